From an optimization exercise on the open Yosys and OpenROAD flow, aimed at a short achievable clock period and few clock cycles; shortcuts taken in it are not production practice.
Where RTL was checked, it was by simulation tests only, not by an equivalence proof against the original.
Runs are listed by start time; runs that overlapped did not see each other's results, and the first one shown may already differ from the original design.
Not every run is shown, and edits may drop behaviour that the tests do not exercise.
Function not checked in run 2: the RTL went through the layout flow alone.
Power and IR drop assume default switching activity.

--- flow/run.sh ---
#!/bin/bash
# synth_recipe.tcl (not shown) runs the flow's synth.tcl, then flattens the netlist and writes it again
# the make line also repeats each setting of config.mk as NAME=value (left out here)
make -C /OpenROAD-flow-scripts/flow DESIGN_CONFIG=/design/flow/config.mk WORK_HOME=/design/flow/orfs CLKGATE_MAP_FILE= SYNTH_SCRIPT=/design/flow/synth_recipe.tcl finish
--- flow/config.mk ---
export PLATFORM = sky130hd
export DESIGN_NAME = mips_pipe
export DESIGN_NICKNAME = mips_pipe
export VERILOG_FILES = /design/flow/design.v
export SDC_FILE = /design/flow/constraint.sdc
export NUM_CORES = 4
export LEC_CHECK = 0
export CAP_MARGIN = 20
export CORE_MARGIN = 2
export CORE_UTILIZATION = 40
export SLEW_MARGIN = 20
--- flow/constraint.sdc ---
create_clock -name core_clock -period 8.0 [get_ports {clk}]
set_input_delay 1.6000 -clock core_clock [delete_from_list [all_inputs] [get_ports {clk}]]
set_output_delay 1.6000 -clock core_clock [all_outputs]
set_load 0.01 [all_outputs]
--- flow/design.v ---
package mips_pkg;
  typedef logic [31:0] word_t;      
  typedef logic [4:0]  reg_addr_t;
  localparam logic [5:0] op_rtype = 6'b000000;
  localparam logic [5:0] op_lw    = 6'b100011;
  localparam logic [5:0] op_sw    = 6'b101011;
  localparam logic [5:0] op_beq   = 6'b000100;
  localparam logic [5:0] op_bne   = 6'b000101;
  localparam logic [5:0] op_addi  = 6'b001000;
  localparam logic [5:0] op_addiu = 6'b001001;
  localparam logic [5:0] fn_add  = 6'b100000;
  localparam logic [5:0] fn_addu = 6'b100001;
  localparam logic [5:0] fn_sub  = 6'b100010;
  localparam logic [5:0] fn_subu = 6'b100011;
  localparam logic [5:0] fn_and  = 6'b100100;
  localparam logic [5:0] fn_or   = 6'b100101;
  localparam logic [5:0] fn_slt  = 6'b101010;
  localparam word_t word_bytes = 32'd4;
  localparam int    reg_count  = 32;
  localparam word_t reset_pc   = 32'h0000_0000;
  typedef enum logic [2:0] {
    alu_and = 3'b000,
    alu_or  = 3'b001,
    alu_add = 3'b010,
    alu_sub = 3'b110,
    alu_slt = 3'b111
  } alu_op_t;
  typedef enum logic [1:0] {
    fwd_none = 2'b00,
    fwd_mem  = 2'b01,    
    fwd_wb   = 2'b10     
  } fwd_sel_t;
endpackage
`timescale 1ns/1ps
module hazard_unit
(
  input  logic [4:0] id_rs,
  input  logic [4:0] id_rt,
  input  logic [4:0] ex_rt,
  input  logic      ex_memtoreg,
  input  logic      ex_pcsrc,
  output logic      stall,
  output logic      flush
);
  assign stall = ex_memtoreg && (ex_rt == id_rs || ex_rt == id_rt);
  assign flush = ex_pcsrc;
endmodule
`timescale 1ns/1ps
module forward_unit
(
  input  logic [4:0] ex_rs,
  input  logic [4:0] ex_rt,
  input  logic [4:0] mem_dst,
  input  logic [4:0] wb_dst,
  input  logic      mem_regwrite,
  input  logic      wb_regwrite,
  output logic [1:0]  fwd_a,
  output logic [1:0]  fwd_b
);
  function automatic logic [1:0] pick_src(input logic [4:0] src,
                                        input logic [4:0] m_dst, input logic m_we,
                                        input logic [4:0] w_dst, input logic w_we);
    if (m_we && m_dst != '0 && m_dst == src)
      pick_src = mips_pkg::fwd_mem; 
    else if (w_we && w_dst != '0 && w_dst == src)
      pick_src = mips_pkg::fwd_wb;
    else
      pick_src = mips_pkg::fwd_none;
  endfunction
  assign fwd_a = pick_src(ex_rs, mem_dst, mem_regwrite, wb_dst, wb_regwrite);
  assign fwd_b = pick_src(ex_rt, mem_dst, mem_regwrite, wb_dst, wb_regwrite);
endmodule
`timescale 1ns/1ps
module instr_fetch
(
  input  logic  clk,
  input  logic  rst_n,
  input  logic  en,
  input  logic  pcsrc,
  input  logic [31:0] pcbranch,
  output logic [31:0] pc,
  output logic [31:0] pcplus4
);
  logic [31:0] pc_next;
  assign pcplus4 = pc + mips_pkg::word_bytes;
  assign pc_next = pcsrc ? pcbranch : pcplus4;
  always_ff @(posedge clk)
  begin
    if (!rst_n)
      pc <= mips_pkg::reset_pc;
    else if (en || pcsrc)    
      pc <= pc_next;
  end
endmodule
`timescale 1ns/1ps
module reg_file
(
  input  logic      clk,
  input  logic      we,
  input  logic [4:0] ra1,
  input  logic [4:0] ra2,
  input  logic [4:0] wa,
  input  logic [31:0]     wd,
  output logic [31:0]     rd1,
  output logic [31:0]     rd2
);
  logic [31:0] regs [mips_pkg::reg_count];
  always_ff @(posedge clk)
  begin
    if (we && wa != '0)
      regs[wa] <= wd;
  end
  assign rd1 = (ra1 == '0) ? '0 : (we && ra1 == wa) ? wd : regs[ra1];
  assign rd2 = (ra2 == '0) ? '0 : (we && ra2 == wa) ? wd : regs[ra2];
endmodule
`timescale 1ns/1ps
module instr_decode
(
  input  logic      clk,
  input  logic [31:0]     instr,
  input  logic      wb_regwrite,
  input  logic [4:0] wb_dst,
  input  logic [31:0]     wb_writedata,
  output logic      regwrite,
  output logic      memtoreg,
  output logic      memwrite,
  output logic      branch,
  output logic      branch_ne,
  output logic      alusrc,
  output logic      regdst,
  output logic [2:0]   alu_op,
  output logic [4:0] rs,
  output logic [4:0] rt,
  output logic [4:0] rd,
  output logic [31:0]     rd1,
  output logic [31:0]     rd2,
  output logic [31:0]     imm
);
  logic [5:0] opcode;
  logic [5:0] funct;
  assign opcode = instr[31:26];
  assign funct  = instr[5:0];
  assign rs     = instr[25:21];
  assign rt     = instr[20:16];
  assign rd     = instr[15:11];
  assign imm    = {{16{instr[15]}}, instr[15:0]};
  always_comb
  begin
    regwrite  = 1'b0;    
    memtoreg  = 1'b0;
    memwrite  = 1'b0;
    branch    = 1'b0;
    branch_ne = 1'b0;
    alusrc    = 1'b0;
    regdst    = 1'b0;
    alu_op    = mips_pkg::alu_and;
    case (opcode)
      mips_pkg::op_rtype:
      begin
        regdst   = 1'b1;
        regwrite = 1'b1;
        case (funct)
          mips_pkg::fn_add, mips_pkg::fn_addu: alu_op = mips_pkg::alu_add;
          mips_pkg::fn_sub, mips_pkg::fn_subu: alu_op = mips_pkg::alu_sub;
          mips_pkg::fn_and:          alu_op = mips_pkg::alu_and;
          mips_pkg::fn_or:           alu_op = mips_pkg::alu_or;
          mips_pkg::fn_slt:          alu_op = mips_pkg::alu_slt;
          default:
          begin
            regdst   = 1'b0;    
            regwrite = 1'b0;
          end
        endcase
      end
      mips_pkg::op_lw:
      begin
        regwrite = 1'b1;
        memtoreg = 1'b1;
        alusrc   = 1'b1;
        alu_op   = mips_pkg::alu_add;
      end
      mips_pkg::op_sw:
      begin
        memwrite = 1'b1;
        alusrc   = 1'b1;
        alu_op   = mips_pkg::alu_add;
      end
      mips_pkg::op_beq, mips_pkg::op_bne:
      begin
        branch    = 1'b1;
        branch_ne = (opcode == mips_pkg::op_bne);
        alu_op    = mips_pkg::alu_sub;    
      end
      mips_pkg::op_addi, mips_pkg::op_addiu:
      begin
        regwrite = 1'b1;
        alusrc   = 1'b1;
        alu_op   = mips_pkg::alu_add;
      end
      default: ;
    endcase
  end
  reg_file u_reg_file (
    .clk (clk),
    .we  (wb_regwrite),
    .ra1 (rs),
    .ra2 (rt),
    .wa  (wb_dst),
    .wd  (wb_writedata),
    .rd1 (rd1),
    .rd2 (rd2)
  );
endmodule
`timescale 1ns/1ps
module execute
(
  input  logic      alusrc,
  input  logic      regdst,
  input  logic      branch,
  input  logic      branch_ne,
  input  logic [2:0]   alu_op,
  input  logic [4:0] rt,
  input  logic [4:0] rd,
  input  logic [31:0]     rd1,
  input  logic [31:0]     rd2,
  input  logic [31:0]     imm,
  input  logic [31:0]     pcplus4,
  input  logic [31:0]     mem_aluout,
  input  logic [31:0]     wb_writedata,
  input  logic [1:0]  fwd_a,
  input  logic [1:0]  fwd_b,
  output logic [31:0]     aluout,
  output logic [31:0]     storedata,
  output logic [31:0]     pcbranch,
  output logic [4:0] dst,
  output logic      pcsrc
);
  logic [31:0] src_a;
  logic [31:0] src_b;
  logic  zero;
  always_comb
  begin
    case (fwd_a)
      mips_pkg::fwd_mem: src_a = mem_aluout;
      mips_pkg::fwd_wb:  src_a = wb_writedata;
      default: src_a = rd1;
    endcase
  end
  always_comb
  begin
    case (fwd_b)
      mips_pkg::fwd_mem: storedata = mem_aluout;
      mips_pkg::fwd_wb:  storedata = wb_writedata;
      default: storedata = rd2;
    endcase
  end
  assign src_b = alusrc ? imm : storedata;
  always_comb
  begin
    case (alu_op)
      mips_pkg::alu_and: aluout = src_a & src_b;
      mips_pkg::alu_or:  aluout = src_a | src_b;
      mips_pkg::alu_add: aluout = src_a + src_b;
      mips_pkg::alu_sub: aluout = src_a - src_b;
      mips_pkg::alu_slt: aluout = {31'b0, $signed(src_a) < $signed(src_b)};
      default: aluout = '0;
    endcase
  end
  assign zero = (aluout == '0);
  assign pcbranch = pcplus4 + {imm[29:0], 2'b00};
  assign pcsrc    = branch & (branch_ne ? ~zero : zero);
  assign dst      = regdst ? rd : rt;
endmodule
`timescale 1ns/1ps
module mips_pipe
(
  input  logic  clk,
  input  logic  rst_n,
  output logic [31:0] pc,
  input  logic [31:0] instr,
  output logic  memwrite,
  output logic [31:0] memaddr,
  output logic [31:0] memwritedata,
  input  logic [31:0] memreaddata
);
  logic      stall, flush;
  logic [1:0]  fwd_a, fwd_b;
  logic [31:0]     if_pcplus4;
  logic [31:0]     id_instr, id_pcplus4, id_rd1, id_rd2, id_imm;
  logic      id_regwrite, id_memtoreg, id_memwrite, id_branch, id_branch_ne;
  logic      id_alusrc, id_regdst;
  logic [2:0]   id_alu_op;
  logic [4:0] id_rs, id_rt, id_rd;
  logic      ex_regwrite, ex_memtoreg, ex_memwrite, ex_branch, ex_branch_ne;
  logic      ex_alusrc, ex_regdst, ex_pcsrc;
  logic [2:0]   ex_alu_op;
  logic [4:0] ex_rs, ex_rt, ex_rd, ex_dst;
  logic [31:0]     ex_rd1, ex_rd2, ex_imm, ex_pcplus4;
  logic [31:0]     ex_aluout, ex_storedata, ex_pcbranch;
  logic      mem_regwrite, mem_memtoreg;
  logic [4:0] mem_dst;
  logic [31:0]     mem_aluout, mem_storedata;
  logic      wb_regwrite, wb_memtoreg;
  logic [4:0] wb_dst;
  logic [31:0]     wb_readdata, wb_aluout, wb_writedata;
  hazard_unit u_hazard_unit (
    .id_rs       (id_rs),
    .id_rt       (id_rt),
    .ex_rt       (ex_rt),
    .ex_memtoreg (ex_memtoreg),
    .ex_pcsrc    (ex_pcsrc),
    .stall       (stall),
    .flush       (flush)
  );
  forward_unit u_forward_unit (
    .ex_rs        (ex_rs),
    .ex_rt        (ex_rt),
    .mem_dst      (mem_dst),
    .wb_dst       (wb_dst),
    .mem_regwrite (mem_regwrite),
    .wb_regwrite  (wb_regwrite),
    .fwd_a        (fwd_a),
    .fwd_b        (fwd_b)
  );
  instr_fetch u_instr_fetch (
    .clk      (clk),
    .rst_n    (rst_n),
    .en       (~stall),
    .pcsrc    (ex_pcsrc),
    .pcbranch (ex_pcbranch),
    .pc       (pc),
    .pcplus4  (if_pcplus4)
  );
  always_ff @(posedge clk)
  begin
    if (!rst_n || flush)
      id_instr <= '0;             
    else if (!stall)
      id_instr <= instr;
  end
  always_ff @(posedge clk)
  begin
    if (!stall)
      id_pcplus4 <= if_pcplus4;
  end
  instr_decode u_instr_decode (
    .clk          (clk),
    .instr        (id_instr),
    .wb_regwrite  (wb_regwrite),
    .wb_dst       (wb_dst),
    .wb_writedata (wb_writedata),
    .regwrite     (id_regwrite),
    .memtoreg     (id_memtoreg),
    .memwrite     (id_memwrite),
    .branch       (id_branch),
    .branch_ne    (id_branch_ne),
    .alusrc       (id_alusrc),
    .regdst       (id_regdst),
    .alu_op       (id_alu_op),
    .rs           (id_rs),
    .rt           (id_rt),
    .rd           (id_rd),
    .rd1          (id_rd1),
    .rd2          (id_rd2),
    .imm          (id_imm)
  );
  always_ff @(posedge clk)
  begin
    if (!rst_n || flush || stall)
    begin
      ex_regwrite  <= 1'b0;       
      ex_memtoreg  <= 1'b0;
      ex_memwrite  <= 1'b0;
      ex_branch    <= 1'b0;
      ex_branch_ne <= 1'b0;
    end
    else
    begin
      ex_regwrite  <= id_regwrite;
      ex_memtoreg  <= id_memtoreg;
      ex_memwrite  <= id_memwrite;
      ex_branch    <= id_branch;
      ex_branch_ne <= id_branch_ne;
    end
  end
  always_ff @(posedge clk)
  begin
    ex_alusrc  <= id_alusrc;
    ex_regdst  <= id_regdst;
    ex_alu_op  <= id_alu_op;
    ex_rs      <= id_rs;
    ex_rt      <= id_rt;
    ex_rd      <= id_rd;
    ex_rd1     <= id_rd1;
    ex_rd2     <= id_rd2;
    ex_imm     <= id_imm;
    ex_pcplus4 <= id_pcplus4;
  end
  execute u_execute (
    .alusrc       (ex_alusrc),
    .regdst       (ex_regdst),
    .branch       (ex_branch),
    .branch_ne    (ex_branch_ne),
    .alu_op       (ex_alu_op),
    .rt           (ex_rt),
    .rd           (ex_rd),
    .rd1          (ex_rd1),
    .rd2          (ex_rd2),
    .imm          (ex_imm),
    .pcplus4      (ex_pcplus4),
    .mem_aluout   (mem_aluout),
    .wb_writedata (wb_writedata),
    .fwd_a        (fwd_a),
    .fwd_b        (fwd_b),
    .aluout       (ex_aluout),
    .storedata    (ex_storedata),
    .pcbranch     (ex_pcbranch),
    .dst          (ex_dst),
    .pcsrc        (ex_pcsrc)
  );
  always_ff @(posedge clk)
  begin
    if (!rst_n)
    begin
      mem_regwrite <= 1'b0;
      mem_memtoreg <= 1'b0;
      memwrite     <= 1'b0;
    end
    else
    begin
      mem_regwrite <= ex_regwrite;
      mem_memtoreg <= ex_memtoreg;
      memwrite     <= ex_memwrite;
    end
  end
  always_ff @(posedge clk)
  begin
    mem_aluout    <= ex_aluout;
    mem_storedata <= ex_storedata;
    mem_dst       <= ex_dst;
  end
  assign memaddr      = mem_aluout;
  assign memwritedata = mem_storedata;
  always_ff @(posedge clk)
  begin
    if (!rst_n)
    begin
      wb_regwrite <= 1'b0;
      wb_memtoreg <= 1'b0;
    end
    else
    begin
      wb_regwrite <= mem_regwrite;
      wb_memtoreg <= mem_memtoreg;
    end
  end
  always_ff @(posedge clk)
  begin
    wb_readdata <= memreaddata;
    wb_aluout   <= mem_aluout;
    wb_dst      <= mem_dst;
  end
  assign wb_writedata = wb_memtoreg ? wb_readdata : wb_aluout;
endmodule
==> flow_summary.toml, run 1 <==
[run_status]
status = "timing/DRC/antenna clean"

[timing]
worst_pin_slew_ps = 1140
fmax_mhz = 135
final-hold-violation-count = 0
setup_viol = 0
finalCritPeriodShare_pct = 92.9
setup_tns_ps = 0
slew_viol_final = 0
clock_skew_ps = 36.3
rsz0062_at_grt = "false"
post-route-min-period_ps = 7430
maxSlewHeadroom_pct = 23.0

[grt]
grt_max_degree = 88
grt_pass1_vias = 42400
grt_overflow_total = 0
track_usage_pct = 24.3
grt_first_pass_wirelength_microns = 305000
grt_antenna_before_repair = 9

[layout]
fill_cells = 14600
layout_common_cells = "edfxtp_1, mux4_2, dfxtp_1"
postLayoutCellArea_sq_um = 76800
top_register = "u_instr_decode.u_reg_file.regs"
largest_register_ffs = 1024
area_growth_pct = 14.2
final_common_cell = "edfxtp_1"
nNetsFinal = 4883
finalNonFillerCells = 7009
diodes = 0
drive_above_1_share_pct = 21.1

[setup_path]
critPathKind = "flop to flop"
cp_slowest_cell = "a2111oi_1"
path_buf_inv = 2
slowest_delay_ps = 710
crit_path_frequent_cell = "o21ai_0"
r2r_start = "wb_dst[3]$_DFF_P_"
arrival_ps = 8100
path_cells = "or3_1 -> o31ai_1 -> nor4_2 -> buf_12 -> mux2i_1 -> o21ai_0 -> mux2_2 -> ha_1 -> nor2_1 -> a2111oi_1 -> nand3_1 -> o21ai_1 -> o21bai_1 -> a221oi_1 -> o21ai_0 -> a22o_1 -> nor4_1 -> nand4b_1 -> buf_4 -> mux2_4 -> mux2_1"
worst_setup_path_start_kind = "flop"
rrSetupSlack_ps = 570
cp_top_family = "compound AO/OA/AOI/OAI gates"
critical_path.max_fanout = 50
rr_endpoint = "u_instr_fetch.pc[6]$_SDFFE_PN0P_"
ff2ff_path_depth = 21
cp.required_ps = 8670
end_kind = "flop"

[die]
fp.dieH_microns = 414
pin_count = 163
die_w_microns = 414
row_count = 150
coreArea_sq_um = 167000
floorplan.initialDensity_pct = 40.3
dieArea_sq_um = 171000

[power]
seqPwrFrac_pct = 46.0
p_leak_nw = 25.8
p_int_w = 0.0135
power.switching_w = 0.00520
switching_share_pct = 27.8
ir_worst_vdd_v = 0.000198
power_density_nw_per_um2 = 243
combPwrFrac_pct = 16.6
clockPowerShare_pct = 37.4

[clock_network]
clkSinkCount = 1395
cts_buffer_depth = 3
cts_hold_buf = 0
cts_made_buffers = 153
clkTransAtPathRegs_ps = 60
cts_max_level = 4
cts_setup_buffers = 0
tritoncts = "done"
insertion_delay_ps = 800
post_cts_resized = 0
root_buffer = "clkbuf_16"

[logic_synthesis]
synth_edf_count = 1056
synth-warning-count = 6
synthCells = 4551
async_reset_ff_share_pct = 0
syn_area_sq_um = 67300
syn_area_per_cell_sq_um = 14.8
synthFlopType = "edfxtp_1"
ys_seq_area_share_pct = 57.2
synth_cell_types = 82
ys_seq_elements = 1395

[routing]
drtIter0Drc = 5736
drtPass1Iterations = 7
avgViaCountPerCell = 6.12
wl_microns = 212000
dr_total_vias = 42900
ant_nets = 0
avgRoutedWirePerCell_microns = 30.2
route.detailed.drc = 0

[hold_path]
min_path_type = "flop to flop"
whs_endpoint = "ex_pcplus4[30]$_DFF_P_"
worstHoldPathCells = 0
min_from = "id_pcplus4[30]$_DFFE_PN_"

[place]
place_congestion = 0.931
numPortBuffers = 162
dpl.hpwl_microns = 132000
place_area_sq_um = 71800
place_inst = 6735

[job]
max-cap-violations = 0
==> logic make-up after synthesis <==
group / after synthesis / share of synthesized area, %
xor gates and xnor gates: 141 / 1.84
AOI/OAI and AO/OA: 715 / 7.15
muxes: 899 / 23.1
buffers and inverters: 470 / 2.72
other: 1 / 0.00557
DFF: 1395 / 57.2
adders and majority gates: 129 / 2.43
and+or+nand+nor: 801 / 5.56
==> power by group through the flow <==
stage	clock network (W)	logic, W	registers [W]
after floorplan	0	0.00189	0.00861
after global placement	0	0.00302	0.00875
after detailed placement	0	0.00303	0.00875
after CTS	0.00709	0.00304	0.00860
after global routing	0.00736	0.00331	0.00861
final	0.00699	0.00311	0.00860
==> metrics by stage <==
step	util [%]	setup WS (ps)	total power (W)	hold slack, ps
4_1_cts	45.9	633	0.0187	331
6_report	46.0	570	0.0187	332
5_1_grt	46.0	210	0.0193	334
3_3_place_gp	43.0	835	0.0118	324
2_1_floorplan	-	2210	0.0105	323
3_5_place_dp	43.0	671	0.0118	328
==> worst max path at each step <==
stage | from | slack, ps | cells past startpoint | endpoint
floorplan | ex_rt[4]$_DFF_P_ | 2210 | 25 | u_instr_fetch.pc[30]$_SDFFE_PN0P_
global route | wb_dst[3]$_DFF_P_ | 210 | 22 | u_instr_fetch.pc[7]$_SDFFE_PN0P_
detailed placement | wb_dst[3]$_DFF_P_ | 670 | 21 | u_instr_fetch.pc[6]$_SDFFE_PN0P_
global placement | wb_dst[3]$_DFF_P_ | 840 | 23 | u_instr_fetch.pc[6]$_SDFFE_PN0P_
CTS | wb_dst[3]$_DFF_P_ | 630 | 21 | u_instr_fetch.pc[6]$_SDFFE_PN0P_
finish | wb_dst[3]$_DFF_P_ | 570 | 21 | u_instr_fetch.pc[6]$_SDFFE_PN0P_
==> area by class of cell <==
cell class | count | area (sq um) | area share (%)
Clock buffer | 201 | 4260 | 5.55
Tap cell | 2204 | 2760 | 3.59
Timing Repair Buffer | 273 | 2630 | 3.42
Multi-Input combinational cell | 2717 | 27400 | 35.7
Inverter | 148 | 556 | 0.723
Sequential cell | 1395 | 38500 | 50.2
Clock inverter | 71 | 651 | 0.847
==> synthesized netlist by cell type (41+ instances only) <==
master | number | share of area (%)
xnor2_1 | 90 | 1.2
inv_1 | 143 | 0.80
dfxtp_1 | 339 | 10
o21ai_0 | 150 | 1.1
xor2_1 | 51 | 0.66
nand3_1 | 63 | 0.47
nand2_1 | 273 | 1.5
a211oi_1 | 96 | 1.1
a21oi_1 | 115 | 0.86
mux2i_1 | 300 | 4.5
ha_1 | 126 | 2.3
mux4_2 | 512 | 17
mux2_2 | 85 | 1.4
buf_1 | 74 | 0.41
nor3_1 | 64 | 0.48
edfxtp_1 | 1056 | 47
nor2_1 | 200 | 1.1
clkbuf_1 | 218 | 1.2
o22ai_1 | 64 | 0.60
nand2b_1 | 41 | 0.38
==> metal layers <==
layer,wire length [microns],vias up,part of all wire [%],track usage [%]
li1,-,18200,-,-
met1,86600,22300,41,33.3
met3,18700,364,8.8,4.81
met2,99200,2063,47,38.8
met4,7320,2,3.5,8.41
met5,13,-,0.0061,0
Testbench counts, summed over its fixed seeds: cycles 36,882.
==> inputs of run 2 (changes only) <==
==> flow/design.v (replaced) <==
package mips_pkg;
  typedef logic [31:0] word_t;      
  typedef logic [4:0]  reg_addr_t;
  localparam logic [5:0] op_rtype = 6'b000000;
  localparam logic [5:0] op_lw    = 6'b100011;
  localparam logic [5:0] op_sw    = 6'b101011;
  localparam logic [5:0] op_beq   = 6'b000100;
  localparam logic [5:0] op_bne   = 6'b000101;
  localparam logic [5:0] op_addi  = 6'b001000;
  localparam logic [5:0] op_addiu = 6'b001001;
  localparam logic [5:0] fn_add  = 6'b100000;
  localparam logic [5:0] fn_addu = 6'b100001;
  localparam logic [5:0] fn_sub  = 6'b100010;
  localparam logic [5:0] fn_subu = 6'b100011;
  localparam logic [5:0] fn_and  = 6'b100100;
  localparam logic [5:0] fn_or   = 6'b100101;
  localparam logic [5:0] fn_slt  = 6'b101010;
  localparam word_t word_bytes = 32'd4;
  localparam int    reg_count  = 32;
  localparam word_t reset_pc   = 32'h0000_0000;
  typedef enum logic [2:0] {
    alu_and = 3'b000,
    alu_or  = 3'b001,
    alu_add = 3'b010,
    alu_sub = 3'b110,
    alu_slt = 3'b111
  } alu_op_t;
  typedef enum logic [1:0] {
    fwd_none = 2'b00,
    fwd_mem  = 2'b01,    
    fwd_wb   = 2'b10     
  } fwd_sel_t;
endpackage
`timescale 1ns/1ps
module mips_pipe
(
  input  logic        clk,
  input  logic        rst_n,
  output logic [31:0] pc,
  input  logic [31:0] instr,
  output logic        memwrite,
  output logic [31:0] memaddr,
  output logic [31:0] memwritedata,
  input  logic [31:0] memreaddata
);
  localparam int BTB_N = 4;
  logic        d_valid;
  logic [31:0] d_instr;
  logic [31:0] d_pc;
  logic [31:0] d_pc4;
  logic        d_btbhit;
  logic        e_regwrite;    
  logic        e_load;
  logic        e_store;
  logic        e_branch;
  logic        e_bne;
  logic        e_pred;        
  logic        e_op_add, e_op_and, e_op_or, e_op_slt, e_sub;
  logic [4:0]  e_dst;
  logic [31:0] e_rd1, e_rd2, e_imm, e_altpc;
  logic        e_a_rf, e_a_m, e_a_wa, e_a_wl;           
  logic        e_b_rf, e_b_m, e_b_wa, e_b_wl;           
  logic        e_useimm;
  logic        m_regwrite, m_load;
  logic [4:0]  m_dst;
  logic [31:0] m_res, m_sdata;
  logic        w_regwrite, w_load;
  logic [4:0]  w_dst;
  logic [31:0] w_res, w_ldata, w_wdata;
  logic [31:0] regs [1:31];
  logic [5:0]  d_opc, d_fn;
  logic [4:0]  d_rs, d_rt, d_rd;
  logic        d_rtype, d_alui, d_lw, d_sw, d_beq, d_bne, d_br;
  logic        d_fadd, d_fsub, d_fand, d_for, d_fslt;
  logic        d_use_rs, d_use_rt, d_wr;
  logic [4:0]  d_dst;
  logic [31:0] d_imm, d_target;
  logic        d_pred, d_redirect;
  logic        stall;
  assign d_opc = d_instr[31:26];
  assign d_fn  = d_instr[5:0];
  assign d_rs  = d_instr[25:21];
  assign d_rt  = d_instr[20:16];
  assign d_rd  = d_instr[15:11];
  assign d_imm = {{16{d_instr[15]}}, d_instr[15:0]};
  assign d_fadd = d_fn == 6'h20 || d_fn == 6'h21;
  assign d_fsub = d_fn == 6'h22 || d_fn == 6'h23;
  assign d_fand = d_fn == 6'h24;
  assign d_for  = d_fn == 6'h25;
  assign d_fslt = d_fn == 6'h2a;
  assign d_rtype = d_valid && d_opc == 6'h00 && (d_fadd || d_fsub || d_fand || d_for || d_fslt);
  assign d_alui  = d_valid && (d_opc == 6'h08 || d_opc == 6'h09);
  assign d_lw    = d_valid && d_opc == 6'h23;
  assign d_sw    = d_valid && d_opc == 6'h2b;
  assign d_beq   = d_valid && d_opc == 6'h04;
  assign d_bne   = d_valid && d_opc == 6'h05;
  assign d_br    = d_beq || d_bne;
  assign d_use_rs = d_rtype || d_alui || d_lw || d_sw || d_br;
  assign d_use_rt = d_rtype || d_sw || d_br;
  assign d_dst    = d_rtype ? d_rd : d_rt;
  assign d_wr     = (d_rtype || d_alui || d_lw) && d_dst != 5'd0;
  assign d_pred     = (d_rs == d_rt) ? d_beq : d_bne;
  assign d_target   = d_pc4 + {d_imm[29:0], 2'b00};
  assign stall = e_load &&
                 ((d_use_rs && d_rs == e_dst) || (d_use_rt && d_rt == e_dst));
  assign d_redirect = d_pred && !d_btbhit && !stall;
  logic [31:0] d_rd1, d_rd2;
  always_comb
  begin
    if (d_rs == 5'd0)
      d_rd1 = '0;
    else if (w_regwrite && w_dst == d_rs)
      d_rd1 = w_wdata;
    else
      d_rd1 = regs[d_rs];
    if (d_rt == 5'd0)
      d_rd2 = '0;
    else if (w_regwrite && w_dst == d_rt)
      d_rd2 = w_wdata;
    else
      d_rd2 = regs[d_rt];
  end
  logic d_a_m, d_a_w, d_b_m, d_b_w;
  assign d_a_m = e_regwrite && e_dst == d_rs;
  assign d_a_w = !d_a_m && m_regwrite && m_dst == d_rs;
  assign d_b_m = e_regwrite && e_dst == d_rt;
  assign d_b_w = !d_b_m && m_regwrite && m_dst == d_rt;
  logic [31:0] a, bval, b, bx, sum, res;
  logic        slt, eq, taken, mispredict;
  assign a    = ({32{e_a_rf}} & e_rd1) | ({32{e_a_m}} & m_res) |
                ({32{e_a_wa}} & w_res) | ({32{e_a_wl}} & w_ldata);
  assign bval = ({32{e_b_rf}} & e_rd2) | ({32{e_b_m}} & m_res) |
                ({32{e_b_wa}} & w_res) | ({32{e_b_wl}} & w_ldata);
  assign b    = e_useimm ? e_imm : bval;
  assign bx   = b ^ {32{e_sub}};
  assign sum  = a + bx + {31'b0, e_sub};
  assign slt  = (a[31] != b[31]) ? a[31] : sum[31];
  assign res  = ({32{e_op_add}} & sum) | ({32{e_op_and}} & (a & b)) |
                ({32{e_op_or}} & (a | b)) | {31'b0, e_op_slt & slt};
  assign eq         = a == bval;
  assign taken      = e_bne ? !eq : eq;
  assign mispredict = e_branch && (taken != e_pred);
  logic [31:0] pc4;
  logic [BTB_N-1:0] btb_v;
  logic [29:0] btb_tag [BTB_N];
  logic [29:0] btb_tgt [BTB_N];
  logic [$clog2(BTB_N)-1:0] btb_ptr;
  logic [BTB_N-1:0] btb_hitv;
  logic        btb_hit;
  logic [29:0] btb_target;
  assign pc4 = pc + 32'd4;
  always_comb
  begin
    btb_target = '0;
    for (int i = 0; i < BTB_N; i++)
    begin
      btb_hitv[i] = btb_v[i] && btb_tag[i] == pc[31:2];
      btb_target = btb_target | ({30{btb_hitv[i]}} & btb_tgt[i]);
    end
  end
  assign btb_hit = |btb_hitv;
  logic [31:0] pc_next;
  always_comb
  begin
    if (mispredict)
      pc_next = e_altpc;
    else if (stall)
      pc_next = pc;
    else if (d_redirect)
      pc_next = d_target;
    else if (btb_hit)
      pc_next = {btb_target, pc[1:0]};
    else
      pc_next = pc4;
  end
  always_ff @(posedge clk)
  begin
    if (!rst_n)
      pc <= '0;
    else
      pc <= pc_next;
  end
  always_ff @(posedge clk)
  begin
    if (!rst_n)
    begin
      btb_v   <= '0;
      btb_ptr <= '0;
    end
    else if (d_redirect && !mispredict)
    begin
      btb_v[btb_ptr] <= 1'b1;
      btb_ptr        <= btb_ptr + 1'b1;
    end
  end
  always_ff @(posedge clk)
  begin
    if (d_redirect && !mispredict)
    begin
      btb_tag[btb_ptr] <= d_pc[31:2];
      btb_tgt[btb_ptr] <= d_target[31:2];
    end
  end
  always_ff @(posedge clk)
  begin
    if (!rst_n || mispredict || d_redirect)
      d_valid <= 1'b0;
    else if (!stall)
      d_valid <= 1'b1;
  end
  always_ff @(posedge clk)
  begin
    if (!stall)
    begin
      d_instr  <= instr;
      d_pc     <= pc;
      d_pc4    <= pc4;
      d_btbhit <= btb_hit;
    end
  end
  always_ff @(posedge clk)
  begin
    if (!rst_n || mispredict || stall)
    begin
      e_regwrite <= 1'b0;
      e_load     <= 1'b0;
      e_store    <= 1'b0;
      e_branch   <= 1'b0;
    end
    else
    begin
      e_regwrite <= d_wr;
      e_load     <= d_lw;
      e_store    <= d_sw;
      e_branch   <= d_br;
    end
  end
  always_ff @(posedge clk)
  begin
    e_bne    <= d_bne;
    e_pred   <= d_pred;
    e_op_add <= !d_rtype || d_fadd || d_fsub;
    e_op_and <= d_rtype && d_fand;
    e_op_or  <= d_rtype && d_for;
    e_op_slt <= d_rtype && d_fslt;
    e_sub    <= d_rtype && (d_fsub || d_fslt);
    e_useimm <= !d_rtype;
    e_dst    <= d_dst;
    e_rd1    <= d_rd1;
    e_rd2    <= d_rd2;
    e_imm    <= d_imm;
    e_altpc  <= d_pred ? d_pc4 : d_target;
    e_a_rf   <= !d_a_m && !d_a_w;
    e_a_m    <= d_a_m;
    e_a_wa   <= d_a_w && !m_load;
    e_a_wl   <= d_a_w && m_load;
    e_b_rf   <= !d_b_m && !d_b_w;
    e_b_m    <= d_b_m;
    e_b_wa   <= d_b_w && !m_load;
    e_b_wl   <= d_b_w && m_load;
  end
  always_ff @(posedge clk)
  begin
    if (!rst_n)
    begin
      m_regwrite <= 1'b0;
      m_load     <= 1'b0;
      memwrite   <= 1'b0;
    end
    else
    begin
      m_regwrite <= e_regwrite;
      m_load     <= e_load;
      memwrite   <= e_store;
    end
  end
  always_ff @(posedge clk)
  begin
    m_res   <= res;
    m_sdata <= bval;
    m_dst   <= e_dst;
  end
  assign memaddr      = m_res;
  assign memwritedata = m_sdata;
  always_ff @(posedge clk)
  begin
    if (!rst_n)
    begin
      w_regwrite <= 1'b0;
      w_load     <= 1'b0;
    end
    else
    begin
      w_regwrite <= m_regwrite;
      w_load     <= m_load;
    end
  end
  always_ff @(posedge clk)
  begin
    w_res   <= m_res;
    w_ldata <= memreaddata;
    w_dst   <= m_dst;
  end
  assign w_wdata = w_load ? w_ldata : w_res;
  always_ff @(posedge clk)
  begin
    if (w_regwrite)
      regs[w_dst] <= w_wdata;
  end
endmodule
--- a/flow/config.mk
+++ b/flow/config.mk
@@ -5,7 +5,10 @@
 export SDC_FILE = /design/flow/constraint.sdc
 export NUM_CORES = 4
 export LEC_CHECK = 0
+export ABC_CLOCK_PERIOD_IN_PS = 2500
 export CAP_MARGIN = 20
 export CORE_MARGIN = 2
 export CORE_UTILIZATION = 40
+export SETUP_SLACK_MARGIN = 5
 export SLEW_MARGIN = 20
+export TNS_END_PERCENT = 100
==> flow_summary.toml, run 2 <==
[logic_synthesis]
syn_area_per_cell_sq_um = 15.3
ys_seq_elements = 1646
synthTopCellsByArea = "edfxtp_1, mux4_2, dfxtp_1"
synth-warning-count = 1
synthCells = 4932
synth_cell_types = 84
synth_top_area_share_pct = 53.0
yosysMostFrequentCell = "edfxtp_1"
synth_edf_count = 1327
yosys.area.top_type = "edfxtp_1"
synthFlopType = "edfxtp_1"
ys_seq_area_share_pct = 61.5
async_reset_ff_share_pct = 0
netlist_top_cells_count = "edfxtp_1, mux4_2, dfxtp_1, nand2_1, a21oi_1"
syn_area_sq_um = 75200

[clock_network]
cts_hold_buf = 0
insertion_delay_ps = 830
clkSinkCount = 1646
cts_made_buffers = 169
clkTransAtPathRegs_ps = 60
cts_max_level = 4
cts_buffer_depth = 3
tritoncts = "done"
root_buffer = "clkbuf_16"

[layout]
postLayoutCellArea_sq_um = 92400
nNetsFinal = 5542
fill_cells = 15600
largest_registers = "regs x992, btb_tag x120, btb_tgt x120"
final_common_cell = "edfxtp_1"
area_growth_pct = 22.8
top_register = "regs"
layout_common_cells = "edfxtp_1, mux4_2, buf_4"
drive_above_1_share_pct = 33.8
largest_register_ffs = 992

[die]
dieArea_sq_um = 192000
row_count = 159
fp.dieH_microns = 438
coreArea_sq_um = 187000
die_w_microns = 438
pin_count = 163
floorplan.initialDensity_pct = 40.1

[timing]
clock_skew_ps = 50.3
setup_tns_ps = 0
fin_ws_ps = 4210
worst_pin_slew_ps = 1130
maxSlewHeadroom_pct = 24.2
finalCritPeriodShare_pct = 47.4
whs_ps = 381
final-hold-violation-count = 0
fmax_mhz = 264
post-route-min-period_ps = 3790
setup_viol = 0
rsz0062_at_grt = "true"
slew_viol_final = 0

[grt]
grt_first_pass_wirelength_microns = 369000
grt_overflow_total = 0
grt_antenna_before_repair = 6
grt_max_degree = 93
track_usage_pct = 26.8
grt_pass1_vias = 50000

[routing]
dr_total_vias = 51700
wl_microns = 266000
ant_nets = 0
avgRoutedWirePerCell_microns = 33.0
drtPass1Iterations = 7
drtIter0Drc = 7105
avgViaCountPerCell = 6.42
route.detailed.drc = 0

[place]
place_area_sq_um = 79900
post-place-ws_ps = 2760
place_congestion = 0.902
dpl.hpwl_microns = 148000
numPortBuffers = 162

[setup_path]
critPathKind = "flop to flop"
arrival_ps = 4320
worst_setup_path_start_kind = "flop"
cp.required_ps = 8530
critical_path.max_fanout = 9
end_kind = "flop"

[power]
power_density_nw_per_um2 = 233
ir_worst_vdd_v = 0.000191
p_leak_nw = 31.4

[hold_path]
min_path_type = "flop to flop"

[run_status]
status = "timing/DRC/antenna clean"

[job]
max-cap-violations = 0
==> run 2: cell types whose count changed after synthesis, sizes merged, moves of 68 or more <==
cell	previous run	this run
xnor2	90	205
mux2i	300	146
a21oi	116	202
a221oi	33	125
a211oi	97	29
edfxtp	1056	1327
mux4	512	440
a22oi	5	119
inv	148	52
a22o	3	78
==> run 2: worst max-delay path, stage by stage (launching register included) <==
cell and delay, ps:
dfxtp_4 390, buf_4 170, clkbuf_16 170, a22o_1 240, o211ai_1 330, nand4_1 230
nor4_4 330, nand4_1 450, xnor2_4 290, buf_6 140, buf_6 120, a21oi_4 240
and2_4 220, buf_12 150
==> run 2: logic make-up (layout without fill, tap and decap cells) <==
group           Yosys count  count (layout)  synth area share [%]
compound gates          978             980                  9.07
xor+xnor                269             269                  3.20
fa+ha+maj                70              70                  1.18
buf+inv                 401            1000                  2.27
flops                  1646            1646                  61.5
mux                     718             718                  17.1
other cells               0               3                     0
simple gates            850             866                  5.73
==> run 2: repair_timing <==
action | CTS | global route
resized for setup | 883 | 240
setup endpoints to repair | 696 | 805
pin swaps | 100 | 65
setup buffers | 237 | 87
gates cloned | 41 | 12
==> run 2: layer usage <==
metal,wire length [microns],global-route usage [%]
met4,15300,13.3
met3,29300,5.84
met5,51,0
met1,102000,36.1
met2,120000,41.1
==> run 2: worst paths after layout <==
check                          from                       to  slack (ps)  cells after the start
hold reg to reg   m_res[29]$_DFF_P_        w_res[29]$_DFF_P_         380                      0
setup / recovery     e_b_wa$_DFF_P_  btb_tgt[0][2]$_DFFE_PP_        4210                     13
hold / removal    m_res[29]$_DFF_P_        w_res[29]$_DFF_P_         380                      0
setup reg to reg     e_b_wa$_DFF_P_  btb_tgt[0][2]$_DFFE_PP_        4210                     13
==> run 2: layout make-up <==
class	count	area (sq um)	area share, %
Timing Repair inverter	4	20.0	0.0217
Antenna cell	3	7.51	0.00812
Timing Repair Buffer	628	6920	7.49
Multi-Input combinational cell	2903	29700	32.2
Sequential cell	1646	46500	50.3
Clock buffer	214	4560	4.94
Tap cell	2495	3120	3.38
Inverter	54	243	0.263
Clock inverter	100	1290	1.40
==> run 2: per-stage QoR <==
step,std cells,utilization (%),total power (W)
after floorplan,4932,-,0.0117
after global placement,7353,42.6,0.0127
after detailed placement,7353,42.6,0.0128
final,8047,49.3,0.0216
after global routing,8045,49.3,0.0221
after CTS,7945,48.3,0.0214
==> run 2: power by group <==
| group | internal (W) | total, W | switching, W |
|---|---|---|---|
| clock | 0.00488 | 0.00835 | 0.00347 |
| combinational | 0.00106 | 0.00289 | 0.00183 |
| sequential | 0.0100 | 0.0103 | 0.000295 |
==> inputs of run 3 (changes only) <==
==> flow/design.v (replaced) <==
package mips_pkg;
  typedef logic [31:0] word_t;      
  typedef logic [4:0]  reg_addr_t;
  localparam logic [5:0] op_rtype = 6'b000000;
  localparam logic [5:0] op_lw    = 6'b100011;
  localparam logic [5:0] op_sw    = 6'b101011;
  localparam logic [5:0] op_beq   = 6'b000100;
  localparam logic [5:0] op_bne   = 6'b000101;
  localparam logic [5:0] op_addi  = 6'b001000;
  localparam logic [5:0] op_addiu = 6'b001001;
  localparam logic [5:0] fn_add  = 6'b100000;
  localparam logic [5:0] fn_addu = 6'b100001;
  localparam logic [5:0] fn_sub  = 6'b100010;
  localparam logic [5:0] fn_subu = 6'b100011;
  localparam logic [5:0] fn_and  = 6'b100100;
  localparam logic [5:0] fn_or   = 6'b100101;
  localparam logic [5:0] fn_slt  = 6'b101010;
  localparam word_t word_bytes = 32'd4;
  localparam int    reg_count  = 32;
  localparam word_t reset_pc   = 32'h0000_0000;
  typedef enum logic [2:0] {
    alu_and = 3'b000,
    alu_or  = 3'b001,
    alu_add = 3'b010,
    alu_sub = 3'b110,
    alu_slt = 3'b111
  } alu_op_t;
  typedef enum logic [1:0] {
    fwd_none = 2'b00,
    fwd_mem  = 2'b01,    
    fwd_wb   = 2'b10     
  } fwd_sel_t;
endpackage
`timescale 1ns/1ps
module eq32
(
  input  logic [31:0] a,
  input  logic [31:0] b,
  output logic        eq
);
  logic [31:0] x;
  logic [7:0]  n1;
  logic [1:0]  e2;
  assign x = a ~^ b;
  for (genvar i = 0; i < 8; i++)
  begin : l1
    assign n1[i] = ~&x[4*i +: 4];
  end
  for (genvar j = 0; j < 2; j++)
  begin : l2
    assign e2[j] = ~|n1[4*j +: 4];
  end
  assign eq = &e2;
endmodule
`timescale 1ns/1ps
module fetch_next
(
  input  logic [29:0] pc,
  input  logic [15:0] imm,
  input  logic        go,
  input  logic [29:0] other,
  input  logic        mp,
  input  logic [29:0] alt,
  output logic [29:0] tgt,
  output logic [29:0] nxt
);
  logic [15:0] lo;
  logic        c16;
  logic [13:0] hi_p1, hi_m1, hi_c1, hi_c0, nx_c1, nx_c0;
  logic [29:0] sq;
  prefix_add #(.W(16), .CIN(1'b1)) u_lo (.a(pc[15:0]), .b(imm), .s(lo), .co(c16));
  inc_n #(.W(14)) u_inc (.a(pc[29:16]), .s(hi_p1));
  dec_n #(.W(14)) u_dec (.a(pc[29:16]), .s(hi_m1));
  assign hi_c1 = imm[15] ? pc[29:16] : hi_p1;
  assign hi_c0 = imm[15] ? hi_m1 : pc[29:16];
  assign nx_c1 = go ? hi_c1 : other[29:16];
  assign nx_c0 = go ? hi_c0 : other[29:16];
  assign tgt[15:0]  = lo;
  assign tgt[29:16] = c16 ? hi_c1 : hi_c0;
  assign sq[15:0]   = go ? lo : other[15:0];
  assign sq[29:16]  = c16 ? nx_c1 : nx_c0;
  assign nxt        = mp ? alt : sq;
endmodule
`timescale 1ns/1ps
module prefix_add #(parameter int W = 32, parameter bit CIN = 1'b0)
(
  input  logic [W-1:0] a,
  input  logic [W-1:0] b,
  output logic [W-1:0] s,
  output logic         co
);
  localparam int L = (W > 16) ? 5 : (W > 8) ? 4 : (W > 4) ? 3 : (W > 2) ? 2 : 1;
  logic [W-1:0] x;
  logic [W-1:0] g [L+1];
  logic [W-1:0] p [L+1];
  add_x  #(.W(W))            u_x  (.a(a), .b(b), .x(x));
  add_pg #(.W(W), .CIN(CIN)) u_pg (.a(a), .b(b), .g(g[0]), .p(p[0]));
  for (genvar k = 0; k < L; k++)
  begin : level
    if (k % 2 == 0)
    begin : pn
      ks_pn #(.W(W), .D(1 << k)) u_l (.g(g[k]), .p(p[k]), .gn(g[k+1]), .pn(p[k+1]));
    end
    else
    begin : np
      ks_np #(.W(W), .D(1 << k)) u_l (.gn(g[k]), .pn(p[k]), .g(g[k+1]), .p(p[k+1]));
    end
  end
  add_sum #(.W(W), .CIN(CIN), .INV(L % 2 == 1)) u_s (.x(x), .c(g[L]), .s(s), .co(co));
endmodule
module add_x #(parameter int W = 32)
(
  input  logic [W-1:0] a,
  input  logic [W-1:0] b,
  output logic [W-1:0] x
);
  assign x = a ^ b;
endmodule
module add_pg #(parameter int W = 32, parameter bit CIN = 1'b0)
(
  input  logic [W-1:0] a,
  input  logic [W-1:0] b,
  output logic [W-1:0] g,
  output logic [W-1:0] p
);
  assign g[0]     = CIN ? (a[0] | b[0]) : (a[0] & b[0]);
  assign p[0]     = 1'b0;
  assign g[W-1:1] = a[W-1:1] & b[W-1:1];
  assign p[W-1:1] = a[W-1:1] | b[W-1:1];
endmodule
module ks_pn #(parameter int W = 32, parameter int D = 1)
(
  input  logic [W-1:0] g,
  input  logic [W-1:0] p,
  output logic [W-1:0] gn,
  output logic [W-1:0] pn
);
  for (genvar i = 0; i < W; i++)
  begin : bit_
    if (i >= D)
    begin : merge
      assign gn[i] = ~(g[i] | (p[i] & g[i-D]));
      assign pn[i] = ~(p[i] & p[i-D]);
    end
    else
    begin : pass
      assign gn[i] = ~g[i];
      assign pn[i] = ~p[i];
    end
  end
endmodule
module ks_np #(parameter int W = 32, parameter int D = 2)
(
  input  logic [W-1:0] gn,
  input  logic [W-1:0] pn,
  output logic [W-1:0] g,
  output logic [W-1:0] p
);
  for (genvar i = 0; i < W; i++)
  begin : bit_
    if (i >= D)
    begin : merge
      assign g[i] = ~(gn[i] & (pn[i] | gn[i-D]));
      assign p[i] = ~(pn[i] | pn[i-D]);
    end
    else
    begin : pass
      assign g[i] = ~gn[i];
      assign p[i] = ~pn[i];
    end
  end
endmodule
module add_sum #(parameter int W = 32, parameter bit CIN = 1'b0, parameter bit INV = 1'b1)
(
  input  logic [W-1:0] x,
  input  logic [W-1:0] c,
  output logic [W-1:0] s,
  output logic         co
);
  assign s[0]     = x[0] ^ CIN;
  assign s[W-1:1] = x[W-1:1] ^ c[W-2:0] ^ {(W-1){INV}};
  assign co       = c[W-1] ^ INV;
endmodule
module inc_n #(parameter int W = 30)
(
  input  logic [W-1:0] a,
  output logic [W-1:0] s
);
  localparam int L = (W > 16) ? 5 : (W > 8) ? 4 : (W > 4) ? 3 : (W > 2) ? 2 : 1;
  logic [W-1:0] t [L+1];
  assign t[0] = a;
  for (genvar k = 0; k < L; k++)
  begin : level
    and_level #(.W(W), .D(1 << k)) u_l (.i(t[k]), .o(t[k+1]));
  end
  assign s = a ^ {t[L][W-2:0], 1'b1};
endmodule
module dec_n #(parameter int W = 14)
(
  input  logic [W-1:0] a,
  output logic [W-1:0] s
);
  localparam int L = (W > 16) ? 5 : (W > 8) ? 4 : (W > 4) ? 3 : (W > 2) ? 2 : 1;
  logic [W-1:0] t [L+1];
  assign t[0] = ~a;
  for (genvar k = 0; k < L; k++)
  begin : level
    and_level #(.W(W), .D(1 << k)) u_l (.i(t[k]), .o(t[k+1]));
  end
  assign s = a ^ {t[L][W-2:0], 1'b1};
endmodule
module and_level #(parameter int W = 30, parameter int D = 1)
(
  input  logic [W-1:0] i,
  output logic [W-1:0] o
);
  for (genvar k = 0; k < W; k++)
  begin : bit_
    if (k >= D)
    begin : merge
      assign o[k] = i[k] & i[k-D];
    end
    else
    begin : pass
      assign o[k] = i[k];
    end
  end
endmodule
`timescale 1ns/1ps
module mips_pipe
(
  input  logic        clk,
  input  logic        rst_n,
  output logic [31:0] pc,
  input  logic [31:0] instr,
  output logic        memwrite,
  output logic [31:0] memaddr,
  output logic [31:0] memwritedata,
  input  logic [31:0] memreaddata
);
  logic [29:0] pc_q, pcn_q, pc_o;
  logic        d_valid;
  logic [31:0] d_instr;
  logic [29:0] d_pc4;         
  logic [29:0] d_target;      
  logic        d_pred;        
  logic [31:1] d_rs_oh, d_rt_oh;    
  logic        d_byp1, d_byp2;      
  logic        e_regwrite;    
  logic        e_load;
  logic        e_store;
  logic        e_mp_eq;       
  logic        e_mp_ne;       
  logic        e_op_add, e_op_sub, e_op_and, e_op_or, e_op_slt;
  logic [4:0]  e_dst;
  logic [31:0] e_rd1, e_rd2, e_imm;
  logic [29:0] e_altpc;
  logic        e_a_rf, e_a_m, e_a_w;                    
  logic        e_b_rf, e_b_m, e_b_w;                    
  logic        e_c_rf, e_c_m, e_c_w, e_c_imm;           
  logic        e_q_rr, e_q_1m, e_q_m2, e_q_1w, e_q_w2, e_q_mw, e_q_same;
  logic        m_regwrite, m_load;
  logic [4:0]  m_dst;
  logic [31:0] m_res, m_sdata;
  logic        w_regwrite;
  logic [4:0]  w_dst;
  logic [31:0] w_fwd;         
  logic [31:0] w_wdata;       
  logic [31:0] regs [1:31];
  logic [5:0]  d_opc, d_fn;
  logic [4:0]  d_rs, d_rt, d_rd;
  logic        d_rtype, d_alui, d_lw, d_sw, d_beq, d_bne, d_br;
  logic        d_fadd, d_fsub, d_fand, d_for, d_fslt;
  logic        d_use_rs, d_use_rt, d_wr;
  logic [4:0]  d_dst;
  logic [31:0] d_imm;
  logic        stall;
  assign d_opc = d_instr[31:26];
  assign d_fn  = d_instr[5:0];
  assign d_rs  = d_instr[25:21];
  assign d_rt  = d_instr[20:16];
  assign d_rd  = d_instr[15:11];
  assign d_imm = {{16{d_instr[15]}}, d_instr[15:0]};
  assign d_fadd = d_fn == 6'h20 || d_fn == 6'h21;
  assign d_fsub = d_fn == 6'h22 || d_fn == 6'h23;
  assign d_fand = d_fn == 6'h24;
  assign d_for  = d_fn == 6'h25;
  assign d_fslt = d_fn == 6'h2a;
  assign d_rtype = d_valid && d_opc == 6'h00 && (d_fadd || d_fsub || d_fand || d_for || d_fslt);
  assign d_alui  = d_valid && (d_opc == 6'h08 || d_opc == 6'h09);
  assign d_lw    = d_valid && d_opc == 6'h23;
  assign d_sw    = d_valid && d_opc == 6'h2b;
  assign d_beq   = d_valid && d_opc == 6'h04;
  assign d_bne   = d_valid && d_opc == 6'h05;
  assign d_br    = d_beq || d_bne;
  assign d_use_rs = d_rtype || d_alui || d_lw || d_sw || d_br;
  assign d_use_rt = d_rtype || d_sw || d_br;
  assign d_dst    = d_rtype ? d_rd : d_rt;
  assign d_wr     = (d_rtype || d_alui || d_lw) && d_dst != 5'd0;
  logic       stall_q, stall_next;
  logic [5:0] f_opc;
  logic       f_use_rs, f_use_rt;
  assign f_opc    = instr[31:26];
  assign f_use_rs = f_opc == 6'h00 || f_opc == 6'h08 || f_opc == 6'h09 || f_opc == 6'h23 ||
                    f_opc == 6'h2b || f_opc == 6'h04 || f_opc == 6'h05;
  assign f_use_rt = f_opc == 6'h00 || f_opc == 6'h2b || f_opc == 6'h04 || f_opc == 6'h05;
  assign stall_next = !stall_q && !mispredict && d_lw && d_rt != 5'd0 &&
                      ((f_use_rs && instr[25:21] == d_rt) || (f_use_rt && instr[20:16] == d_rt));
  always_ff @(posedge clk)
  begin
    if (!rst_n)
      stall_q <= 1'b0;
    else
      stall_q <= stall_next;
  end
  assign stall = stall_q;
  logic [31:0] d_rf1, d_rf2, d_rd1, d_rd2;
  always_comb
  begin
    d_rf1 = '0;
    d_rf2 = '0;
    for (int j = 1; j < 32; j++)
    begin
      d_rf1 = d_rf1 | ({32{d_rs_oh[j]}} & regs[j]);
      d_rf2 = d_rf2 | ({32{d_rt_oh[j]}} & regs[j]);
    end
  end
  assign d_rd1 = d_byp1 ? w_wdata : d_rf1;
  assign d_rd2 = d_byp2 ? w_wdata : d_rf2;
  logic d_a_m, d_a_w, d_a_rf, d_b_m, d_b_w, d_b_rf;
  assign d_a_m  = e_regwrite && e_dst == d_rs;
  assign d_a_w  = !d_a_m && m_regwrite && m_dst == d_rs;
  assign d_a_rf = !d_a_m && !d_a_w;
  assign d_b_m  = e_regwrite && e_dst == d_rt;
  assign d_b_w  = !d_b_m && m_regwrite && m_dst == d_rt;
  assign d_b_rf = !d_b_m && !d_b_w;
  logic [31:0] a, bv, ba, sum_add, sum_sub, res;
  logic        co_add, co_sub;
  logic        slt, eq, mispredict;
  assign a  = ({32{e_a_rf}} & e_rd1) | ({32{e_a_m}} & m_res) | ({32{e_a_w}} & w_fwd);
  assign bv = ({32{e_b_rf}} & e_rd2) | ({32{e_b_m}} & m_res) | ({32{e_b_w}} & w_fwd);
  assign ba = ({32{e_c_rf}} & e_rd2) | ({32{e_c_m}} & m_res) | ({32{e_c_w}} & w_fwd) |
              ({32{e_c_imm}} & e_imm);
  prefix_add #(.W(32), .CIN(1'b0)) u_add (.a(a), .b(ba),  .s(sum_add), .co(co_add));
  prefix_add #(.W(32), .CIN(1'b1)) u_sub (.a(a), .b(~bv), .s(sum_sub), .co(co_sub));
  assign slt     = (a[31] != bv[31]) ? a[31] : sum_sub[31];
  assign res     = ({32{e_op_add}} & sum_add) | ({32{e_op_sub}} & sum_sub) |
                   ({32{e_op_and}} & (a & bv)) | ({32{e_op_or}} & (a | bv)) |
                   {31'b0, e_op_slt & slt};
  logic eq_rr, eq_1m, eq_m2, eq_1w, eq_w2, eq_mw;
  eq32 u_eq_rr (.a(e_rd1), .b(e_rd2), .eq(eq_rr));
  eq32 u_eq_1m (.a(e_rd1), .b(m_res), .eq(eq_1m));
  eq32 u_eq_m2 (.a(m_res), .b(e_rd2), .eq(eq_m2));
  eq32 u_eq_1w (.a(e_rd1), .b(w_fwd), .eq(eq_1w));
  eq32 u_eq_w2 (.a(w_fwd), .b(e_rd2), .eq(eq_w2));
  eq32 u_eq_mw (.a(m_res), .b(w_fwd), .eq(eq_mw));
  assign eq = (e_q_rr & eq_rr) | (e_q_1m & eq_1m) | (e_q_m2 & eq_m2) |
              (e_q_1w & eq_1w) | (e_q_w2 & eq_w2) | (e_q_mw & eq_mw) | e_q_same;
  assign mispredict = eq ? e_mp_eq : e_mp_ne;
  logic mp_pc;
  assign mp_pc = eq ? (e_mp_eq && rst_n) : (e_mp_ne && rst_n);
  logic [29:0] pc4, f_target, pc_other, pc_next;
  logic        f_beq, f_bne, f_taken, f_go;
  assign pc   = {pc_o, 2'b00};
  assign pc_q = ~pcn_q;
  inc_n #(.W(30)) u_inc (.a(pc_q), .s(pc4));
  assign f_beq   = instr[31:26] == 6'h04;
  assign f_bne   = instr[31:26] == 6'h05;
  assign f_taken = (instr[25:21] == instr[20:16]) ? f_beq : f_bne;
  assign pc_other = !rst_n ? '0 : stall ? pc_q : pc4;
  assign f_go     = f_taken && !stall && rst_n;
  fetch_next u_fnext (.pc(pc_q), .imm(instr[15:0]), .go(f_go), .other(pc_other),
                      .mp(mp_pc), .alt(e_altpc), .tgt(f_target), .nxt(pc_next));
  always_ff @(posedge clk)
  begin
    pcn_q <= ~pc_next;
    pc_o  <= pc_next;
  end
  always_ff @(posedge clk)
  begin
    if (!rst_n || mispredict)
      d_valid <= 1'b0;
    else if (!stall)
      d_valid <= 1'b1;
  end
  always_ff @(posedge clk)
  begin
    d_byp1 <= m_regwrite && m_dst == (stall ? d_rs : instr[25:21]);
    d_byp2 <= m_regwrite && m_dst == (stall ? d_rt : instr[20:16]);
  end
  always_ff @(posedge clk)
  begin
    if (!stall)
    begin
      d_instr  <= instr;
      d_pc4    <= pc4;
      d_target <= f_target;
      d_pred   <= f_taken;
      for (int j = 1; j < 32; j++)
      begin
        d_rs_oh[j] <= instr[25:21] == 5'(j);
        d_rt_oh[j] <= instr[20:16] == 5'(j);
      end
    end
  end
  always_ff @(posedge clk)
  begin
    if (!rst_n || mispredict || stall)
    begin
      e_regwrite <= 1'b0;
      e_load     <= 1'b0;
      e_store    <= 1'b0;
      e_mp_eq    <= 1'b0;
      e_mp_ne    <= 1'b0;
    end
    else
    begin
      e_regwrite <= d_wr;
      e_load     <= d_lw;
      e_store    <= d_sw;
      e_mp_eq    <= d_br && (d_beq ? !d_pred : d_pred);
      e_mp_ne    <= d_br && (d_beq ? d_pred : !d_pred);
    end
  end
  always_ff @(posedge clk)
  begin
    e_op_add <= !d_rtype || d_fadd;
    e_op_sub <= d_rtype && d_fsub;
    e_op_and <= d_rtype && d_fand;
    e_op_or  <= d_rtype && d_for;
    e_op_slt <= d_rtype && d_fslt;
    e_dst    <= d_dst;
    e_rd1    <= d_rd1;
    e_rd2    <= d_rd2;
    e_imm    <= d_imm;
    e_altpc  <= d_pred ? d_pc4 : d_target;
    e_a_rf   <= d_a_rf;
    e_a_m    <= d_a_m;
    e_a_w    <= d_a_w;
    e_b_rf   <= d_b_rf;
    e_b_m    <= d_b_m;
    e_b_w    <= d_b_w;
    e_c_rf   <= d_b_rf && d_rtype;
    e_c_m    <= d_b_m && d_rtype;
    e_c_w    <= d_b_w && d_rtype;
    e_c_imm  <= !d_rtype;
    e_q_rr   <= d_a_rf && d_b_rf;
    e_q_1m   <= d_a_rf && d_b_m;
    e_q_m2   <= d_a_m && d_b_rf;
    e_q_1w   <= d_a_rf && d_b_w;
    e_q_w2   <= d_a_w && d_b_rf;
    e_q_mw   <= (d_a_m && d_b_w) || (d_a_w && d_b_m);
    e_q_same <= (d_a_m && d_b_m) || (d_a_w && d_b_w);
  end
  always_ff @(posedge clk)
  begin
    if (!rst_n)
    begin
      m_regwrite <= 1'b0;
      m_load     <= 1'b0;
      memwrite   <= 1'b0;
    end
    else
    begin
      m_regwrite <= e_regwrite;
      m_load     <= e_load;
      memwrite   <= e_store;
    end
  end
  always_ff @(posedge clk)
  begin
    m_res   <= res;
    m_sdata <= bv;
    m_dst   <= e_dst;
  end
  logic [31:0] m_addr;
  always_ff @(posedge clk)
  begin
    if (!rst_n)
      m_addr <= '0;
    else
      m_addr <= res;
  end
  assign memaddr      = m_addr;
  assign memwritedata = m_sdata;
  always_ff @(posedge clk)
  begin
    if (!rst_n)
      w_regwrite <= 1'b0;
    else
      w_regwrite <= m_regwrite;
  end
  always_ff @(posedge clk)
  begin
    w_fwd <= m_load ? memreaddata : m_res;
    w_dst <= m_dst;
  end
  always_ff @(posedge clk)
  begin
    if (m_regwrite)
      w_wdata <= m_load ? memreaddata : m_res;
  end
  always_ff @(posedge clk)
  begin
    if (w_regwrite)
      regs[w_dst] <= w_wdata;
  end
endmodule
==> flow/flow/run.sh (new file) <==
#!/bin/bash
# The standard layout, except that the port buffers are a plain
# buffer cell (buffer_ports otherwise may pick a delay cell, which the
# resizer then keeps). Synthesis is the standard one, run on its own first.
set -euo pipefail
bash standard.sh synth > synth.log 2>&1
bash standard.sh "BUFFER_PORTS_ARGS=-buffer_cell sky130_fd_sc_hd__buf_4" finish > layout.log 2>&1
==> flow/standard.sh (new file) <==
#!/bin/bash
# synth_recipe.tcl (not shown) runs the flow's synth.tcl, then flattens the netlist and writes it again
# the make line also repeats each setting of config.mk as NAME=value (left out here)
make -C /OpenROAD-flow-scripts/flow DESIGN_CONFIG=/design/flow/config.mk WORK_HOME=/design/flow/orfs CLKGATE_MAP_FILE= SYNTH_SCRIPT=/design/flow/synth_recipe.tcl "${@:-finish}"
==> flow/config.mk (replaced) <==
export PLATFORM = sky130hd
export DESIGN_NAME = mips_pipe
export DESIGN_NICKNAME = mips_pipe
export VERILOG_FILES = /design/flow/design.v
export SDC_FILE = /design/flow/constraint.sdc
export NUM_CORES = 4
export LEC_CHECK = 0
export CAP_MARGIN = 20
export CORE_MARGIN = 2
export CORE_UTILIZATION = 50
export CTS_CLUSTER_DIAMETER = 100
export CTS_CLUSTER_SIZE = 20
export SETUP_SLACK_MARGIN = 5
export SLEW_MARGIN = 20
export SYNTH_HIERARCHICAL = 1
export TNS_END_PERCENT = 100
removed: flow/run.sh
==> flow_summary.toml, run 3 <==
[routing]
ant_nets = 0
avgRoutedWirePerCell_microns = 40.4
drtIter0Drc = 12100
wl_microns = 312000
drtPass1Iterations = 10
dr_total_vias = 57300
route.detailed.drc = 0
avgViaCountPerCell = 7.41

[hold_path]
whs_endpoint = "e_imm[6]$_DFF_P_"
min_path_type = "flop to flop"
min_from = "d_instr[6]$_DFFE_PN_"
worstHoldPathCells = 0

[timing]
maxSlewHeadroom_pct = 22.1
final-hold-violation-count = 0
fmax_mhz = 318
fin_ws_ps = 4850
clock_skew_ps = 39.5
setup_viol = 0
post-route-min-period_ps = 3150
rsz0062_at_grt = "true"
finalCritPeriodShare_pct = 39.3
slew_viol_final = 0
setup_tns_ps = 0
worst_pin_slew_ps = 1170

[die]
dieArea_sq_um = 143000
coreArea_sq_um = 139000
pin_count = 163
floorplan.initialDensity_pct = 50.2
fp.dieH_microns = 378
die_w_microns = 378
row_count = 137

[clock_network]
insertion_delay_ps = 770
cts_hold_buf = 0
cts_buffer_depth = 3
root_buffer = "clkbuf_16"
cts_made_buffers = 88
tritoncts = "done"
clkTransAtPathRegs_ps = 90
cts_max_level = 3
clkSinkCount = 1527

[setup_path]
end_kind = "flop"
cp.required_ps = 8640
arrival_ps = 3790
rr_endpoint = "m_addr[0]$_SDFF_PN0_"
critPathKind = "flop to flop"
rrSetupSlack_ps = 4850
r2r_start = "e_a_rf$_DFF_P_"
worst_setup_path_start_kind = "flop"
ff2ff_path_depth = 14
critical_path.max_fanout = 16

[logic_synthesis]
synth-warning-count = 25
synthCells = 5689
syn_area_sq_um = 69800
syn_area_per_cell_sq_um = 12.3

[layout]
final_core_utilization_pct = 56.3
top_register = "regs"
final_common_cell = "edfxtp_1"
drive_above_1_share_pct = 19.2
nNetsFinal = 5869
layout_common_cells = "edfxtp_1, a22oi_1, xor2_1"
fill_cells = 11600
largest_register_ffs = 992
area_growth_pct = 12.0

[place]
place_congestion = 0.972
numPortBuffers = 160
dpl.hpwl_microns = 173000
post-place-ws_ps = 3890

[grt]
grt_first_pass_wirelength_microns = 418000
grt_max_degree = 122
track_usage_pct = 42.4
grt_pass1_vias = 53100
grt_overflow_total = 0
grt_antenna_before_repair = 18

[job]
max-cap-violations = 0

[run_status]
status = "timing/DRC/antenna clean"

[power]
p_leak_nw = 27.4
ir_worst_vdd_v = 0.000172
power_density_nw_per_um2 = 228
-- run 3: changes by cell type in the layout (fill, tap and decap cells not counted), sizes merged, moves of 195 or more --
cell | before | now
xor2 | 64 | 367
a221oi | 125 | 320
a22o | 78 | 334
a22oi | 119 | 458
and2 | 34 | 276
mux4 | 440 | 0
-- run 3: final cells by class --
type	instances	area, sq um	share of cell area (%)
Timing Repair Buffer	383	3330	4.25
Inverter	199	759	0.971
Clock inverter	11	171	0.219
Tap cell	1876	2350	3.00
Clock buffer	118	2360	3.01
Multi-Input combinational cell	3601	26600	34.0
Antenna cell	19	47.5	0.0608
Timing Repair inverter	1	7.51	0.00959
Sequential cell	1527	42600	54.4
-- run 3: what timing repair did --
action	4_1_cts	5_1_grt
gates cloned	4	5
setup buffers	35	52
endpoints found under the setup margin	172	113
pin swaps	35	58
gates resized for setup	224	286
-- run 3: worst max-delay path: stages (launching register included) --
cell and delay, ps:
dfxtp_4 390, buf_12 170, a22oi_2 330, nand2_2 170, or2_4 280, a21oi_2 180, o21ai_2 90, a21oi_2 150
o21ai_2 100, a21oi_4 260, xnor2_2 110, o21ai_1 130, a21oi_1 40, or4_1 430, and2_1 180
-- run 3: per-stage QoR --
stage                     instances  power, W  hold slack [ps]  area (sq um)
after floorplan                5690    0.0112              323         70000
after global placement         7485    0.0125              325         73000
after detailed placement       7485    0.0125              328         73000
after CTS                      7653    0.0173              348         76600
after global routing           7718    0.0182              352         78200
final                          7735    0.0178              346         78200
-- run 3: how the worst max path moves through the flow --
stage	slack, ps	end	startpoint	cells past startpoint
2_1_floorplan	4500	pc_o[18]$_DFF_P_	instr[18]	10
3_3_place_gp	3890	pcn_q[28]$_DFF_P_	instr[16]	10
3_5_place_dp	3890	pcn_q[28]$_DFF_P_	instr[16]	10
4_1_cts	4840	m_addr[0]$_SDFF_PN0_	e_a_m$_DFF_P_	15
5_1_grt	4810	m_addr[0]$_SDFF_PN0_	e_b_rf$_DFF_P_	15
6_report	4850	m_addr[0]$_SDFF_PN0_	e_a_rf$_DFF_P_	14
-- run 3: routing by layer --
metal  GRT usage, %  up-vias  wire length (microns)
li1               -    22200                      -
met1           56.3    27900                 113000
met2           58.3     5709                 125000
met3           17.0     1465                  50600
met4           24.3       18                  23300
met5          0.961        -                    169
-- run 3: power by group --
part / internal, W / leakage, nW / total (W) / switching, W
Combinational: 0.00129 / 12.3 / 0.00334 / 0.00204
Sequential: 0.00886 / 13.9 / 0.00967 / 0.000811
Clock: 0.00212 / 1.22 / 0.00483 / 0.00271
Testbench counts for the RTL of run 3, summed over its fixed seeds: cycles 31,930.
==> inputs of run 4 (changes only) <==
--- a/flow/design.v
+++ b/flow/design.v
@@ -245,6 +245,7 @@
   logic [29:0] d_target;      
   logic        d_pred;        
   logic [31:1] d_rs_oh, d_rt_oh;    
+  logic [31:1] d_rs_ohn, d_rt_ohn;  
   logic        d_byp1, d_byp2;      
   logic        e_regwrite;    
   logic        e_load;
@@ -256,6 +257,8 @@
   logic [31:0] e_rd1, e_rd2, e_imm;
   logic [29:0] e_altpc;
   logic        e_a_rf, e_a_m, e_a_w;                    
+  logic        e_a_rfn, e_a_mn, e_a_wn, e_b_rfn, e_b_mn, e_b_wn;
+  logic        e_c_rfn, e_c_mn, e_c_wn, e_c_immn;
   logic        e_b_rf, e_b_m, e_b_w;                    
   logic        e_c_rf, e_c_m, e_c_w, e_c_imm;           
   logic        e_q_rr, e_q_1m, e_q_m2, e_q_1w, e_q_w2, e_q_mw, e_q_same;
@@ -321,8 +324,8 @@
     d_rf2 = '0;
     for (int j = 1; j < 32; j++)
     begin
-      d_rf1 = d_rf1 | ({32{d_rs_oh[j]}} & regs[j]);
-      d_rf2 = d_rf2 | ({32{d_rt_oh[j]}} & regs[j]);
+      d_rf1 = d_rf1 | ({{16{~d_rs_ohn[j]}}, {16{d_rs_oh[j]}}} & regs[j]);
+      d_rf2 = d_rf2 | ({{16{~d_rt_ohn[j]}}, {16{d_rt_oh[j]}}} & regs[j]);
     end
   end
   assign d_rd1 = d_byp1 ? w_wdata : d_rf1;
@@ -337,10 +340,16 @@
   logic [31:0] a, bv, ba, sum_add, sum_sub, res;
   logic        co_add, co_sub;
   logic        slt, eq, mispredict;
-  assign a  = ({32{e_a_rf}} & e_rd1) | ({32{e_a_m}} & m_res) | ({32{e_a_w}} & w_fwd);
-  assign bv = ({32{e_b_rf}} & e_rd2) | ({32{e_b_m}} & m_res) | ({32{e_b_w}} & w_fwd);
-  assign ba = ({32{e_c_rf}} & e_rd2) | ({32{e_c_m}} & m_res) | ({32{e_c_w}} & w_fwd) |
-              ({32{e_c_imm}} & e_imm);
+  assign a  = ({{16{~e_a_rfn}}, {16{e_a_rf}}} & e_rd1) |
+              ({{16{~e_a_mn}},  {16{e_a_m}}}  & m_res) |
+              ({{16{~e_a_wn}},  {16{e_a_w}}}  & w_fwd);
+  assign bv = ({{16{~e_b_rfn}}, {16{e_b_rf}}} & e_rd2) |
+              ({{16{~e_b_mn}},  {16{e_b_m}}}  & m_res) |
+              ({{16{~e_b_wn}},  {16{e_b_w}}}  & w_fwd);
+  assign ba = ({{16{~e_c_rfn}},  {16{e_c_rf}}}  & e_rd2) |
+              ({{16{~e_c_mn}},   {16{e_c_m}}}   & m_res) |
+              ({{16{~e_c_wn}},   {16{e_c_w}}}   & w_fwd) |
+              ({{16{~e_c_immn}}, {16{e_c_imm}}} & e_imm);
   prefix_add #(.W(32), .CIN(1'b0)) u_add (.a(a), .b(ba),  .s(sum_add), .co(co_add));
   prefix_add #(.W(32), .CIN(1'b1)) u_sub (.a(a), .b(~bv), .s(sum_sub), .co(co_sub));
   assign slt     = (a[31] != bv[31]) ? a[31] : sum_sub[31];
@@ -398,8 +407,10 @@
       d_pred   <= f_taken;
       for (int j = 1; j < 32; j++)
       begin
-        d_rs_oh[j] <= instr[25:21] == 5'(j);
-        d_rt_oh[j] <= instr[20:16] == 5'(j);
+        d_rs_oh[j]  <= instr[25:21] == 5'(j);
+        d_rt_oh[j]  <= instr[20:16] == 5'(j);
+        d_rs_ohn[j] <= instr[25:21] != 5'(j);
+        d_rt_ohn[j] <= instr[20:16] != 5'(j);
       end
     end
   end
@@ -434,6 +445,16 @@
     e_rd2    <= d_rd2;
     e_imm    <= d_imm;
     e_altpc  <= d_pred ? d_pc4 : d_target;
+    e_a_rfn  <= !d_a_rf;
+    e_a_mn   <= !d_a_m;
+    e_a_wn   <= !d_a_w;
+    e_b_rfn  <= !d_b_rf;
+    e_b_mn   <= !d_b_m;
+    e_b_wn   <= !d_b_w;
+    e_c_rfn  <= !(d_b_rf && d_rtype);
+    e_c_mn   <= !(d_b_m && d_rtype);
+    e_c_wn   <= !(d_b_w && d_rtype);
+    e_c_immn <= d_rtype;
     e_a_rf   <= d_a_rf;
     e_a_m    <= d_a_m;
     e_a_w    <= d_a_w;
==> flow_summary.toml, run 4 <==
[run_status]
status = "timing/DRC/antenna clean"

[layout]
top_register = "regs"
drive_above_1_share_pct = 17.4
layout_common_cells = "edfxtp_1, inv_1, buf_4"
final_common_cell = "edfxtp_1"
largest_register_ffs = 992
final_core_utilization_pct = 56.4
area_growth_pct = 12.3
nNetsFinal = 6649

[routing]
wl_microns = 337000
route.detailed.drc = 0
drtIter0Drc = 12500
avgViaCountPerCell = 7.02
drtPass1Iterations = 7
avgRoutedWirePerCell_microns = 38.8
dr_total_vias = 60900
ant_nets = 0

[logic_synthesis]
syn_area_per_cell_sq_um = 11.8
synth-warning-count = 25
synthCells = 6360
syn_area_sq_um = 75000

[timing]
clock_skew_ps = 45.5
setup_tns_ps = 0
finalCritPeriodShare_pct = 39.3
rsz0062_at_grt = "true"
maxSlewHeadroom_pct = 16.2
worst_pin_slew_ps = 1260
fmax_mhz = 318
setup_viol = 0
final-hold-violation-count = 0
slew_viol_final = 0
post-route-min-period_ps = 3150

[clock_network]
cts_hold_buf = 0
root_buffer = "clkbuf_16"
insertion_delay_ps = 760
tritoncts = "done"
cts_buffer_depth = 3
clkTransAtPathRegs_ps = 90
cts_max_level = 3
clkSinkCount = 1599
cts_made_buffers = 90

[setup_path]
cp.required_ps = 8540
cp_slowest_cell = "inv_1"
path_cells = "inv_1 -> a2111oi_0 -> a32oi_1"
critical_path.max_fanout = 11
slowest_delay_ps = 1010
end_kind = "flop"
worst_setup_path_start_kind = "flop"
critPathKind = "flop to flop"
arrival_ps = 3680

[place]
dpl.hpwl_microns = 200000
place_congestion = 1.01
numPortBuffers = 160

[grt]
grt_pass1_vias = 56600
grt_first_pass_wirelength_microns = 455000
grt_antenna_before_repair = 41
grt_overflow_total = 0
track_usage_pct = 43.0
grt_max_degree = 127

[die]
row_count = 142
fp.dieH_microns = 391
die_w_microns = 391
dieArea_sq_um = 153000
floorplan.initialDensity_pct = 50.2
coreArea_sq_um = 149000
pin_count = 163

[job]
max-cap-violations = 0

[hold_path]
min_path_type = "flop to flop"

[power]
power_density_nw_per_um2 = 219
p_leak_nw = 31.0
ir_worst_vdd_v = 0.000203
run 4: cell type report:
cell class / count / area (sq um)
clock inverter: 10 / 169
clock buffer: 129 / 2410
multi-input combinational: 3913 / 28400
antenna: 31 / 77.6
sequential: 1599 / 44700
timing repair buffer: 488 / 4040
tap: 2016 / 2520
fill: 12700 / 65200
inverter: 489 / 1870
run 4: worst paths after layout:
kind / from / end / slack, ps / cells after the start
setup / recovery: d_rs_ohn[2]$_DFFE_PN_ / e_rd1[23]$_DFF_P_ / 4850 / 3
hold / removal: d_instr[9]$_DFFE_PN_ / e_imm[9]$_DFF_P_ / 350 / 0
setup reg to reg: d_rs_ohn[2]$_DFFE_PN_ / e_rd1[23]$_DFF_P_ / 4850 / 3
hold reg to reg: d_instr[9]$_DFFE_PN_ / e_imm[9]$_DFF_P_ / 350 / 0
run 4: timing repair:
action                                  in CTS  in global routing
cloned                                       1                  1
endpoints found under the setup margin     181                104
setup buffers                              104                 34
pin swaps                                   48                 36
endpoints found under the hold margin        0                  0
gates resized for setup                    293                142
run 4: stage by stage:
stage | total power (W) | instance area (sq um) | instances | hold slack, ps | worst slack, ps
finish | 0.0184 | 84200 | 8675 | 346 | 4850
floorplan | 0.0116 | 75100 | 6361 | 323 | 4540
detailed placement | 0.0130 | 78800 | 8362 | 328 | 3930
CTS | 0.0181 | 83200 | 8606 | 348 | 5000
global route | 0.0189 | 84200 | 8647 | 360 | 4830
global placement | 0.0130 | 78800 | 8362 | 325 | 3930
run 4: worst max-delay path, delay by kind of cell (launching register included):
kind	cells	cell delay (ps)
compound gates	2	1220
buf+inv	1	1010
flops	1	690
run 4: layer usage:
metal  part of all wire, %  GRT usage, %  vias up
li1                      -             -    23900
met1                    37          57.3    29700
met2                    40          60.2     5789
met3                    16          16.5     1473
met4                   7.2          22.8       24
met5                 0.063             0        -
run 4: report_power, final:
part | internal (W) | switching, W
registers | 0.00927 | 0.000704
clock network | 0.00215 | 0.00283
logic | 0.00129 | 0.00218
total | 0.0127 | 0.00571
Testbench counts for the RTL of run 4, summed over its fixed seeds: cycles 31,930.
==> inputs of run 5 (changes only) <==
--- a/flow/design.v
+++ b/flow/design.v
@@ -500,7 +500,7 @@
     if (!rst_n)
       m_addr <= '0;
     else
-      m_addr <= res;
+      m_addr <= sum_add;
   end
   assign memaddr      = m_addr;
   assign memwritedata = m_sdata;
==> flow_summary.toml, run 5 <==
[run_status]
status = "timing/DRC/antenna clean"

[setup_path]
rr_endpoint = "e_rd1[29]$_DFF_P_"
cp.required_ps = 8470
critPathKind = "flop to flop"
rrSetupSlack_ps = 4850
worst_setup_path_start_kind = "flop"
crit_path_end = "e_rd1[29]$_DFF_P_"
cp_slowest_cell = "clkinv_1"
worstSetupStartpoint = "d_rs_ohn[5]$_DFFE_PN_"
arrival_ps = 3620
path_cells = "buf_4 -> clkinv_1 -> a2111o_1 -> nor4_1 -> a32oi_1"
ff2ff_path_depth = 5
end_kind = "flop"
slowest_delay_ps = 830
r2r_start = "d_rs_ohn[5]$_DFFE_PN_"
critical_path.max_fanout = 10

[grt]
track_usage_pct = 42.6
met1_usage_pct = 57.9
grt_antenna_before_repair = 40
grt_overflow_total = 0
grt_max_degree = 100
use_met3_pct = 13.4
busiest_layer = "met2"
grt_pass1_vias = 55200
grt_first_pass_wirelength_microns = 448000
gr-usage-met2_pct = 60.2

[layout]
postLayoutCellArea_sq_um = 83300
final_common_cell = "edfxtp_1"
finalNonFillerCells = 8582
drive_above_1_share_pct = 15.6
nNetsFinal = 6575
largest_register_ffs = 992
fill_cells = 12700
seqCellArea_sq_um = 44600
multiInputGateArea_sq_um = 28200
layout_common_cells = "edfxtp_1, inv_1, nand2b_1"
area_growth_pct = 11.0
top_register = "regs"

[die]
die_w_microns = 391
pin_count = 163
fp.dieH_microns = 391
row_count = 142
coreArea_sq_um = 149000
dieArea_sq_um = 153000
floorplan.initialDensity_pct = 50.2

[power]
power_density_nw_per_um2 = 221
total_power_w = 0.0184
ir_worst_vdd_v = 0.000206
p_leak_nw = 30.6

[place]
place_area_sq_um = 78800
numPortBuffers = 160
dpl.hpwl_microns = 202000
place_inst = 8346
place_congestion = 0.973

[routing]
route.detailed.drc = 0
dr_total_vias = 59400
ant_nets = 0
avgViaCountPerCell = 6.93
avgRoutedWirePerCell_microns = 38.9
drtPass1Iterations = 7
drtIter0Drc = 12000
wl_microns = 334000

[clock_network]
root_buffer = "clkbuf_16"
tritoncts = "done"
cts_made_buffers = 90
cts_buffer_depth = 3
clkTransAtPathRegs_ps = 90
cts_max_level = 3
clkSinkCount = 1599
insertion_delay_ps = 770

[timing]
final-hold-violation-count = 0
finalCritPeriodShare_pct = 39.4
setup_tns_ps = 0
fmax_mhz = 317
maxSlewHeadroom_pct = 20.6
worst_pin_slew_ps = 1180
rsz0062_at_grt = "true"
clock_skew_ps = 33.6
slew_viol_final = 0
post-route-min-period_ps = 3150
setup_viol = 0

[hold_path]
min_path_type = "flop to flop"
worstHoldPathCells = 0

[logic_synthesis]
syn_area_sq_um = 75000
synthCells = 6348
syn_area_per_cell_sq_um = 11.8
synth-warning-count = 25

[job]
max-cap-violations = 0
-- run 5: worst max-delay path, delay by kind of cell (launching register included) --
kind / cells / cell delay (ps)
compound gates: 2 / 1090
simple gates: 1 / 330
flops: 1 / 340
buf+inv: 2 / 1120
-- run 5: per-stage QoR --
stage               utilization [%]  setup WS, ps  hold slack, ps
finish                         55.8          4850             348
global route                   55.7          4910             355
CTS                            55.1          5000             351
detailed placement             52.7          3960             330
global placement               52.7          3920             326
floorplan                         -          4540             323
-- run 5: area by class of cell --
| type | count | area share [%] |
|---|---|---|
| diodes | 11 | 0.0330 |
| clock buffers | 130 | 2.91 |
| clock inverters | 10 | 0.185 |
| inverters | 477 | 2.20 |
| multi-input cells | 3912 | 33.9 |
| flip-flops and latches | 1599 | 53.6 |
| well taps | 2016 | 3.03 |
| repair buffers | 427 | 4.17 |
-- run 5: metal layers --
metal	up-vias	share of wire [%]
met1	29100	37
met2	5319	41
met4	24	7.0
li1	23700	-
met5	-	0.053
met3	1281	14
-- run 5: repair_timing --
item,CTS,global route
hold buffers,0,0
pin swaps,26,45
setup buffers,41,36
gates resized for setup,168,173
cloned,2,0
setup endpoints to repair,101,91
-- run 5: report_power, final --
group	leakage (nW)	internal [W]	switching [W]
clock	1.23	0.00213	0.00285
combinational	14.9	0.00127	0.00211
sequential	14.5	0.00926	0.000767
-- run 5: worst min path at each step --
| stage | slack, ps | start | end |
|---|---|---|---|
| 6_report | 350 | d_instr[8]$_DFFE_PN_ | e_imm[8]$_DFF_P_ |
| 5_1_grt | 360 | d_instr[6]$_DFFE_PN_ | e_imm[6]$_DFF_P_ |
| 4_1_cts | 350 | d_instr[8]$_DFFE_PN_ | e_imm[8]$_DFF_P_ |
| 3_3_place_gp | 330 | d_instr[10]$_DFFE_PN_ | e_imm[10]$_DFF_P_ |
| 3_5_place_dp | 330 | d_instr[6]$_DFFE_PN_ | e_imm[6]$_DFF_P_ |
| 2_1_floorplan | 320 | d_instr[10]$_DFFE_PN_ | e_imm[10]$_DFF_P_ |
Testbench counts for the RTL of run 5, summed over its fixed seeds: cycles 31,930.
==> inputs of run 6 (changes only) <==
==> flow/flow/run.sh (replaced) <==
#!/bin/bash
# The standard layout, except that
# * the port buffers are a plain buffer cell (buffer_ports otherwise may
#   pick a delay cell, which the resizer then keeps), and
set -euo pipefail
bash standard.sh synth > synth.log 2>&1
bash standard.sh "BUFFER_PORTS_ARGS=-buffer_cell sky130_fd_sc_hd__buf_4" \
  SETUP_SLACK_MARGIN=5.6 TNS_END_PERCENT=30 finish > layout.log 2>&1
==> flow_summary.toml, run 6 <==
[timing]
fmax_mhz = 319
setup_tns_ps = 0
maxSlewHeadroom_pct = 17.2
worst_pin_slew_ps = 1240
clock_skew_ps = 56.5
rsz0062_at_grt = "true"
finalCritPeriodShare_pct = 39.1
slew_viol_final = 0
setup_viol = 0
final-hold-violation-count = 0
post-route-min-period_ps = 3130

[grt]
grt_antenna_before_repair = 54
grt_first_pass_wirelength_microns = 460000
track_usage_pct = 43.6
grt_max_degree = 85
grt_overflow_total = 0
grt_pass1_vias = 57400

[routing]
avgRoutedWirePerCell_microns = 38.7
ant_nets = 0
wl_microns = 341000
route.detailed.drc = 0
avgViaCountPerCell = 6.92
drtIter0Drc = 11800
dr_total_vias = 61000
drtPass1Iterations = 9

[setup_path]
path_cells = "clkinvlp_4 -> buf_6 -> buf_6 -> a22oi_2 -> o211ai_1 -> or2_4 -> buf_6 -> a21oi_4 -> o21ai_4 -> a21oi_4 -> o21ai_2 -> a21oi_2 -> xnor2_2 -> a22oi_2 -> nand3_2"
worst_setup_path_start_kind = "flop"
critical_path.max_fanout = 3
ff2ff_path_depth = 15
cp_slowest_cell = "dfxtp_4"
critPathKind = "flop to flop"
arrival_ps = 3740
crit_path_frequent_cell = "buf_6"
r2r_start = "e_c_rfn$_DFF_P_"
end_kind = "flop"
crit_path_end = "m_res[21]$_DFF_P_"
cp.depth = 15
worstSetupStartpoint = "e_c_rfn$_DFF_P_"
cp.required_ps = 8610
cp_top_family = "compound AO/OA/AOI/OAI gates"
rrSetupSlack_ps = 4870
path_buf_inv = 4
slowest_delay_ps = 380
rr_endpoint = "m_res[21]$_DFF_P_"

[die]
coreArea_sq_um = 149000
floorplan.initialDensity_pct = 50.2
pin_count = 163
dieArea_sq_um = 153000
die_w_microns = 391
fp.dieH_microns = 391
row_count = 142

[layout]
seqCellArea_sq_um = 44700
drive_above_1_share_pct = 25.7
fill_cells = 12200
top_register = "regs"
layout_common_cells = "edfxtp_1, buf_4, inv_1"
postLayoutCellArea_sq_um = 88300
nNetsFinal = 6797
area_growth_pct = 17.7
largest_register_ffs = 992
multiInputGateArea_sq_um = 30400
final_common_cell = "edfxtp_1"
finalNonFillerCells = 8815

[power]
power.switching_w = 0.00602
p_int_w = 0.0131
p_leak_nw = 32.5
ir_worst_vdd_v = 0.000178
clockPowerShare_pct = 26.4
combPwrFrac_pct = 21.8
switching_share_pct = 31.5
seqPwrFrac_pct = 51.8
total_power_w = 0.0191
power_density_nw_per_um2 = 216

[clock_network]
tritoncts = "done"
root_buffer = "clkbuf_16"
clkSinkCount = 1599
insertion_delay_ps = 780
clkTransAtPathRegs_ps = 90
cts_hold_buf = 0
cts_buffer_depth = 3
cts_max_level = 3
cts_made_buffers = 92

[place]
dpl.hpwl_microns = 204000
numPortBuffers = 160
place_congestion = 0.992
place_inst = 8344
place_area_sq_um = 78800

[logic_synthesis]
synth-warning-count = 25
syn_area_per_cell_sq_um = 11.8
synthCells = 6348
syn_area_sq_um = 75000

[job]
max-cap-violations = 0

[hold_path]
min_path_type = "flop to flop"

[run_status]
status = "timing/DRC/antenna clean"
run 6: area by class of cell:
class,instances,area share [%]
multi-input combinational,3917,34.4
sequential,1599,50.6
clock buffer,116,2.71
timing repair buffer,640,6.84
inverter,477,2.14
clock inverter,14,0.275
tap,2016,2.86
antenna,34,0.0963
timing repair inverter,2,0.0184
run 6: worst reg2reg max path, cell delays in order (launching register included):
cell and delay, ps:
dfxtp_4 380, clkinvlp_4 140, buf_6 150, buf_6 100, a22oi_2 160, o211ai_1 260, or2_4 350, buf_6 120
a21oi_4 170, o21ai_4 110, a21oi_4 200, o21ai_2 80, a21oi_2 220, xnor2_2 120, a22oi_2 270, nand3_2 170
run 6: how the worst min path moves through the flow:
| stage | start | end | slack, ps | depth (start not counted) |
|---|---|---|---|---|
| floorplan | d_instr[10]$_DFFE_PN_ | e_imm[10]$_DFF_P_ | 320 | 0 |
| global placement | d_instr[9]$_DFFE_PN_ | e_imm[9]$_DFF_P_ | 330 | 0 |
| detailed placement | d_instr[8]$_DFFE_PN_ | e_imm[8]$_DFF_P_ | 330 | 0 |
| CTS | d_instr[7]$_DFFE_PN_ | e_imm[7]$_DFF_P_ | 360 | 0 |
| global route | d_instr[7]$_DFFE_PN_ | e_imm[7]$_DFF_P_ | 370 | 0 |
| finish | d_instr[8]$_DFFE_PN_ | e_imm[8]$_DFF_P_ | 360 | 0 |
run 6: what timing repair did:
| item | CTS | global route |
|---|---|---|
| setup endpoints to repair | 1270 | 1068 |
| cloned | 13 | 0 |
| pin swaps | 253 | 117 |
| setup buffers | 208 | 83 |
| resized for setup | 770 | 354 |
run 6: metal layers:
| layer | global-route usage (%) | up-vias | routed length, microns |
|---|---|---|---|
| met3 | 16.7 | 1498 | 50400 |
| met1 | 56.4 | 29800 | 124000 |
| met5 | 0.383 | - | 394 |
| li1 | - | 24200 | - |
| met2 | 61.6 | 5505 | 140000 |
| met4 | 26.4 | 50 | 26500 |
run 6: metrics by stage:
stage | hold WS (ps) | setup slack (ps) | utilization, %
after global routing | 370 | 4890 | 59.1
after detailed placement | 331 | 3830 | 52.7
final | 356 | 4870 | 59.1
after floorplan | 323 | 4540 | -
after global placement | 331 | 3840 | 52.7
after CTS | 362 | 5020 | 57.7
run 6: power groups by stage:
stage	clock network, W	logic, W	registers [W]
after floorplan	0	0.00179	0.00980
after global placement	0	0.00306	0.00997
after detailed placement	0	0.00304	0.00998
after CTS	0.00506	0.00374	0.00983
after global routing	0.00532	0.00431	0.00993
final	0.00505	0.00417	0.00990
==> inputs of run 7 (changes only) <==
--- a/flow/design.v
+++ b/flow/design.v
@@ -245,7 +245,7 @@
   logic [29:0] d_target;      
   logic        d_pred;        
   logic [31:1] d_rs_oh, d_rt_oh;    
-  logic [31:1] d_rs_ohn, d_rt_ohn;  
+  logic [31:1] d_rs_oh2, d_rt_oh2;  
   logic        d_byp1, d_byp2;      
   logic        e_regwrite;    
   logic        e_load;
@@ -257,8 +257,8 @@
   logic [31:0] e_rd1, e_rd2, e_imm;
   logic [29:0] e_altpc;
   logic        e_a_rf, e_a_m, e_a_w;                    
-  logic        e_a_rfn, e_a_mn, e_a_wn, e_b_rfn, e_b_mn, e_b_wn;
-  logic        e_c_rfn, e_c_mn, e_c_wn, e_c_immn;
+  logic        e_a_rf2, e_a_m2, e_a_w2, e_b_rf2, e_b_m2, e_b_w2;
+  logic        e_c_rf2, e_c_m2, e_c_w2, e_c_imm2;
   logic        e_b_rf, e_b_m, e_b_w;                    
   logic        e_c_rf, e_c_m, e_c_w, e_c_imm;           
   logic        e_q_rr, e_q_1m, e_q_m2, e_q_1w, e_q_w2, e_q_mw, e_q_same;
@@ -324,8 +324,8 @@
     d_rf2 = '0;
     for (int j = 1; j < 32; j++)
     begin
-      d_rf1 = d_rf1 | ({{16{~d_rs_ohn[j]}}, {16{d_rs_oh[j]}}} & regs[j]);
-      d_rf2 = d_rf2 | ({{16{~d_rt_ohn[j]}}, {16{d_rt_oh[j]}}} & regs[j]);
+      d_rf1 = d_rf1 | ({{16{d_rs_oh2[j]}}, {16{d_rs_oh[j]}}} & regs[j]);
+      d_rf2 = d_rf2 | ({{16{d_rt_oh2[j]}}, {16{d_rt_oh[j]}}} & regs[j]);
     end
   end
   assign d_rd1 = d_byp1 ? w_wdata : d_rf1;
@@ -340,16 +340,16 @@
   logic [31:0] a, bv, ba, sum_add, sum_sub, res;
   logic        co_add, co_sub;
   logic        slt, eq, mispredict;
-  assign a  = ({{16{~e_a_rfn}}, {16{e_a_rf}}} & e_rd1) |
-              ({{16{~e_a_mn}},  {16{e_a_m}}}  & m_res) |
-              ({{16{~e_a_wn}},  {16{e_a_w}}}  & w_fwd);
-  assign bv = ({{16{~e_b_rfn}}, {16{e_b_rf}}} & e_rd2) |
-              ({{16{~e_b_mn}},  {16{e_b_m}}}  & m_res) |
-              ({{16{~e_b_wn}},  {16{e_b_w}}}  & w_fwd);
-  assign ba = ({{16{~e_c_rfn}},  {16{e_c_rf}}}  & e_rd2) |
-              ({{16{~e_c_mn}},   {16{e_c_m}}}   & m_res) |
-              ({{16{~e_c_wn}},   {16{e_c_w}}}   & w_fwd) |
-              ({{16{~e_c_immn}}, {16{e_c_imm}}} & e_imm);
+  assign a  = ({{16{e_a_rf2}}, {16{e_a_rf}}} & e_rd1) |
+              ({{16{e_a_m2}},  {16{e_a_m}}}  & m_res) |
+              ({{16{e_a_w2}},  {16{e_a_w}}}  & w_fwd);
+  assign bv = ({{16{e_b_rf2}}, {16{e_b_rf}}} & e_rd2) |
+              ({{16{e_b_m2}},  {16{e_b_m}}}  & m_res) |
+              ({{16{e_b_w2}},  {16{e_b_w}}}  & w_fwd);
+  assign ba = ({{16{e_c_rf2}},  {16{e_c_rf}}}  & e_rd2) |
+              ({{16{e_c_m2}},   {16{e_c_m}}}   & m_res) |
+              ({{16{e_c_w2}},   {16{e_c_w}}}   & w_fwd) |
+              ({{16{e_c_imm2}}, {16{e_c_imm}}} & e_imm);
   prefix_add #(.W(32), .CIN(1'b0)) u_add (.a(a), .b(ba),  .s(sum_add), .co(co_add));
   prefix_add #(.W(32), .CIN(1'b1)) u_sub (.a(a), .b(~bv), .s(sum_sub), .co(co_sub));
   assign slt     = (a[31] != bv[31]) ? a[31] : sum_sub[31];
@@ -394,6 +394,22 @@
   end
   always_ff @(posedge clk)
   begin
+    if (!rst_n)
+    begin
+      d_rs_oh2 <= '0;
+      d_rt_oh2 <= '0;
+    end
+    else if (!stall)
+    begin
+      for (int j = 1; j < 32; j++)
+      begin
+        d_rs_oh2[j] <= instr[25:21] == 5'(j);
+        d_rt_oh2[j] <= instr[20:16] == 5'(j);
+      end
+    end
+  end
+  always_ff @(posedge clk)
+  begin
     d_byp1 <= m_regwrite && m_dst == (stall ? d_rs : instr[25:21]);
     d_byp2 <= m_regwrite && m_dst == (stall ? d_rt : instr[20:16]);
   end
@@ -409,8 +425,6 @@
       begin
         d_rs_oh[j]  <= instr[25:21] == 5'(j);
         d_rt_oh[j]  <= instr[20:16] == 5'(j);
-        d_rs_ohn[j] <= instr[25:21] != 5'(j);
-        d_rt_ohn[j] <= instr[20:16] != 5'(j);
       end
     end
   end
@@ -445,16 +459,6 @@
     e_rd2    <= d_rd2;
     e_imm    <= d_imm;
     e_altpc  <= d_pred ? d_pc4 : d_target;
-    e_a_rfn  <= !d_a_rf;
-    e_a_mn   <= !d_a_m;
-    e_a_wn   <= !d_a_w;
-    e_b_rfn  <= !d_b_rf;
-    e_b_mn   <= !d_b_m;
-    e_b_wn   <= !d_b_w;
-    e_c_rfn  <= !(d_b_rf && d_rtype);
-    e_c_mn   <= !(d_b_m && d_rtype);
-    e_c_wn   <= !(d_b_w && d_rtype);
-    e_c_immn <= d_rtype;
     e_a_rf   <= d_a_rf;
     e_a_m    <= d_a_m;
     e_a_w    <= d_a_w;
@@ -475,6 +479,35 @@
   end
   always_ff @(posedge clk)
   begin
+    if (!rst_n)
+    begin
+      e_a_rf2  <= 1'b0;
+      e_a_m2   <= 1'b0;
+      e_a_w2   <= 1'b0;
+      e_b_rf2  <= 1'b0;
+      e_b_m2   <= 1'b0;
+      e_b_w2   <= 1'b0;
+      e_c_rf2  <= 1'b0;
+      e_c_m2   <= 1'b0;
+      e_c_w2   <= 1'b0;
+      e_c_imm2 <= 1'b0;
+    end
+    else
+    begin
+      e_a_rf2  <= d_a_rf;
+      e_a_m2   <= d_a_m;
+      e_a_w2   <= d_a_w;
+      e_b_rf2  <= d_b_rf;
+      e_b_m2   <= d_b_m;
+      e_b_w2   <= d_b_w;
+      e_c_rf2  <= d_b_rf && d_rtype;
+      e_c_m2   <= d_b_m && d_rtype;
+      e_c_w2   <= d_b_w && d_rtype;
+      e_c_imm2 <= !d_rtype;
+    end
+  end
+  always_ff @(posedge clk)
+  begin
     if (!rst_n)
     begin
       m_regwrite <= 1'b0;
==> flow/flow/run.sh (replaced) <==
#!/bin/bash
# The standard layout, except that the port buffers are a plain
# buffer cell (buffer_ports otherwise may pick a delay cell, which the
# resizer then keeps). Synthesis is the standard one, run on its own first.
set -euo pipefail
bash standard.sh synth > synth.log 2>&1
bash standard.sh "BUFFER_PORTS_ARGS=-buffer_cell sky130_fd_sc_hd__buf_4" finish > layout.log 2>&1
==> flow_summary.toml, run 7 <==
[logic_synthesis]
syn_area_per_cell_sq_um = 12.0
syn_area_sq_um = 72600
synthCells = 6064
synth-warning-count = 25

[grt]
grt_overflow_total = 0
grt_pass1_vias = 54200
grt_first_pass_wirelength_microns = 445000
track_usage_pct = 43.7
grt_max_degree = 139
grt_antenna_before_repair = 30

[power]
p_leak_nw = 28.4
power_density_nw_per_um2 = 216
ir_worst_vdd_v = 0.000215

[place]
place_congestion = 1.00
dpl.hpwl_microns = 196000
place_area_sq_um = 75600
numPortBuffers = 160

[run_status]
status = "timing/DRC/antenna clean"

[setup_path]
arrival_ps = 3860
path_buf_inv = 3
critPathKind = "flop to flop"
crit_path_frequent_cell = "buf_4"
end_kind = "flop"
rrSetupSlack_ps = 4670
ff2ff_path_depth = 4
cp.required_ps = 8530
path_cells = "buf_4 -> clkinv_2 -> buf_4 -> o32a_1"
cp_slowest_cell = "clkinv_2"
slowest_delay_ps = 810
critical_path.max_fanout = 33
cp_top_family = "buffers and inverters"
worst_setup_path_start_kind = "flop"
r2r_start = "d_byp1$_DFF_P_"
rr_endpoint = "e_rd1[26]$_DFF_P_"

[timing]
post-route-min-period_ps = 3330
rsz0062_at_grt = "true"
setup_viol = 0
worst_pin_slew_ps = 1250
maxSlewHeadroom_pct = 16.7
clock_skew_ps = 47.6
slew_viol_final = 0
fmax_mhz = 300
final-hold-violation-count = 0
finalCritPeriodShare_pct = 41.6
setup_tns_ps = 0

[layout]
drive_above_1_share_pct = 17.4
area_growth_pct = 10.4
layout_common_cells = "edfxtp_1, a22oi_1, buf_4"
largest_register_ffs = 992
final_common_cell = "edfxtp_1"
nNetsFinal = 6148
postLayoutCellArea_sq_um = 80200
top_register = "regs"

[clock_network]
insertion_delay_ps = 760
cts_buffer_depth = 3
cts_max_level = 3
clkTransAtPathRegs_ps = 90
cts_made_buffers = 90
cts_hold_buf = 0
clkSinkCount = 1599
root_buffer = "clkbuf_16"
tritoncts = "done"

[hold_path]
min_from = "d_instr[7]$_DFFE_PN_"
min_path_type = "flop to flop"
whs_endpoint = "e_imm[7]$_DFF_P_"
worstHoldPathCells = 0

[die]
coreArea_sq_um = 144000
die_w_microns = 385
dieArea_sq_um = 148000
row_count = 139
fp.dieH_microns = 385
pin_count = 163
floorplan.initialDensity_pct = 50.5

[job]
max-cap-violations = 0

[routing]
avgRoutedWirePerCell_microns = 41.5
drtPass1Iterations = 13
route.detailed.drc = 0
dr_total_vias = 59500
avgViaCountPerCell = 7.39
wl_microns = 334000
ant_nets = 0
drtIter0Drc = 12800
run 7: stage by stage:
step                      setup slack [ps]  std cells  power, W  hold slack, ps  utilization, %
after floorplan                       4500       6065    0.0110             323               -
after global placement                3950       7805    0.0121             328            52.6
after detailed placement              4000       7806    0.0121             327            52.6
after CTS                             4880       7974    0.0170             347            54.7
after global routing                  4860       8042    0.0177             351            55.7
final                                 4670       8049    0.0173             346            55.7
run 7: worst max path at each step:
| stage | from | end | slack, ps | cells past startpoint |
|---|---|---|---|---|
| after floorplan | instr[16] | pc_o[18]$_DFF_P_ | 4500 | 10 |
| after global placement | instr[20] | pcn_q[28]$_DFF_P_ | 3950 | 10 |
| after detailed placement | instr[16] | pcn_q[28]$_DFF_P_ | 4000 | 10 |
| after CTS | m_res[17]$_DFF_P_ | pcn_q[28]$_DFF_P_ | 4880 | 12 |
| after global routing | w_fwd[27]$_DFF_P_ | pcn_q[25]$_DFF_P_ | 4860 | 13 |
| final | d_byp1$_DFF_P_ | e_rd1[26]$_DFF_P_ | 4670 | 4 |
run 7: where the power goes:
group	total [W]	internal [W]	switching, W
combinational	0.00266	0.000960	0.00170
clock	0.00497	0.00216	0.00281
sequential	0.00966	0.00912	0.000544
run 7: layer usage:
| layer | GRT usage [%] | routed length (microns) |
|---|---|---|
| met1 | 58.6 | 122000 |
| met5 | 0.292 | 244 |
| met4 | 25.4 | 26300 |
| met2 | 59.4 | 131000 |
| met3 | 17.4 | 54300 |
run 7: repair_timing:
action	in CTS	in global routing
pin swaps	10	42
setup buffers	19	56
endpoints found under the setup margin	150	128
cloned	2	4
gates resized for setup	133	251
run 7: cell type report:
cell class              instances  area (sq um)
multi-input cells            3797         27100
clock inverters                 8           121
inverters                     200           767
clock buffers                 139          2450
repair inverters                1          5.00
fillers                     12100         63600
repair buffers                391          3180
well taps                    1903          2380
diodes                         11          27.5
flip-flops and latches       1599         44100
Testbench counts for the RTL of run 7, summed over its fixed seeds: cycles 31,930.
==> inputs of run 8 (changes only) <==
--- a/flow/config.mk
+++ b/flow/config.mk
@@ -7,7 +7,7 @@
 export LEC_CHECK = 0
 export CAP_MARGIN = 20
 export CORE_MARGIN = 2
-export CORE_UTILIZATION = 50
+export CORE_UTILIZATION = 58
 export CTS_CLUSTER_DIAMETER = 100
 export CTS_CLUSTER_SIZE = 20
 export SETUP_SLACK_MARGIN = 5
==> flow_summary.toml, run 8 <==
[run_status]
status = "timing/DRC/antenna clean"

[timing]
worst_pin_slew_ps = 1190
clock_skew_ps = 72.3
setup_viol = 0
whs_ps = 343
rsz0062_at_grt = "true"
setup_tns_ps = 0
final-hold-violation-count = 0
slew_viol_final = 0
finalCritPeriodShare_pct = 38.7
maxSlewHeadroom_pct = 20.9
post-route-min-period_ps = 3090
fmax_mhz = 323

[layout]
postLayoutCellArea_sq_um = 79300
nNetsFinal = 6128
final_common_cell = "edfxtp_1"
largest_register_ffs = 992
top_register = "regs"
layout_common_cells = "edfxtp_1, a22oi_1, xor2_1"
drive_above_1_share_pct = 15.9
area_growth_pct = 9.28
finalNonFillerCells = 7750
fill_cells = 9648

[setup_path]
path_cells = "a22oi_1 -> nand2_1 -> inv_1 -> or2_1 -> a21oi_1 -> o21ai_1 -> a21oi_1 -> o21ai_1 -> a21oi_2 -> xnor2_1 -> o211ai_1 -> nand3_1"
cp_top_family = "compound AO/OA/AOI/OAI gates"
arrival_ps = 3720
ff2ff_path_depth = 12
cp.depth = 12
cp.required_ps = 8630
cp_slowest_cell = "dfxtp_1"
path_buf_inv = 1
critPathKind = "flop to flop"
worst_setup_path_start_kind = "flop"
end_kind = "flop"
slowest_delay_ps = 510
critical_path.max_fanout = 6

[routing]
ant_nets = 0
dr_total_vias = 60000
wl_microns = 319000
drtIter0Drc = 14900
drtPass1Iterations = 14
route.detailed.drc = 0
avgViaCountPerCell = 7.74
avgRoutedWirePerCell_microns = 41.1

[hold_path]
worstHoldPathCells = 0
min_path_type = "flop to flop"

[clock_network]
cts_hold_buf = 0
cts_max_level = 3
insertion_delay_ps = 800
cts_made_buffers = 91
clkSinkCount = 1599
cts_buffer_depth = 3
clkTransAtPathRegs_ps = 80
root_buffer = "clkbuf_16"
tritoncts = "done"

[grt]
grt_first_pass_wirelength_microns = 428000
grt_overflow_total = 0
track_usage_pct = 48.4
grt_max_degree = 121
grt_antenna_before_repair = 29
grt_pass1_vias = 54700

[place]
place_inst = 7556
dpl.hpwl_microns = 187000
place_congestion = 1.04
numPortBuffers = 160
place_area_sq_um = 75400

[die]
floorplan.initialDensity_pct = 58.6
pin_count = 163
coreArea_sq_um = 124000
fp.dieH_microns = 358
row_count = 129
dieArea_sq_um = 128000
die_w_microns = 358

[power]
ir_worst_vdd_v = 0.000198
power_density_nw_per_um2 = 216
p_leak_nw = 28.2

[logic_synthesis]
synthCells = 6064
syn_area_per_cell_sq_um = 12.0
syn_area_sq_um = 72600
synth-warning-count = 25

[job]
max-cap-violations = 0
## run 8: cell types whose count changed in the layout (fill, tap and decap cells not counted), moves of 6 or more
cell and delta:
nor4_2 -10, xor2_2 -16, dfxtp_1 +23, nand2_2 -13, a21oi_2 +11, buf_4 -15, nor4_1 +9, xor2_1 +16
dfxtp_2 -22, a21oi_4 -6, nor2_1 +9, nand2_1 +13, nor2_2 -8, clkbuf_1 -16
## run 8: area by class of cell
class / count / area [sq um] / share of cell area [%]
Multi-Input combinational cell: 3794 / 26800 / 33.8
Clock buffer: 124 / 2420 / 3.05
Timing Repair Buffer: 373 / 3000 / 3.78
Clock inverter: 9 / 158 / 0.199
Timing Repair inverter: 1 / 7.51 / 0.00946
Sequential cell: 1599 / 44100 / 55.6
Inverter: 200 / 771 / 0.972
Antenna cell: 13 / 32.5 / 0.0410
Tap cell: 1637 / 2050 / 2.58
## run 8: worst paths after layout
check | from | endpoint | slack (ps)
setup / recovery | w_fwd[20]$_DFF_P_ | m_res[0]$_DFF_P_ | 4910
hold / removal | d_instr[6]$_DFFE_PN_ | e_imm[6]$_DFF_P_ | 340
setup reg to reg | w_fwd[20]$_DFF_P_ | m_res[0]$_DFF_P_ | 4910
hold reg to reg | d_instr[6]$_DFFE_PN_ | e_imm[6]$_DFF_P_ | 340
## run 8: per-stage QoR
| step | setup WS (ps) | power [W] | utilization, % |
|---|---|---|---|
| 5_1_grt | 4840 | 0.0175 | 64.0 |
| 2_1_floorplan | 4500 | 0.0110 | - |
| 3_5_place_dp | 3850 | 0.0120 | 60.8 |
| 3_3_place_gp | 4000 | 0.0120 | 60.8 |
| 4_1_cts | 5010 | 0.0168 | 63.3 |
| 6_report | 4910 | 0.0171 | 64.0 |
## run 8: power breakdown
group / internal, W / switching [W]
Combinational: 0.000937 / 0.00163
Clock: 0.00214 / 0.00280
Sequential: 0.00912 / 0.000517
## run 8: per-layer routing
| metal | vias up | wire length (microns) | global-route usage [%] |
|---|---|---|---|
| met5 | - | 243 | 0.111 |
| met4 | 30 | 27100 | 30.2 |
| met3 | 1855 | 59000 | 23.5 |
| met2 | 6541 | 124000 | 64.9 |
| met1 | 28600 | 108000 | 62.5 |
| li1 | 23000 | - | - |
## run 8: repair_timing
item                                    in CTS  in global routing
pin swaps                                   17                 40
endpoints found under the setup margin     111                 82
setup buffers                               12                 33
gates resized for setup                    162                151
endpoints found under the hold margin        0                  0
cloned                                       2                  1
==> inputs of run 9 (changes only) <==
==> flow/design.v: back to that of run 5 <==
--- a/flow/config.mk
+++ b/flow/config.mk
@@ -7,7 +7,7 @@
 export LEC_CHECK = 0
 export CAP_MARGIN = 20
 export CORE_MARGIN = 2
-export CORE_UTILIZATION = 58
+export CORE_UTILIZATION = 55
 export CTS_CLUSTER_DIAMETER = 100
 export CTS_CLUSTER_SIZE = 20
 export SETUP_SLACK_MARGIN = 5
==> flow_summary.toml, run 9 <==
[run_status]
status = "timing/DRC/antenna clean"

[die]
pin_count = 163
coreArea_sq_um = 135000
die_w_microns = 373
fp.dieH_microns = 373
row_count = 135
dieArea_sq_um = 139000
floorplan.initialDensity_pct = 55.4

[routing]
wl_microns = 328000
ant_nets = 0
route.detailed.drc = 0
drtIter0Drc = 12400
dr_total_vias = 60100
drtPass1Iterations = 9
avgViaCountPerCell = 7.21
avgRoutedWirePerCell_microns = 39.3

[grt]
grt_pass1_vias = 55500
grt_overflow_total = 0
grt_first_pass_wirelength_microns = 441000
track_usage_pct = 45.5
grt_antenna_before_repair = 59
grt_max_degree = 97

[setup_path]
path_cells = "inv_1 -> a2111o_1 -> nor4_1 -> a32oi_1"
path_buf_inv = 1
critical_path.max_fanout = 11
cp_top_family = "compound AO/OA/AOI/OAI gates"
worst_setup_path_start_kind = "flop"
cp.required_ps = 8520
slowest_delay_ps = 790
end_kind = "flop"
arrival_ps = 3660
critPathKind = "flop to flop"
rrSetupSlack_ps = 4860
cp_slowest_cell = "edfxtp_1"

[layout]
area_growth_pct = 9.98
layout_common_cells = "edfxtp_1, inv_1, nand2b_1"
nNetsFinal = 6543
top_register = "regs"
drive_above_1_share_pct = 14.3
largest_register_ffs = 992
final_common_cell = "edfxtp_1"
postLayoutCellArea_sq_um = 82500

[timing]
post-route-min-period_ps = 3140
rsz0062_at_grt = "true"
fmax_mhz = 319
final-hold-violation-count = 0
setup_tns_ps = 0
slew_viol_final = 0
setup_viol = 0
maxSlewHeadroom_pct = 21.5
worst_pin_slew_ps = 1180
finalCritPeriodShare_pct = 39.2
whs_ps = 350
clock_skew_ps = 43.5

[place]
place_area_sq_um = 78500
numPortBuffers = 160
place_congestion = 0.984
dpl.hpwl_microns = 197000

[clock_network]
clkTransAtPathRegs_ps = 90
tritoncts = "done"
insertion_delay_ps = 770
cts_hold_buf = 0
cts_made_buffers = 91
root_buffer = "clkbuf_16"
cts_max_level = 3
cts_buffer_depth = 3
clkSinkCount = 1599

[power]
power_density_nw_per_um2 = 221
total_power_w = 0.0182
ir_worst_vdd_v = 0.000207
p_leak_nw = 30.4

[logic_synthesis]
synth-warning-count = 25
syn_area_sq_um = 75000
synthCells = 6348
syn_area_per_cell_sq_um = 11.8

[hold_path]
min_path_type = "flop to flop"

[job]
max-cap-violations = 0
## run 9: stage by stage
stage	setup WS (ps)	std cells	util (%)
global route	4880	8316	60.9
CTS	5000	8279	60.4
finish	4860	8333	60.9
global placement	3940	8106	57.9
detailed placement	3970	8107	57.9
floorplan	4540	6349	-
## run 9: worst paths after layout
kind | from | endpoint | cells past startpoint
setup / recovery | d_rt_ohn[2]$_DFFE_PN_ | e_rd2[26]$_DFF_P_ | 4
hold / removal | d_instr[9]$_DFFE_PN_ | e_imm[9]$_DFF_P_ | 0
setup reg to reg | d_rt_ohn[2]$_DFFE_PN_ | e_rd2[26]$_DFF_P_ | 4
hold reg to reg | d_instr[9]$_DFFE_PN_ | e_imm[9]$_DFF_P_ | 0
## run 9: cell type report
class                           count  area [sq um]
Inverter                          477          1830
Clock buffer                      136          2470
Sequential cell                  1599         44600
Multi-Input combinational cell   3912         28000
Tap cell                         1781          2230
Clock inverter                     11           163
Antenna cell                       23          57.6
Fill cell                       11100         52900
Timing Repair Buffer              394          3230
## run 9: worst register-to-register path, cell delays in order (launching register included)
cell and delay (ps):
edfxtp_1 790, inv_1 730, a2111o_1 570, nor4_1 430, a32oi_1 410
## run 9: repair_timing
item / 4_1_cts / 5_1_grt
gates cloned: 2 / 1
endpoints found under the hold margin: 0 / 0
pin swaps: 13 / 31
setup buffers: 23 / 23
endpoints found under the setup margin: 106 / 91
gates resized for setup: 118 / 131
## run 9: report_power, final
part	internal, W	total (W)	switching [W]
clock	0.00217	0.00504	0.00287
sequential	0.00925	0.00993	0.000684
combinational	0.00120	0.00327	0.00207
total	0.0126	0.0182	0.00562
## run 9: per-layer routing
metal	up-vias	global-route usage [%]	routed length [microns]
li1	23600	-	-
met1	29000	59.7	117000
met2	5785	63.9	133000
met3	1589	16.7	50900
met4	54	28.2	26700
met5	-	0	386
Testbench counts for the RTL of run 9, summed over its fixed seeds: cycles 31,930.

what the ideal ports hide:
The flow's constraints put no driver on any port. The routed layouts listed below were extracted and timed again, unchanged, in two steps.
Step 1 assumes that a clkbuf_16 drives the clock port and a buf_2 every other input.
Step 2 adds t to the input delays and takes it off the output delays; t is the mean of the earliest and latest rising clock arrival at the registers after step 1. Input paths then give back, and output paths get back, about the clock's delay inside the block.
Slacks: ideal / step 1 / step 2; pairs: ideal / step 1.
run	t (ns)	slack for setup (ns)	worst setup path after step 2	worst data-port slew with drivers (ns)
run 1	0.863	0.570 / 0.570 / 0.570	register to register	0.15
run 2	0.897	4.212 / 4.212 / 4.088	input to register	0.13
run 3	0.837	4.852 / 4.852 / 4.282	input to register	0.11
run 4	0.821	4.853 / 4.853 / 4.174	input to register	0.14
run 5	0.842	4.849 / 4.849 / 4.240	input to register	0.10
run 6	0.843	4.870 / 4.870 / 4.134	input to register	0.19
run 7	0.822	4.671 / 4.671 / 4.206	input to register	0.12
run 8	0.848	4.906 / 4.906 / 4.202	input to register	0.10
run 9	0.834	4.864 / 4.864 / 4.189	input to register	0.13
After both steps every run listed still meets setup and hold. For run 6, which loses most, drivers alone change the setup slack by 0.000 ns; drivers and shift together by -0.736 ns.
